Source: an optimization exercise on an open RTL-to-GDS flow (aim: small area, a short achievable clock period and few clock cycles per item). Production flows keep margins and buffers that such runs may drop.
In this exercise RTL edits were held to simulation tests only and were not proved equivalent to the original.
The runs stand in the order in which they began. Some may have run side by side, so a run need not build on the results above it, and the first need not be the original design.
Not every run is shown, and edits may drop behaviour that the tests do not exercise.

[run.sh]
#!/bin/bash
# synth_recipe.tcl (not shown) runs the flow's synth.tcl, then flattens the netlist and writes it again
# the make line also repeats each setting of config.mk as NAME=value (left out here)
make -C /OpenROAD-flow-scripts/flow DESIGN_CONFIG=/design/flow/config.mk WORK_HOME=/design/flow/orfs CLKGATE_MAP_FILE= SYNTH_SCRIPT=/design/flow/synth_recipe.tcl finish
[config.mk]
export PLATFORM = sky130hd
export DESIGN_NAME = simonCipherTop
export DESIGN_NICKNAME = simonCipherTop
export VERILOG_FILES = /design/flow/design.v
export SDC_FILE = /design/flow/constraint.sdc
export NUM_CORES = 8
export LEC_CHECK = 0
export CAP_MARGIN = 20
export CORE_MARGIN = 2
export CORE_UTILIZATION = 25
export SLEW_MARGIN = 20
[constraint.sdc]
create_clock -name core_clock -period 10.0 [get_ports {clk}]
set_input_delay 2.0000 -clock core_clock [delete_from_list [all_inputs] [get_ports {clk}]]
set_output_delay 2.0000 -clock core_clock [all_outputs]
set_load 0.01 [all_outputs]
[design.v]
package simonCipherPkg;
	typedef logic [32-1:0] simonWord;
	typedef logic [2*32-1:0] simonBlock;
	typedef logic [4*32-1:0] simonKey;
	typedef logic [5:0] roundIdx;
endpackage
package simonPacketPkg;
	typedef logic [18*8-1:0] pktBytes;
	typedef logic [7:0] infoByte;
	typedef logic [7:0] pktCount;
	typedef enum logic [1:0]
	{
		sIdle,
		sLatch,
		sCheck,
		sIssue
	} pktInState;
endpackage
`timescale 1ns/10ps
module simonPacketIn
(
	input logic clk,
	input logic rstN,
	input logic pktReq,
	input simonPacketPkg::pktBytes pktIn,
	input logic coreBusy,
	input logic loadData,
	input logic loadKey,
	output logic pktLoad,
	output logic pktDone,
	output logic pktError,
	output logic newKey,
	output logic newData,
	output simonCipherPkg::simonKey key,
	output simonCipherPkg::simonBlock dataBlock,
	output simonPacketPkg::pktCount blockCount
);
simonPacketPkg::pktInState state;
simonPacketPkg::pktBytes pkt;
simonPacketPkg::infoByte info;
simonPacketPkg::pktCount count;
simonPacketPkg::pktCount expCount;
logic [4*32-1:0] words;
logic reqDly;
logic reqPend;		 
logic busy;		 
logic secondBlk;
logic badPkt;
logic keyPkt;
logic twoBlock;
logic holdOff;
assign words = pkt[127:0];
assign count = pkt[135:128];
assign info = pkt[143:136];
assign badPkt = (info[3:0] != 4'h3) || (count != expCount) || info[4];
assign keyPkt = info[5];
assign twoBlock = info[7] && !keyPkt;
assign holdOff = coreBusy || newData || loadData || newKey || loadKey;
always_ff @(posedge clk, negedge rstN)
begin
	if (!rstN)
	begin
		state <= simonPacketPkg::sIdle;
		reqDly <= 1'b0;
		reqPend <= 1'b0;
		busy <= 1'b0;
		secondBlk <= 1'b0;
		expCount <= '0;
		pktLoad <= 1'b0;
		pktDone <= 1'b0;
		pktError <= 1'b0;
		newKey <= 1'b0;
		newData <= 1'b0;
	end
	else
	begin
		reqDly <= pktReq;
		pktLoad <= 1'b0;
		if (newData && loadData)
			newData <= 1'b0;
		if (newKey && loadKey)
			newKey <= 1'b0;
		unique case (state)
		simonPacketPkg::sIdle:
		begin
			if (busy)
			begin
				if (!holdOff)
					state <= simonPacketPkg::sIssue;
			end
			else if (reqPend)
				state <= simonPacketPkg::sLatch;
		end
		simonPacketPkg::sLatch:
		begin
			pktLoad <= 1'b1;
			pktDone <= 1'b0;
			reqPend <= 1'b0;
			state <= simonPacketPkg::sCheck;
		end
		simonPacketPkg::sCheck:
		begin
			expCount <= expCount + 1'b1;	 
			if (badPkt)
			begin
				pktError <= 1'b1;
				pktDone <= 1'b1;
			end
			else
				busy <= 1'b1;
			state <= simonPacketPkg::sIdle;
		end
		simonPacketPkg::sIssue:
		begin
			if (keyPkt)
				newKey <= 1'b1;
			else
				newData <= 1'b1;
			if (twoBlock && !secondBlk)
				secondBlk <= 1'b1;
			else
			begin
				secondBlk <= 1'b0;
				busy <= 1'b0;
				pktDone <= 1'b1;
			end
			state <= simonPacketPkg::sIdle;
		end
		endcase
		if (pktReq && !reqDly)
			reqPend <= 1'b1;
	end
end
always_ff @(posedge clk)
begin
	if (state == simonPacketPkg::sLatch)
		pkt <= pktIn;
	if (state == simonPacketPkg::sIssue)
	begin
		if (keyPkt)
			key <= words;
		else
		begin
			dataBlock <= secondBlk ? words[127:64] : words[63:0];
			blockCount <= count;
		end
	end
end
endmodule
`timescale 1ns/10ps
module simonKeySchedule
(
	input logic clk,
	input logic rstN,
	input logic newKey,
	input simonCipherPkg::simonKey key,
	input simonCipherPkg::roundIdx round,
	output logic loadKey,
	output logic keyReady,
	output simonCipherPkg::simonWord roundKey
);
localparam logic [61:0] z3Seq = 62'b11110000101100111001010001001000000111101001100011010111011011;
simonCipherPkg::simonWord rk [44];
simonCipherPkg::roundIdx idx;	 
simonCipherPkg::simonWord tmp;
simonCipherPkg::simonWord nextKey;
logic expanding;
logic takeKey;
function automatic simonCipherPkg::simonWord rotRight(input simonCipherPkg::simonWord w,
	input int s);
	rotRight = (w >> s) | (w << (32 - s));
endfunction
assign takeKey = newKey && !expanding && !loadKey;
always_comb
begin
	tmp = rotRight(rk[idx - 1], 3) ^ rk[idx - 3];
	nextKey = rk[idx - 4] ^ tmp ^ rotRight(tmp, 1) ^ 32'hFFFF_FFFC ^ z3Seq[idx - 4];
end
always_ff @(posedge clk, negedge rstN)
begin
	if (!rstN)
	begin
		loadKey <= 1'b0;
		keyReady <= 1'b0;
		expanding <= 1'b0;
		idx <= 4;
	end
	else
	begin
		loadKey <= takeKey;
		if (takeKey)
		begin
			expanding <= 1'b1;
			keyReady <= 1'b0;
			idx <= 4;
		end
		else if (expanding)
		begin
			if (idx == 44)	 
			begin
				expanding <= 1'b0;
				keyReady <= 1'b1;
			end
			else
				idx <= idx + 1'b1;
		end
	end
end
always_ff @(posedge clk)
begin
	if (takeKey)
	begin
		for (int i = 0; i < 4; i++)
			rk[i] <= key[32*i +: 32];
	end
	else if (expanding && idx != 44)
		rk[idx] <= nextKey;
end
assign roundKey = rk[round];
endmodule
`timescale 1ns/10ps
module simonRoundCore
(
	input logic clk,
	input logic rstN,
	input logic newData,
	input simonCipherPkg::simonBlock dataBlock,
	input logic keyReady,
	input simonPacketPkg::pktCount blockCount,
	input simonCipherPkg::simonWord roundKey,
	output logic loadData,
	output logic coreBusy,
	output simonCipherPkg::roundIdx round,
	output logic cipherValid,
	output simonCipherPkg::simonBlock cipherBlock,
	output simonPacketPkg::pktCount cipherCount
);
simonCipherPkg::simonWord x;	 
simonCipherPkg::simonWord y;
simonCipherPkg::simonWord fx;
logic startBlk;
function automatic simonCipherPkg::simonWord rotLeft(input simonCipherPkg::simonWord w,
	input int s);
	rotLeft = (w << s) | (w >> (32 - s));
endfunction
assign startBlk = newData && keyReady && !coreBusy;
assign fx = (rotLeft(x, 1) & rotLeft(x, 8)) ^ rotLeft(x, 2);
always_ff @(posedge clk, negedge rstN)
begin
	if (!rstN)
	begin
		loadData <= 1'b0;
		coreBusy <= 1'b0;
		round <= '0;
		cipherValid <= 1'b0;
	end
	else
	begin
		loadData <= startBlk;
		cipherValid <= 1'b0;
		if (startBlk)
		begin
			coreBusy <= 1'b1;
			round <= '0;
		end
		else if (coreBusy)
		begin
			if (round == 44 - 1)
			begin
				coreBusy <= 1'b0;
				cipherValid <= 1'b1;
				round <= '0;
			end
			else
				round <= round + 1'b1;
		end
	end
end
always_ff @(posedge clk)
begin
	if (startBlk)
	begin
		x <= dataBlock[63:32];
		y <= dataBlock[31:0];
		cipherCount <= blockCount;	 
	end
	else if (coreBusy)
	begin
		x <= y ^ fx ^ roundKey;
		y <= x;
	end
end
assign cipherBlock = {x, y};
endmodule
`timescale 1ns/10ps
module simonPacketOut
(
	input logic clk,
	input logic rstN,
	input logic cipherValid,
	input simonCipherPkg::simonBlock cipherBlock,
	input simonPacketPkg::pktCount cipherCount,
	output logic outValid,
	output simonPacketPkg::pktBytes outPkt
);
localparam simonPacketPkg::infoByte outInfo = {3'b000, 1'b1, 4'h3};
simonPacketPkg::pktBytes nextPkt;
always_comb
begin
	nextPkt = '0;
	nextPkt[63:0] = cipherBlock;	 
	nextPkt[135:128] = cipherCount;
	nextPkt[143:136] = outInfo;
end
always_ff @(posedge clk, negedge rstN)
begin
	if (!rstN)
		outValid <= 1'b0;
	else
		outValid <= cipherValid;
end
always_ff @(posedge clk)
begin
	if (cipherValid)
		outPkt <= nextPkt;
end
endmodule
`timescale 1ns/10ps
module simonCipherTop
(
	input logic clk,
	input logic rstN,
	input logic pktReq,
	input simonPacketPkg::pktBytes pktIn,
	output logic pktLoad,
	output logic pktDone,
	output logic pktError,
	output logic outValid,
	output simonPacketPkg::pktBytes outPkt
);
logic newKey;
logic newData;
logic loadKey;
logic loadData;
logic keyReady;
logic coreBusy;
logic cipherValid;
simonCipherPkg::simonKey key;
simonCipherPkg::simonBlock dataBlock;
simonCipherPkg::simonBlock cipherBlock;
simonCipherPkg::simonWord roundKey;
simonCipherPkg::roundIdx round;
simonPacketPkg::pktCount blockCount;
simonPacketPkg::pktCount cipherCount;
simonPacketIn packetIn
(
	.clk(clk),
	.rstN(rstN),
	.pktReq(pktReq),
	.pktIn(pktIn),
	.coreBusy(coreBusy),
	.loadData(loadData),
	.loadKey(loadKey),
	.pktLoad(pktLoad),
	.pktDone(pktDone),
	.pktError(pktError),
	.newKey(newKey),
	.newData(newData),
	.key(key),
	.dataBlock(dataBlock),
	.blockCount(blockCount)
);
simonKeySchedule keySchedule
(
	.clk(clk),
	.rstN(rstN),
	.newKey(newKey),
	.key(key),
	.round(round),
	.loadKey(loadKey),
	.keyReady(keyReady),
	.roundKey(roundKey)
);
simonRoundCore roundCore
(
	.clk(clk),
	.rstN(rstN),
	.newData(newData),
	.dataBlock(dataBlock),
	.keyReady(keyReady),
	.blockCount(blockCount),
	.roundKey(roundKey),
	.loadData(loadData),
	.coreBusy(coreBusy),
	.round(round),
	.cipherValid(cipherValid),
	.cipherBlock(cipherBlock),
	.cipherCount(cipherCount)
);
simonPacketOut packetOut
(
	.clk(clk),
	.rstN(rstN),
	.cipherValid(cipherValid),
	.cipherBlock(cipherBlock),
	.cipherCount(cipherCount),
	.outValid(outValid),
	.outPkt(outPkt)
);
endmodule
==> reports/metrics.yaml, run 1 <==
logic_synthesis:
  synth_compound_area_frac: 0.0840
  yosysSeqAreaShare: 0.526
  ys_types: 87
  synthMuxAreaShare: 0.271
  yosys.area_share.adder: 0.000796
  avgSynthCellArea_um2: 14.3
  synth.yosys.warnings: 4
  synth_edf_count: 1895
  synth-async-reset-ratio: 0.0197
  synth_comb_area_leader: "multiplexers"
  synthCells: 7711
  synthesis.area_um2: 110000
  synth_flop_cell: "edfxtp_1"
  synth-xor-area-share: 0.0191
  ys_ff_latch: 1933
  synthSimpleGateAreaFrac: 0.0639
critical_path:
  cp_slowest_stage_delay_ns: 1.15
  crit_family: "buffers and inverters"
  path_cells: "inv_2 > ha_4 > buf_4 > buf_4 > nor2_1 > a21oi_1 > o22ai_1 > xnor2_1 > xnor2_1 > clkinv_1"
  crit_path_end_kind: "flip-flop"
  worstPathArrival_ns: 8.11
  cp.buffers_inverters: 4
  slowest_stage: "dfstp_4"
  required_ns: 10.26
  critical_path_peak_fanout: 46
  path_class: "flip-flop to flip-flop"
  start_kind: "flip-flop"
grt:
  grt_pass1_wl_mm: 681
  antenna_found_initial: 56
  grt_max_degree: 106
  grt_overflow: 0
  track_usage: 0.219
  grt_pass1_vias: 79400
sta:
  period_needed_ns: 7.85
  slew-limit-headroom: 0.119
  setup_ws_ns: 2.15
  drv_slew: 0
  fin_tns_setup_ns: 0
  fin_skew_ns: 0.0390
  setup_viol: 0
  max_clock_freq_mhz: 127
  fin_crit_sh: 0.785
  worst_pin_slew_ns: 1.32
  rsz0062_at_grt: "no"
  hold_viol_final: 0
worst_hold_path:
  holdCritPathClass: "flip-flop to flip-flop"
floorplan:
  io-pin-count: 295
  core-area_um2: 438000
  placementRows: 243
  start_util: 0.251
  die-area_um2: 446000
  die_x_um: 668
  die_y_um: 668
drt:
  wl_mm: 506
  viasPerCell: 6.19
  remaining_drc_errors: 0
  first_iter_violations: 17100
  avgRoutedWirePerCell_um: 36.4
  drtAntennaViolNets: 0
  num_vias: 86200
  firstDrtPassIters: 9
layout:
  fin_area_um2: 127000
  final_nets: 7927
  mostFrequentLayoutCell: "edfxtp_1"
  postLayoutCoreUtil: 0.290
  drive_gt1_frac: 0.258
  layout_common_cells: "edfxtp_1, mux4_2, nand2_1"
  syn_to_final_growth_pct: 15.4
clock_tree:
  cts_resized: 0
  cts_sinks: 1933
  cts_made_buffers: 207
  clk_pin_slew_ns: 0.07
  ctsHoldBuffers: 0
  ctsHtreeMaxLevel: 4
  postCtsSetupRepairBufs: 0
  cts_buffer_depth: 3
  clockRootBuffer: "clkbuf_16"
  tritoncts: "done"
  clk_latency_ns: 0.90
placement:
  hpwl_mm: 307
  place_area_um2: 120000
  globalplace.congestion: 0.973
  port_buffers: 221
  pre_cts_slack_ns: 2.85
job:
  max-cap-violations: 0
run_status:
  status: "no timing/DRC/antenna violations"
==> per-stage QoR <==
stage	hold slack (ns)	cells
after CTS	0.410	13800
final	0.415	13900
after global routing	0.420	13900
after detailed placement	0.405	13400
after floorplan	0.400	7781
after global placement	0.401	13400
==> cell usage after synthesis, types with 32 or more instances <==
cell,count,area [um^2]
o22ai_1,77,482
mux2i_1,372,3720
nand3_1,206,1030
edfxtp_1,1895,56900
a22oi_1,100,751
xor2_1,55,482
a21oi_1,366,1830
nand2_1,1034,3880
a211oi_1,44,330
buf_6,32,360
nor2_1,312,1170
o21ai_0,240,1200
a221oi_1,128,1120
xnor2_1,168,1470
mux4_2,1032,23200
clkbuf_1,261,980
a31oi_1,98,613
dfrtp_1,37,926
buf_1,82,308
a32oi_1,54,473
buf_4,140,1050
buf_2,226,1130
o221ai_1,47,412
o21ai_1,58,290
nand4_1,45,282
mux2_2,231,2600
==> worst paths after layout <==
| check | startpoint | endpoint | slack [ns] | depth (start not counted) |
|---|---|---|---|---|
| worst min register to register | packetIn.blockCount[2] | roundCore.cipherCount[2] | 0.42 | 0 |
| max in group asynchronous | rstN | roundCore.cipherValid | 8.41 | 1 |
| worst min-delay path | packetIn.blockCount[2] | roundCore.cipherCount[2] | 0.42 | 0 |
| worst max register to register | keySchedule.idx[2] | keySchedule.rk[40][31] | 2.15 | 10 |
| min in group asynchronous | rstN | packetOut.outValid | 1.12 | 1 |
| worst max-delay path | keySchedule.idx[2] | keySchedule.rk[40][31] | 2.15 | 10 |
==> logic make-up after synthesis <==
family,after synthesis
flops,1933
fa+ha+maj,7
buf+inv,774
xor+xnor,229
other cells,2
simple gates,1704
mux,1656
compound gates,1406
==> per-layer routing <==
metal  wire (um)  global-route usage  vias up
li1            -                   -    31400
met1      166000               0.262    43100
met2      204000               0.299     9309
met3       89500               0.108     2389
met4       46300               0.167       26
met5         233                   0        -
==> flip-flops by register name, summed over array words and instances, names as in the netlist, 2 cells and up <==
signal,cells
roundCore.cipherCount,8
packetIn.expCount,8
packetIn.pkt,143
roundCore.x,32
roundCore.y,32
packetIn.blockCount,8
packetIn.dataBlock,64
packetOut.outPkt,72
packetIn.state,2
packetIn.key,128
keySchedule.idx,6
keySchedule.rk,1408
roundCore.round,6
==> final cells by class <==
cell class | instances | area [um^2]
clock buffer | 256 | 5520
tap | 5880 | 7360
clock inverter | 135 | 1530
antenna | 82 | 205
timing repair buffer | 524 | 4980
multi-input combinational | 5074 | 49500
fill | 43800 | 311000
sequential | 1933 | 57900
inverter | 33 | 153
Testbench counts, summed over its fixed seeds: cycles 28,113, blocks 583.
Power of run 1 is left out: the tool's default activity adds up to more than one toggle a clock period on the data nets, which glitch-free logic cannot reach.
==> run 2, diff against run 1 <==
==> design.v (replaced) <==
package simonCipherPkg;
	typedef logic [32-1:0] simonWord;
	typedef logic [2*32-1:0] simonBlock;
	typedef logic [4*32-1:0] simonKey;
	typedef logic [5:0] roundIdx;
endpackage
package simonPacketPkg;
	typedef logic [18*8-1:0] pktBytes;
	typedef logic [7:0] infoByte;
	typedef logic [7:0] pktCount;
	typedef enum logic [1:0]
	{
		sIdle,
		sLatch,
		sCheck,
		sIssue
	} pktInState;
endpackage
`timescale 1ns/10ps
module simonKeySchedule
#(
	parameter int RPC = 4
)
(
	input logic [127:0] ks,
	input logic [RPC-1:0] z,
	output logic [32*(RPC+4)-1:0] keys
);
assign keys[127:0] = ks;
for (genvar j = 0; j < RPC; j++)
begin : gKey
	simonKeyRound keyRound
	(
		.k0(keys[32*j +: 32]),
		.k1(keys[32*(j+1) +: 32]),
		.k3(keys[32*(j+3) +: 32]),
		.z(z[j]),
		.k4(keys[32*(j+4) +: 32])
	);
end
endmodule
module simonKeyRound
(
	input logic [31:0] k0,
	input logic [31:0] k1,
	input logic [31:0] k3,
	input logic z,
	output logic [31:0] k4
);
logic [31:0] t;
assign t = {k3[2:0], k3[31:3]} ^ k1;
assign k4 = k0 ^ t ^ {t[0], t[31:1]} ^ {31'h7FFF_FFFE, z};
endmodule
`timescale 1ns/10ps
module simonRoundCore
#(
	parameter int RPC = 4
)
(
	input logic [63:0] blkIn,
	input logic [32*RPC-1:0] keys,
	output logic [63:0] blkOut
);
logic [31:0] x [RPC+2];	 
assign x[0] = blkIn[31:0];
assign x[1] = blkIn[63:32];
for (genvar j = 0; j < RPC; j++)
begin : gRound
	simonRound round
	(
		.x(x[j+1]),
		.y(x[j]),
		.k(keys[32*j +: 32]),
		.xOut(x[j+2])
	);
end
assign blkOut = {x[RPC+1], x[RPC]};
endmodule
module simonRound
(
	input logic [31:0] x,
	input logic [31:0] y,
	input logic [31:0] k,
	output logic [31:0] xOut
);
assign xOut = y ^ ({x[30:0], x[31]} & {x[23:0], x[31:24]}) ^ {x[29:0], x[31:30]} ^ k;
endmodule
`timescale 1ns/10ps
module simonCipherTop
(
	input logic clk,
	input logic rstN,
	input logic pktReq,
	input logic [143:0] pktIn,
	output logic pktLoad,
	output logic pktDone,
	output logic pktError,
	output logic outValid,
	output logic [143:0] outPkt
);
localparam int RPC = 4;		 
localparam int STEPS = 44 / RPC;	 
localparam logic [63:0] z3Seq = {2'b00, 62'b11110000101100111001010001001000000111101001100011010111011011};
function automatic logic [31:0] rol(input logic [31:0] w, input int s);
	rol = (w << s) | (w >> (32 - s));
endfunction
function automatic logic [31:0] ror(input logic [31:0] w, input int s);
	ror = (w >> s) | (w << (32 - s));
endfunction
logic reqDly;
logic pend;		 
logic okR;		 
logic keyR;
logic twoR;
logic [7:0] expCount;
logic goKey;		 
logic goS;		 
logic go;		 
logic gP;		 
logic gRefill;		 
logic sFull;
logic half;		 
logic [1:0] sAge;
logic [63:0] slot;
logic [7:0] sCnt;
logic run;
logic [3:0] step;
logic two;		 
logic p2;		 
logic ov;
logic [127:0] master;
logic [127:0] ks;		 
logic [63:0] lane1, lane2;
logic [7:0] cnt1, cnt2, cnt2d;
logic [63:0] out2;
logic [63:0] outBlk;
logic [7:0] outCnt;
logic reqRise;
logic lastStep;
logic idle;
logic freeNext;
logic pData;
logic pKey;
logic goNext;
logic take;
logic [RPC-1:0] zStep;
logic [32*(RPC+4)-1:0] keys;
logic [63:0] res1, res2;
assign reqRise = pktReq && !reqDly;
assign lastStep = run && (step == STEPS - 1);
assign idle = !go && !goS && !goKey;
assign freeNext = !go && (!run || lastStep || (step == STEPS - 2));
assign pData = pend && okR && !keyR;
assign pKey = pend && okR && keyR;
assign goNext = idle && freeNext && sFull && (pData || pKey || (sAge == 2'd3));
assign take = (go && gP) || (goS && !twoR) || goKey || (pend && !okR);
always_ff @(posedge clk, negedge rstN)
begin
	if (!rstN)
	begin
		reqDly <= 1'b0;
		pend <= 1'b0;
		okR <= 1'b0;
		keyR <= 1'b0;
		twoR <= 1'b0;
		expCount <= '0;
		goKey <= 1'b0;
		goS <= 1'b0;
		go <= 1'b0;
		gP <= 1'b0;
		gRefill <= 1'b0;
		sFull <= 1'b0;
		half <= 1'b0;
		sAge <= '0;
		pktLoad <= 1'b0;
		pktDone <= 1'b0;
		pktError <= 1'b0;
		run <= 1'b0;
		step <= '0;
		two <= 1'b0;
		p2 <= 1'b0;
		ov <= 1'b0;
	end
	else
	begin
		reqDly <= pktReq;
		okR <= (pktIn[135:128] == expCount) && (pktIn[139:136] == 4'h3) && !pktIn[140];
		keyR <= pktIn[141];
		twoR <= pktIn[143];
		if (reqRise)
			pend <= 1'b1;
		else if (take)
			pend <= 1'b0;
		goKey <= idle && pKey && !sFull;
		goS <= idle && pData && !sFull;
		go <= goNext;
		gP <= pData;
		gRefill <= pData && twoR && !half;
		if (goS || (go && gRefill))
			sFull <= 1'b1;
		else if (go)
			sFull <= 1'b0;
		if (goS && twoR)
			half <= 1'b1;
		else if (go && gP)
			half <= 1'b0;
		if (goS || (go && gRefill))
			sAge <= '0;
		else if (sAge != 2'd3)
			sAge <= sAge + 1'b1;
		pktLoad <= take;
		if (take)
			pktDone <= 1'b0;
		else if (pktLoad)
			pktDone <= 1'b1;
		if (pend && !okR)
			pktError <= 1'b1;
		if (take)
			expCount <= expCount + 1'b1;
		if (go)
		begin
			run <= 1'b1;
			step <= '0;
			two <= gP;
		end
		else if (run)
		begin
			step <= step + 1'b1;
			if (lastStep)
				run <= 1'b0;
		end
		p2 <= lastStep && two;
		ov <= lastStep || p2;
	end
end
assign zStep = z3Seq[RPC*step +: RPC];
simonKeySchedule #(.RPC(RPC)) keySchedule
(
	.ks(ks),
	.z(zStep),
	.keys(keys)
);
simonRoundCore #(.RPC(RPC)) core1
(
	.blkIn(lane1),
	.keys(keys[32*RPC-1:0]),
	.blkOut(res1)
);
simonRoundCore #(.RPC(RPC)) core2
(
	.blkIn(lane2),
	.keys(keys[32*RPC-1:0]),
	.blkOut(res2)
);
always_ff @(posedge clk)
begin
	if (goKey)
		master <= pktIn[127:0];
	if (goS)
	begin
		slot <= pktIn[63:0];
		sCnt <= pktIn[135:128];
	end
	else if (go && gRefill)
	begin
		slot <= pktIn[127:64];
		sCnt <= pktIn[135:128];
	end
	if (go)
	begin
		ks <= master;
		lane1 <= slot;
		lane2 <= half ? pktIn[127:64] : pktIn[63:0];
		cnt1 <= sCnt;
		cnt2 <= pktIn[135:128];
	end
	else
	begin
		ks <= keys[32*RPC +: 128];
		lane1 <= res1;
		lane2 <= res2;
	end
	cnt2d <= cnt2;
	out2 <= res2;
	outBlk <= p2 ? out2 : res1;
	outCnt <= p2 ? cnt2d : cnt1;
end
assign outValid = ov;
assign outPkt = {8'h13, outCnt, 64'h0, outBlk};
endmodule
--- a/config.mk
+++ b/config.mk
@@ -5,7 +5,8 @@
 export SDC_FILE = /design/flow/constraint.sdc
 export NUM_CORES = 8
 export LEC_CHECK = 0
-export CAP_MARGIN = 20
+export CAP_MARGIN = 60
 export CORE_MARGIN = 2
-export CORE_UTILIZATION = 25
-export SLEW_MARGIN = 20
+export CORE_UTILIZATION = 55
+export PLACE_DENSITY = 0.7
+export SLEW_MARGIN = 60
==> run 2 against run 1 <==
Net effect: final area down 65%; hold slack worse by 0.078 ns; global-route usage up 16 points; sequential share of layout area down 11 points; non-clock buffer count down 276; via count down 71%; fmax up 89%; highest routed layer unchanged; synthesized cell count down 58%; critical path type unchanged.
==> reports/metrics.yaml, run 2 <==
placement:
  port_buffers: 221  # unchanged
  hpwl_mm: 110  # was 307 mm
  globalplace.congestion: 1.03  # was 0.973
drt:
  firstDrtPassIters: 5  # was 9
  num_vias: 25400  # was 86200
  first_iter_violations: 2576  # was 17100
  avgRoutedWirePerCell_um: 31.2  # was 36.4 um
  viasPerCell: 5.81  # was 6.19
  wl_mm: 136  # was 506 mm
  drtAntennaViolNets: 0  # unchanged
  remaining_drc_errors: 0  # unchanged
layout:
  layout_common_cells: "xnor2_1, dfxtp_1, nand2_1"  # was edfxtp_1, mux4_2, nand2_1
  antenna_cells: 0  # was 82
  syn_to_final_growth_pct: 15.1  # was 15.4%
  reg_top3: "ks (128), master (128)"  # was keySchedule.rk (1408), packetIn.pkt (143), packetIn.key (128)
  final_nets: 3520  # was 7927
  n_fill_cell: 5412  # was 43800
  register_area_um2: 15300  # was 57900 um^2
  drive_gt1_frac: 0.158  # was 0.258
  mostFrequentLayoutCell: "xnor2_1"  # was edfxtp_1
  multiInputGateArea_um2: 22500  # was 49500 um^2
job:
  max-cap-violations: 0  # unchanged
floorplan:
  die_x_um: 269  # was 668 um
  start_util: 0.554  # was 0.251
  die-area_um2: 72200  # was 446000 um^2
  placementRows: 97  # was 243
  io-pin-count: 295  # unchanged
  core-area_um2: 69700  # was 438000 um^2
  die_y_um: 269  # was 668 um
logic_synthesis:
  synth_top_area_frac: 0.208  # was 0.517
  synth_comb_area_leader: "XOR/XNOR gates"  # was multiplexers
  synth_compound_area_frac: 0.0436  # was 0.0840
  synthTopCellsByCount: "xnor2_1, dfxtp_1, nand2_1"  # was edfxtp_1, nand2_1, mux4_2
  synthesis.area_um2: 38600  # was 110000 um^2
  synth.yosys.warnings: 4  # unchanged
  avgSynthCellArea_um2: 11.8  # was 14.3 um^2
  netlist_top_cells_area: "dfxtp_1, edfxtp_1, xnor2_1, xnor3_1, mux2_2"  # was edfxtp_1, mux4_2, nand2_1, mux2i_1, mux2_2
  synth-async-reset-ratio: 0.0508  # was 0.0197
  synth_edf_count: 216  # was 1895
  synth_flop_cell: "dfxtp_1"  # was edfxtp_1
  synthSimpleGateAreaFrac: 0.0690  # was 0.0639
  yosysMostFrequentCell: "xnor2_1"  # was edfxtp_1
  synthMuxAreaShare: 0.0683  # was 0.271
  ys_types: 53  # was 87
  synth_area_leader_cell: "dfxtp_1"  # was edfxtp_1
  yosys.area_share.adder: 0.00227  # was 0.000796
  synth-xor-area-share: 0.374  # was 0.0191
  ys_ff_latch: 649  # was 1933
  yosysSeqAreaShare: 0.397  # was 0.526
  synthCells: 3255  # was 7711
sta:
  fin_tns_setup_ns: 0  # unchanged
  period_needed_ns: 4.15  # was 7.85 ns
  hold_viol_final: 0  # unchanged
  fin_skew_ns: 0.0232  # was 0.0390 ns
  max_clock_freq_mhz: 241  # was 127 MHz
  drv_slew: 0  # unchanged
  rsz0062_at_grt: "no"  # unchanged
  slew-limit-headroom: 0.572  # was 0.119
  fin_crit_sh: 0.415  # was 0.785
  worst_pin_slew_ns: 0.637  # was 1.32 ns
  setup_viol: 0  # unchanged
grt:
  grt_pass1_wl_mm: 188  # was 681 mm
  track_usage: 0.377  # was 0.219
  grt_overflow: 0  # unchanged
  grt_pass1_vias: 25500  # was 79400
  grt_max_degree: 98  # was 106
  antenna_found_initial: 3  # was 56
critical_path:
  path_cells: "nand2_1 > xnor3_1 > xnor2_1 > xor2_2 > nor3_2 > or2_1 > xor3_1 > mux2_2"  # was inv_2 > ha_4 > buf_4 > buf_4 > nor2_1 > a21oi_1 > o22ai_1 > xnor2_1 > xnor2_1 > clkinv_1
  worstPathArrival_ns: 4.65  # was 8.11 ns
  cp.buffers_inverters: 0  # was 4
  slowest_stage: "dfxtp_1"  # was dfstp_4
  critical_path_peak_fanout: 5  # was 46
  crit_path_end_kind: "flip-flop"  # unchanged
  crit_family: "XOR/XNOR gates"  # was buffers and inverters
  start_kind: "flip-flop"  # unchanged
  cp_slowest_stage_delay_ns: 0.69  # was 1.15 ns
  path_class: "flip-flop to flip-flop"  # unchanged
  required_ns: 10.50  # was 10.26 ns
clock_tree:
  cts_sinks: 649  # was 1933
  clk_pin_slew_ns: 0.06  # was 0.07 ns
  clk_latency_ns: 0.64  # was 0.90 ns
  postCtsSetupRepairBufs: 0  # unchanged
  cts_buffer_depth: 3  # unchanged
  ctsHtreeMaxLevel: 3  # was 4
  ctsHoldBuffers: 0  # unchanged
  cts_made_buffers: 69  # was 207
  cts_resized: 0  # unchanged
  tritoncts: "done"  # unchanged
  clockRootBuffer: "clkbuf_16"  # unchanged
worst_hold_path:
  holdCritPathClass: "flip-flop to flip-flop"  # unchanged
run_status:
  status: "no timing/DRC/antenna violations"  # unchanged
[run 2: cell count changes after synthesis, sizes merged, moves of 332 or more]
| cell | before | now |
|---|---|---|
| dfxtp | 0 | 400 |
| buf | 480 | 148 |
| nand2 | 1034 | 327 |
| mux2i | 372 | 3 |
| edfxtp | 1895 | 216 |
| mux4 | 1032 | 2 |
| xnor2 | 171 | 587 |
[run 2: kinds of logic (layout without fill, tap and decap cells)]
| family | Yosys count | count (layout) |
|---|---|---|
| compound gates | 299 | 299 |
| xor+xnor | 1140 | 1140 |
| fa+ha+maj | 7 | 7 |
| buf+inv | 349 | 446 |
| flops | 649 | 649 |
| mux | 232 | 232 |
| other cells | 2 | 72 |
| simple gates | 577 | 577 |
[run 2: cell type report]
cell class	count	area share
Sequential cell	649	0.346
Clock inverter	39	0.0128
Clock buffer	88	0.0428
Inverter	71	0.00617
Timing Repair Buffer	248	0.0592
Tap cell	940	0.0265
Multi-Input combinational cell	2327	0.507
[run 2: final timing paths]
kind | from | to | slack (ns) | cells past startpoint
setup / recovery | lane1[62] | outBlk[43] | 5.85 | 8
hold / removal | cnt2[5] | cnt2d[5] | 0.34 | 0
setup reg to reg | lane1[62] | outBlk[43] | 5.85 | 8
hold reg to reg | cnt2[5] | cnt2d[5] | 0.34 | 0
max in group asynchronous | rstN | half | 7.88 | 2
min in group asynchronous | rstN | pktLoad | 1.78 | 2
[run 2: per-layer routing]
layer  vias up  track usage  part of all wire
li1      11000            -                 -
met2      1169        0.607              0.47
met5         -            0          0.000095
met4         2        0.152             0.042
met1     12900        0.499              0.41
met3       246       0.0768             0.081
[run 2: per-stage QoR]
| step | cells | worst slack, ns | area [um^2] | utilization | hold slack, ns |
|---|---|---|---|---|---|
| after floorplan | 3325 | 5.86 | 38800 | - | 0.323 |
| after global placement | 4223 | 5.72 | 40900 | 0.587 | 0.325 |
| after detailed placement | 4233 | 6.00 | 41600 | 0.598 | 0.328 |
| after CTS | 4360 | 5.97 | 44100 | 0.633 | 0.339 |
| after global routing | 4362 | 5.88 | 44400 | 0.637 | 0.346 |
| final | 4362 | 5.85 | 44400 | 0.637 | 0.338 |
Testbench counts for the RTL of run 2, summed over its fixed seeds: cycles 3,340, blocks 583.
Power of run 2 is left out for the same reason.
==> run 3, diff against run 2 <==
--- a/design.v
+++ b/design.v
@@ -27,29 +27,50 @@
 	output logic [32*(RPC+4)-1:0] keys
 );
 assign keys[127:0] = ks;
+logic [31:0] v [1:RPC+2];
+logic [31:0] e [RPC];
+for (genvar m = 1; m <= RPC + 2; m++)
+begin : gV
+	simonXor32 xorV
+	(
+		.a(keys[32*m +: 32]),
+		.b({keys[32*m], keys[32*m+1 +: 31]}),
+		.y(v[m])
+	);
+end
 for (genvar j = 0; j < RPC; j++)
 begin : gKey
-	simonKeyRound keyRound
+	simonKeyFinal keyEarly
 	(
+		.u(v[j+1]),
 		.k0(keys[32*j +: 32]),
-		.k1(keys[32*(j+1) +: 32]),
-		.k3(keys[32*(j+3) +: 32]),
 		.z(z[j]),
-		.k4(keys[32*(j+4) +: 32])
+		.k4(e[j])
+	);
+	simonXor32 xorK
+	(
+		.a({v[j+3][2:0], v[j+3][31:3]}),
+		.b(e[j]),
+		.y(keys[32*(j+4) +: 32])
 	);
 end
 endmodule
-module simonKeyRound
+module simonKeyFinal
 (
+	input logic [31:0] u,
 	input logic [31:0] k0,
-	input logic [31:0] k1,
-	input logic [31:0] k3,
 	input logic z,
 	output logic [31:0] k4
 );
-logic [31:0] t;
-assign t = {k3[2:0], k3[31:3]} ^ k1;
-assign k4 = k0 ^ t ^ {t[0], t[31:1]} ^ {31'h7FFF_FFFE, z};
+assign k4 = u ^ k0 ^ {30'h3FFF_FFFF, 1'b0, z};
+endmodule
+module simonXor32
+(
+	input logic [31:0] a,
+	input logic [31:0] b,
+	output logic [31:0] y
+);
+assign y = a ^ b;
 endmodule
 `timescale 1ns/10ps
 module simonRoundCore
@@ -83,7 +104,36 @@
 	input logic [31:0] k,
 	output logic [31:0] xOut
 );
-assign xOut = y ^ ({x[30:0], x[31]} & {x[23:0], x[31:24]}) ^ {x[29:0], x[31:30]} ^ k;
+logic [31:0] yk;
+logic [31:0] t;
+simonXor32 xorYK
+(
+	.a(y),
+	.b(k),
+	.y(yk)
+);
+simonXor32 xorT
+(
+	.a(yk),
+	.b({x[29:0], x[31:30]}),
+	.y(t)
+);
+simonAndXor32 andXor
+(
+	.a({x[30:0], x[31]}),
+	.b({x[23:0], x[31:24]}),
+	.c(t),
+	.y(xOut)
+);
+endmodule
+module simonAndXor32
+(
+	input logic [31:0] a,
+	input logic [31:0] b,
+	input logic [31:0] c,
+	output logic [31:0] y
+);
+assign y = (a & b) ^ c;
 endmodule
 `timescale 1ns/10ps
 module simonCipherTop
@@ -143,7 +193,7 @@
 logic pKey;
 logic goNext;
 logic take;
-logic [RPC-1:0] zStep;
+logic [RPC-1:0] zStep;	 
 logic [32*(RPC+4)-1:0] keys;
 logic [63:0] res1, res2;
 assign reqRise = pktReq && !reqDly;
@@ -233,7 +283,6 @@
 		ov <= lastStep || p2;
 	end
 end
-assign zStep = z3Seq[RPC*step +: RPC];
 simonKeySchedule #(.RPC(RPC)) keySchedule
 (
 	.ks(ks),
@@ -254,6 +303,10 @@
 );
 always_ff @(posedge clk)
 begin
+	if (go)
+		zStep <= z3Seq[RPC-1:0];
+	else
+		zStep <= z3Seq[RPC*(step+1) +: RPC];
 	if (goKey)
 		master <= pktIn[127:0];
 	if (goS)
--- a/config.mk
+++ b/config.mk
@@ -5,8 +5,10 @@
 export SDC_FILE = /design/flow/constraint.sdc
 export NUM_CORES = 8
 export LEC_CHECK = 0
-export CAP_MARGIN = 60
+export CAP_MARGIN = 20
 export CORE_MARGIN = 2
 export CORE_UTILIZATION = 55
 export PLACE_DENSITY = 0.7
-export SLEW_MARGIN = 60
+export SLEW_MARGIN = 70
+export SYNTH_HIERARCHICAL = 1
+export SYNTH_MINIMUM_KEEP_SIZE = 0
==> run 3 against run 2 <==
Net effect: non-clock buffer count increased by 134; critical path type unchanged; area after synthesis decreased by 11%; wire length decreased by 19%.
==> reports/metrics.yaml, run 3 <==
clock_tree:
  ctsHtreeMaxLevel: 3  # unchanged
  clk_pin_slew_ns: 0.06  # about the same
  clk_latency_ns: 0.64  # about the same
  ctsHoldBuffers: 0  # unchanged
  cts_sinks: 653  # was 649
  postCtsSetupRepairBufs: 0  # unchanged
  clockRootBuffer: "clkbuf_16"  # unchanged
  cts_buffer_depth: 3  # unchanged
  cts_resized: 0  # unchanged
  cts_made_buffers: 70  # was 69
  tritoncts: "done"  # unchanged
grt:
  antenna_found_initial: 2  # was 3
  track_usage: 0.340  # was 0.377
  use_met2: 0.553  # was 0.607
  grt_pass1_wl_mm: 157  # was 188 mm
  grt_max_degree: 56  # was 98
  grt_overflow: 0  # unchanged
  grt_pass1_vias: 22800  # was 25500
  gr-usage-met1: 0.470  # was 0.499
  use_met3: 0.0480  # was 0.0768
  top_usage_layer: "met2"  # unchanged
critical_path:
  start_kind: "flip-flop"  # unchanged
  path_cells: "xor2_1 > xnor2_1 > xor2_2 > xor2_1 > xor2_1 > xor2_1 > xor2_2 > xor2_1 > xor2_1 > mux2_2"  # was nand2_1 > xnor3_1 > xnor2_1 > xor2_2 > nor3_2 > or2_1 > xor3_1 > mux2_2
  slowest_stage: "dfxtp_1"  # unchanged
  cp_slowest_stage_delay_ns: 0.61  # was 0.69 ns
  path_class: "flip-flop to flip-flop"  # unchanged
  worstPathArrival_ns: 4.26  # was 4.65 ns
  critical_path_peak_fanout: 5  # unchanged
  crit_top_cell: "xor2_1"
  required_ns: 10.51  # was 10.50 ns
  crit_path_end_kind: "flip-flop"  # unchanged
placement:
  port_buffers: 221  # unchanged
  globalplace.congestion: 0.946  # was 1.03
  hpwl_mm: 86.6  # was 110 mm
job:
  max-cap-violations: 0  # unchanged
logic_synthesis:
  synth_flop_cell: "dfxtp_1"  # unchanged
  synthTopCellsByCount: "xor2_1, dfxtp_1, xnor2_1"  # was xnor2_1, dfxtp_1, nand2_1
  synthCells: 3018  # was 3255
  synth.yosys.warnings: 13  # was 4
  synth-async-reset-ratio: 0.0505  # was 0.0508
  synthesis.area_um2: 34500  # was 38600 um^2
  synth_edf_count: 216  # unchanged
  synth_top_area_frac: 0.234  # was 0.208
  yosysSeqAreaShare: 0.446  # was 0.397
  ys_ff_latch: 653  # was 649
  synth_area_leader_cell: "dfxtp_1"  # unchanged
  netlist_top_cells_area: "dfxtp_1, xor2_1, edfxtp_1, mux2_2, xnor2_1"  # was dfxtp_1, edfxtp_1, xnor2_1, xnor3_1, mux2_2
  ys_types: 42  # was 53
  yosysMostFrequentCell: "xor2_1"  # was xnor2_1
  avgSynthCellArea_um2: 11.4  # was 11.8 um^2
floorplan:
  die_x_um: 254  # was 269 um
  start_util: 0.558  # was 0.554
  die_y_um: 254  # was 269 um
  io-pin-count: 295  # unchanged
  placementRows: 91  # was 97
  die-area_um2: 64800  # was 72200 um^2
  core-area_um2: 61800  # was 69700 um^2
layout:
  mostFrequentLayoutCell: "xor2_1"  # was xnor2_1
  syn_to_final_growth_pct: 23.7  # was 15.1%
  final_nets: 3431  # was 3520
  n_fill_cell: 4611  # was 5412
  drive_gt1_frac: 0.284  # was 0.158
  layout_common_cells: "xor2_1, dfxtp_1, mux2_2"  # was xnor2_1, dfxtp_1, nand2_1
  reg_top3: "ks (128), master (128)"  # unchanged
sta:
  slew-limit-headroom: 0.666  # was 0.572
  max_clock_freq_mhz: 266  # was 241 MHz
  hold_viol_final: 0  # unchanged
  fin_tns_setup_ns: 0  # unchanged
  drv_slew: 0  # unchanged
  fin_skew_ns: 0.0241  # was 0.0232 ns
  worst_pin_slew_ns: 0.499  # was 0.637 ns
  period_needed_ns: 3.75  # was 4.15 ns
  setup_viol: 0  # unchanged
  fin_crit_sh: 0.375  # was 0.415
  rsz0062_at_grt: "no"  # unchanged
drt:
  firstDrtPassIters: 5  # unchanged
  first_iter_violations: 1984  # was 2576
  wl_mm: 110  # was 136 mm
  avgRoutedWirePerCell_um: 26.3  # was 31.2 um
  remaining_drc_errors: 0  # unchanged
  viasPerCell: 5.37  # was 5.81
  num_vias: 22400  # was 25400
  drtAntennaViolNets: 0  # unchanged
run_status:
  status: "no timing/DRC/antenna violations"  # unchanged
worst_hold_path:
  holdCritPathClass: "flip-flop to flip-flop"  # unchanged
-- run 3: changes by cell type in the layout (fill, tap and decap cells not counted), sizes merged, moves of 102 or more --
cell   previous run  this run
xor2            262       842
xnor3           200         0
xnor2           587       389
o21ai           171         6
buf              26       156
mux2            227       329
-- run 3: modules after synthesis, one instance, submodules excluded, excerpt --
| module | copies in the design | cell area, um^2 |
|---|---|---|
| simonKeyFinal | 4 | 295 |
| simonAndXor32 | 8 | 400 |
| simonCipherTop | 1 | 21900 |
| simonXor32 | 26 | 280 |
-- run 3: routing by layer --
layer / vias to the layer above / part of all wire
li1: 9978 / -
met1: 11300 / 0.42
met2: 884 / 0.48
met3: 203 / 0.066
met4: 4 / 0.033
met5: - / 0.00024
-- run 3: path summary, 6_finish.rpt --
path,from,end,slack (ns),cells past startpoint
min in group asynchronous,rstN,pktDone,1.73,2
setup reg to reg,ks[47],ks[100],6.25,10
setup / recovery,ks[47],ks[100],6.25,10
hold reg to reg,cnt2[4],cnt2d[4],0.33,0
max in group asynchronous,rstN,half,8.00,2
hold / removal,cnt2[4],cnt2d[4],0.33,0
-- run 3: area by class of cell --
class,instances,area (um^2),share of cell area
inverters,6,22.5,0.000528
repair buffers,382,3640,0.0853
clock buffers,96,1960,0.0460
well taps,837,1050,0.0245
diodes,1,2.50,0.0000586
flip-flops and latches,653,15400,0.361
multi-input cells,2164,20200,0.473
clock inverters,31,393,0.00920
-- run 3: kinds of logic after synthesis --
logic type	Yosys count	synth area share
compound gates	84	0.0129
simple gates	371	0.0428
other cells	2	0.000218
mux	395	0.127
flops	653	0.446
xor+xnor	1235	0.315
fa+ha+maj	7	0.00254
buf+inv	271	0.0534
-- run 3: worst max-delay path, delay by kind of cell, from the launching register on --
family | cells | cell delay, ns
XOR/XNOR | 9 | 2.73
multiplexers | 1 | 0.28
flip-flops | 1 | 0.61
-- run 3: per-stage QoR --
step | setup WS, ns | instance area (um^2) | util | std cells | hold slack [ns]
after floorplan | 6.38 | 34800 | - | 3088 | 0.323
after global placement | 5.65 | 36400 | 0.589 | 3902 | 0.325
after detailed placement | 6.32 | 39800 | 0.644 | 4041 | 0.331
after CTS | 6.28 | 42200 | 0.682 | 4168 | 0.336
after global routing | 6.16 | 42700 | 0.691 | 4169 | 0.339
final | 6.25 | 42700 | 0.691 | 4170 | 0.334
Testbench counts for the RTL of run 3, summed over its fixed seeds: cycles 3,340, blocks 583.
Power of run 3 is left out for the same reason.
==> run 4, diff against run 3 <==
--- a/design.v
+++ b/design.v
@@ -148,62 +148,64 @@
 	output logic outValid,
 	output logic [143:0] outPkt
 );
-localparam int RPC = 4;		 
+localparam int K = 4;			 
+localparam int RPC = 4;			 
 localparam int STEPS = 44 / RPC;	 
+localparam int NW = 3;			 
 localparam logic [63:0] z3Seq = {2'b00, 62'b11110000101100111001010001001000000111101001100011010111011011};
-function automatic logic [31:0] rol(input logic [31:0] w, input int s);
-	rol = (w << s) | (w >> (32 - s));
-endfunction
-function automatic logic [31:0] ror(input logic [31:0] w, input int s);
-	ror = (w >> s) | (w << (32 - s));
-endfunction
 logic reqDly;
 logic pend;		 
 logic okR;		 
 logic keyR;
 logic twoR;
 logic [7:0] expCount;
-logic goKey;		 
-logic goS;		 
-logic go;		 
-logic gP;		 
-logic gRefill;		 
-logic sFull;
+logic [NW-1:0] n;
 logic half;		 
-logic [1:0] sAge;
-logic [63:0] slot;
-logic [7:0] sCnt;
+logic [1:0] sAge;	 
+logic [63:0] slot [K];
+logic [7:0] sCnt [K];
+logic go;		 
 logic run;
 logic [3:0] step;
-logic two;		 
-logic p2;		 
-logic ov;
+logic [NW-1:0] nb;	 
 logic [127:0] master;
-logic [127:0] ks;		 
-logic [63:0] lane1, lane2;
-logic [7:0] cnt1, cnt2, cnt2d;
-logic [63:0] out2;
-logic [63:0] outBlk;
-logic [7:0] outCnt;
+logic [127:0] ks;	 
+logic [63:0] lane [K];
+logic [7:0] lCnt [K];
+logic [NW-1:0] oRem;	 
+logic ov;
+logic [63:0] outQ [K];
+logic [7:0] oCnt [K];
 logic reqRise;
 logic lastStep;
-logic idle;
 logic freeNext;
 logic pData;
 logic pKey;
+logic takeS;
+logic splitS;		 
+logic dbl;		 
+logic [NW-1:0] nAfter;
+logic halfAfter;
 logic goNext;
+logic takeKey;
 logic take;
 logic [RPC-1:0] zStep;	 
 logic [32*(RPC+4)-1:0] keys;
-logic [63:0] res1, res2;
+logic [63:0] res [K];
 assign reqRise = pktReq && !reqDly;
 assign lastStep = run && (step == STEPS - 1);
-assign idle = !go && !goS && !goKey;
 assign freeNext = !go && (!run || lastStep || (step == STEPS - 2));
 assign pData = pend && okR && !keyR;
 assign pKey = pend && okR && keyR;
-assign goNext = idle && freeNext && sFull && (pData || pKey || (sAge == 2'd3));
-assign take = (go && gP) || (goS && !twoR) || goKey || (pend && !okR);
+assign takeS = pData && !go && (n != K);
+assign splitS = twoR && !half && (n == K - 1);
+assign dbl = twoR && !half && (n != K - 1);
+assign nAfter = !takeS ? n : dbl ? n + 2'd2 : n + 1'b1;
+assign halfAfter = takeS ? splitS : half;
+assign goNext = !go && freeNext && (nAfter != 0) &&
+	((nAfter == K) || halfAfter || pKey || (!takeS && (sAge == 2'd3)));
+assign takeKey = pKey && (n == 0) && !go;
+assign take = (takeS && !splitS) || takeKey || (pend && !okR);
 always_ff @(posedge clk, negedge rstN)
 begin
 	if (!rstN)
@@ -214,22 +216,18 @@
 		keyR <= 1'b0;
 		twoR <= 1'b0;
 		expCount <= '0;
-		goKey <= 1'b0;
-		goS <= 1'b0;
-		go <= 1'b0;
-		gP <= 1'b0;
-		gRefill <= 1'b0;
-		sFull <= 1'b0;
+		n <= '0;
 		half <= 1'b0;
 		sAge <= '0;
-		pktLoad <= 1'b0;
-		pktDone <= 1'b0;
-		pktError <= 1'b0;
+		go <= 1'b0;
 		run <= 1'b0;
 		step <= '0;
-		two <= 1'b0;
-		p2 <= 1'b0;
+		nb <= '0;
+		oRem <= '0;
 		ov <= 1'b0;
+		pktLoad <= 1'b0;
+		pktDone <= 1'b0;
+		pktError <= 1'b0;
 	end
 	else
 	begin
@@ -241,23 +239,6 @@
 			pend <= 1'b1;
 		else if (take)
 			pend <= 1'b0;
-		goKey <= idle && pKey && !sFull;
-		goS <= idle && pData && !sFull;
-		go <= goNext;
-		gP <= pData;
-		gRefill <= pData && twoR && !half;
-		if (goS || (go && gRefill))
-			sFull <= 1'b1;
-		else if (go)
-			sFull <= 1'b0;
-		if (goS && twoR)
-			half <= 1'b1;
-		else if (go && gP)
-			half <= 1'b0;
-		if (goS || (go && gRefill))
-			sAge <= '0;
-		else if (sAge != 2'd3)
-			sAge <= sAge + 1'b1;
 		pktLoad <= take;
 		if (take)
 			pktDone <= 1'b0;
@@ -267,11 +248,21 @@
 			pktError <= 1'b1;
 		if (take)
 			expCount <= expCount + 1'b1;
+		go <= goNext;
+		if (go)
+			n <= '0;
+		else
+			n <= nAfter;
+		half <= halfAfter;
+		if (takeS)
+			sAge <= '0;
+		else if (sAge != 2'd3)
+			sAge <= sAge + 1'b1;
 		if (go)
 		begin
 			run <= 1'b1;
 			step <= '0;
-			two <= gP;
+			nb <= n;
 		end
 		else if (run)
 		begin
@@ -279,8 +270,11 @@
 			if (lastStep)
 				run <= 1'b0;
 		end
-		p2 <= lastStep && two;
-		ov <= lastStep || p2;
+		if (lastStep)
+			oRem <= nb;
+		else if (oRem != 0)
+			oRem <= oRem - 1'b1;
+		ov <= lastStep || (oRem > 1);
 	end
 end
 simonKeySchedule #(.RPC(RPC)) keySchedule
@@ -289,55 +283,58 @@
 	.z(zStep),
 	.keys(keys)
 );
-simonRoundCore #(.RPC(RPC)) core1
-(
-	.blkIn(lane1),
-	.keys(keys[32*RPC-1:0]),
-	.blkOut(res1)
-);
-simonRoundCore #(.RPC(RPC)) core2
-(
-	.blkIn(lane2),
-	.keys(keys[32*RPC-1:0]),
-	.blkOut(res2)
-);
+for (genvar i = 0; i < K; i++)
+begin : gLane
+	simonRoundCore #(.RPC(RPC)) core
+	(
+		.blkIn(lane[i]),
+		.keys(keys[32*RPC-1:0]),
+		.blkOut(res[i])
+	);
+	always_ff @(posedge clk)
+	begin
+		if (takeS && (n == i))
+		begin
+			slot[i] <= half ? pktIn[127:64] : pktIn[63:0];
+			sCnt[i] <= pktIn[135:128];
+		end
+		else if (takeS && dbl && (n + 1'b1 == i))
+		begin
+			slot[i] <= pktIn[127:64];
+			sCnt[i] <= pktIn[135:128];
+		end
+		if (go)
+		begin
+			lane[i] <= slot[i];
+			lCnt[i] <= sCnt[i];
+		end
+		else
+			lane[i] <= res[i];
+		if (lastStep || (i == K - 1))
+		begin
+			outQ[i] <= res[i];
+			oCnt[i] <= lCnt[i];
+		end
+		else
+		begin
+			outQ[i] <= outQ[(i + 1) % K];
+			oCnt[i] <= oCnt[(i + 1) % K];
+		end
+	end
+end
 always_ff @(posedge clk)
 begin
 	if (go)
 		zStep <= z3Seq[RPC-1:0];
 	else
 		zStep <= z3Seq[RPC*(step+1) +: RPC];
-	if (goKey)
+	if (takeKey)
 		master <= pktIn[127:0];
-	if (goS)
-	begin
-		slot <= pktIn[63:0];
-		sCnt <= pktIn[135:128];
-	end
-	else if (go && gRefill)
-	begin
-		slot <= pktIn[127:64];
-		sCnt <= pktIn[135:128];
-	end
 	if (go)
-	begin
 		ks <= master;
-		lane1 <= slot;
-		lane2 <= half ? pktIn[127:64] : pktIn[63:0];
-		cnt1 <= sCnt;
-		cnt2 <= pktIn[135:128];
-	end
 	else
-	begin
 		ks <= keys[32*RPC +: 128];
-		lane1 <= res1;
-		lane2 <= res2;
-	end
-	cnt2d <= cnt2;
-	out2 <= res2;
-	outBlk <= p2 ? out2 : res1;
-	outCnt <= p2 ? cnt2d : cnt1;
 end
 assign outValid = ov;
-assign outPkt = {8'h13, outCnt, 64'h0, outBlk};
+assign outPkt = {8'h13, oCnt[0], 64'h0, outQ[0]};
 endmodule
==> run 4 against run 3 <==
Net effect: hold slack improved by 0.0088 ns; via count rose by 82%; die area is 73% higher; sequential share of layout area is 1.5 points higher; area after synthesis is 74% higher; utilization is 0.40 points lower; critical endpoint is now lane[2][58]; highest routed layer unchanged.
==> reports/metrics.yaml, run 4 <==
run_status:
  status: "no timing/DRC/antenna violations"  # unchanged
drt:
  num_vias: 40800  # was 22400
  drtAntennaViolNets: 0  # unchanged
  avgRoutedWirePerCell_um: 33.6  # was 26.3 um
  viasPerCell: 5.77  # was 5.37
  wl_mm: 238  # was 110 mm
  first_iter_violations: 5090  # was 1984
  remaining_drc_errors: 0  # unchanged
  firstDrtPassIters: 7  # was 5
clock_tree:
  cts_buffer_depth: 3  # unchanged
  clk_pin_slew_ns: 0.07  # was 0.06 ns
  postCtsSetupRepairBufs: 0  # unchanged
  cts_resized: 0  # unchanged
  cts_sinks: 1159  # was 653
  ctsHoldBuffers: 0  # unchanged
  tritoncts: "done"  # unchanged
  clk_latency_ns: 0.75  # was 0.64 ns
  cts_made_buffers: 116  # was 70
  ctsHtreeMaxLevel: 3  # unchanged
  clockRootBuffer: "clkbuf_16"  # unchanged
layout:
  final_nets: 5720  # was 3431
  layout_common_cells: "xor2_1, mux2_2, nand2_1"  # was xor2_1, dfxtp_1, mux2_2
  mostFrequentLayoutCell: "xor2_1"  # unchanged
  syn_to_final_growth_pct: 24.0  # was 23.7%
  reg_top3: "lane (256), outQ (256), slot (256)"  # was ks (128), master (128)
  drive_gt1_frac: 0.380  # was 0.284
sta:
  period_needed_ns: 3.93  # was 3.75 ns
  setup_viol: 0  # unchanged
  worst_pin_slew_ns: 0.522  # was 0.499 ns
  fin_crit_sh: 0.393  # was 0.375
  fin_skew_ns: 0.0493  # was 0.0241 ns
  fin_tns_setup_ns: 0  # unchanged
  slew-limit-headroom: 0.649  # was 0.666
  max_clock_freq_mhz: 254  # was 266 MHz
  hold_viol_final: 0  # unchanged
  rsz0062_at_grt: "no"  # unchanged
  drv_slew: 0  # unchanged
logic_synthesis:
  synth_edf_count: 448  # was 216
  synth-async-reset-ratio: 0.0302  # was 0.0505
  synth.yosys.warnings: 26  # was 13
  synth_top_area_frac: 0.225  # was 0.234
  synthCells: 4986  # was 3018
  netlist_top_cells_area: "dfxtp_1, edfxtp_1, xor2_1, mux2_2, xnor2_1"  # was dfxtp_1, xor2_1, edfxtp_1, mux2_2, xnor2_1
  ys_types: 48  # was 42
  yosysSeqAreaShare: 0.463  # was 0.446
  ys_ff_latch: 1159  # was 653
  avgSynthCellArea_um2: 12.1  # was 11.4 um^2
  yosysMostFrequentCell: "xor2_1"  # unchanged
  synthesis.area_um2: 60200  # was 34500 um^2
  synth_flop_cell: "dfxtp_1"  # unchanged
  synthTopCellsByCount: "xor2_1, mux2_2, dfxtp_1"  # was xor2_1, dfxtp_1, xnor2_1
  synth_area_leader_cell: "dfxtp_1"  # unchanged
critical_path:
  path_class: "flip-flop to flip-flop"  # unchanged
  crit_path_end_kind: "flip-flop"  # unchanged
  required_ns: 10.60  # was 10.51 ns
  worstPathArrival_ns: 4.53  # was 4.26 ns
  critical_path_peak_fanout: 5  # unchanged
  start_kind: "flip-flop"  # unchanged
  rr_worst_depth: 13  # was 10
worst_hold_path:
  holdCritPathClass: "flip-flop to flip-flop"  # unchanged
  hold_depth: 0  # unchanged
grt:
  grt_overflow: 0  # unchanged
  grt_pass1_vias: 39500  # was 22800
  grt_max_degree: 52  # was 56
  grt_pass1_wl_mm: 321  # was 157 mm
  track_usage: 0.420  # was 0.340
  antenna_found_initial: 14  # was 2
placement:
  port_buffers: 221  # unchanged
  hpwl_mm: 186  # was 86.6 mm
  globalplace.congestion: 1.03  # was 0.946
floorplan:
  die_y_um: 335  # was 254 um
  start_util: 0.554  # was 0.558
  io-pin-count: 295  # unchanged
  placementRows: 121  # was 91
  die_x_um: 335  # was 254 um
  die-area_um2: 112000  # was 64800 um^2
  core-area_um2: 109000  # was 61800 um^2
job:
  max-cap-violations: 0  # unchanged
[run 4: changes by cell type after synthesis, moves of 22 or more]
| cell | delta |
|---|---|
| a21oi_1 | -60 |
| buf_6 | +22 |
| clkbuf_1 | +34 |
| dfxtp_1 | +272 |
| edfxtp_1 | +232 |
| mux2_1 | +29 |
| mux2_2 | +504 |
| mux2i_1 | -62 |
| nand2_1 | +267 |
| nor2_1 | -55 |
| xnor2_1 | +258 |
| xor2_1 | +512 |
[run 4: logic make-up (layout without fill, tap and decap cells)]
family / count (synthesis) / in the layout / share of synthesized area
xor+xnor: 2005 / 2005 / 0.293
flops: 1159 / 1159 / 0.463
mux: 865 / 865 / 0.162
simple gates: 595 / 595 / 0.0395
buf+inv: 309 / 913 / 0.0355
compound gates: 34 / 34 / 0.00385
fa+ha+maj: 17 / 17 / 0.00353
other cells: 2 / 75 / 0.000125
[run 4: final timing paths]
check                      startpoint          end  slack, ns
min reg2reg                lCnt[3][2]   oCnt[3][2]       0.34
max                            ks[21]  lane[2][58]       6.07
min                        lCnt[3][2]   oCnt[3][2]       0.34
min in group asynchronous        rstN  expCount[2]       1.63
max in group asynchronous        rstN           go       8.09
max reg2reg                    ks[21]  lane[2][58]       6.07
[run 4: Yosys stat by module (local to each module, per instance), excerpt]
module,flip-flops and latches,copies in the design
simonCipherTop,1159,1
simonXor32,0,42
simonAndXor32,0,16
simonKeyFinal,0,4
[run 4: final cells by class]
type / count / area [um^2]
diodes: 3 / 7.51
clock buffers: 173 / 3500
clock inverters: 49 / 538
fillers: 8051 / 34100
inverters: 8 / 30.0
multi-input cells: 3588 / 34900
flip-flops and latches: 1159 / 28100
well taps: 1414 / 1770
repair buffers: 683 / 5840
[run 4: routing by layer]
layer  track usage  vias up  part of all wire
met4         0.224       24             0.065
met5             0        -           0.00068
met3        0.0835      567             0.095
met2         0.628     2362              0.43
met1         0.575    20600              0.41
li1              -    17300                 -
[run 4: through the flow]
step | cells | instance area, um^2 | setup WS (ns) | utilization | hold WS [ns]
2_1_floorplan | 5056 | 60500 | 3.25 | - | 0.323
3_3_place_gp | 6534 | 63700 | 5.16 | 0.586 | 0.323
3_5_place_dp | 6848 | 70100 | 6.24 | 0.645 | 0.328
4_1_cts | 7070 | 74100 | 6.14 | 0.682 | 0.345
5_1_grt | 7074 | 74600 | 6.06 | 0.687 | 0.352
6_report | 7077 | 74600 | 6.07 | 0.687 | 0.343
[run 4: critical path: stages, from the launching register on]
cell,delay (ns)
dfxtp_1,0.56
xor2_1,0.48
xor2_1,0.19
xnor2_2,0.34
buf_2,0.25
nand2_1,0.17
xnor2_2,0.37
buf_4,0.24
xor2_1,0.19
xnor2_1,0.14
buf_4,0.23
xor2_1,0.20
xnor2_1,0.14
mux2_2,0.27
Testbench counts for the RTL of run 4, summed over its fixed seeds: cycles 1,776, blocks 583.
Power of run 4 is left out for the same reason.
==> run 5, diff against run 4 <==
--- a/design.v
+++ b/design.v
@@ -148,10 +148,10 @@
 	output logic outValid,
 	output logic [143:0] outPkt
 );
-localparam int K = 4;			 
+localparam int K = 3;			 
 localparam int RPC = 4;			 
 localparam int STEPS = 44 / RPC;	 
-localparam int NW = 3;			 
+localparam int NW = 2;			 
 localparam logic [63:0] z3Seq = {2'b00, 62'b11110000101100111001010001001000000111101001100011010111011011};
 logic reqDly;
 logic pend;		 
==> run 5 against run 4 <==
Net effect: worst setup slack better by 0.18 ns; first-iteration DRC count fell by 28%; die area fell by 19%; register-to-register slack improved by 0.18 ns; critical endpoint is now ks[110]; synthesized cell count shrank 20%; highest routed layer unchanged; hold slack hardly changed; area after synthesis fell by 19%; final area fell by 21%; via count fell by 23%.
==> reports/metrics.yaml, run 5 <==
logic_synthesis:
  synth_top_area_frac: 0.228  # was 0.225
  synthCells: 4004  # was 4986
  synth_compound_area_frac: 0.00418  # was 0.00385
  synth_comb_area_leader: "XOR/XNOR gates"  # unchanged
  avgSynthCellArea_um2: 12.1  # about the same
  synth-xor-area-share: 0.294  # was 0.293
  synth-async-reset-ratio: 0.0340  # was 0.0302
  synth_area_leader_cell: "edfxtp_1"  # was dfxtp_1
  synth.yosys.warnings: 26  # unchanged
  synthTopCellsByCount: "xor2_1, mux2_2, dfxtp_1"  # unchanged
  yosysMostFrequentCell: "xor2_1"  # unchanged
  synth_flop_cell: "dfxtp_1"  # unchanged
  yosysSeqAreaShare: 0.467  # was 0.463
  netlist_top_cells_area: "edfxtp_1, dfxtp_1, xor2_1, mux2_2, xnor2_1"  # was dfxtp_1, edfxtp_1, xor2_1, mux2_2, xnor2_1
  yosys.area_share.adder: 0.00361  # was 0.00353
  synth_edf_count: 368  # was 448
  synthesis.area_um2: 48500  # was 60200 um^2
  synthMuxAreaShare: 0.154  # was 0.162
  ys_types: 44  # was 48
  synthSimpleGateAreaFrac: 0.0371  # was 0.0395
  ys_ff_latch: 940  # was 1159
placement:
  dp.cells: 5463  # was 6848
  place_area_um2: 55700  # was 70100 um^2
  globalplace.congestion: 1.00  # was 1.03
  port_buffers: 221  # unchanged
  hpwl_mm: 129  # was 186 mm
  pre_cts_slack_ns: 6.25  # was 6.24 ns
grt:
  antenna_found_initial: 2  # was 14
  grt_max_degree: 50  # was 52
  grt_pass1_vias: 30700  # was 39500
  grt_pass1_wl_mm: 230  # was 321 mm
  track_usage: 0.363  # was 0.420
  grt_overflow: 0  # unchanged
critical_path:
  start_kind: "flip-flop"  # unchanged
  rr_worst_depth: 10  # was 13
  worstPathArrival_ns: 4.34  # was 4.53 ns
  rr_startpoint: "ks[57]"  # was ks[21]
  critical_path_peak_fanout: 6  # was 5
  rr_endpoint: "ks[110]"  # was lane[2][58]
  path_class: "flip-flop to flip-flop"  # unchanged
  required_ns: 10.59  # was 10.60 ns
  crit_path_end_kind: "flip-flop"  # unchanged
  rrSetupSlack_ns: 6.25  # was 6.07 ns
clock_tree:
  cts_sinks: 940  # was 1159
  ctsHoldBuffers: 0  # unchanged
  postCtsSetupRepairBufs: 0  # unchanged
  tritoncts: "done"  # unchanged
  clockRootBuffer: "clkbuf_16"  # unchanged
  ctsHtreeMaxLevel: 3  # unchanged
  clk_pin_slew_ns: 0.06  # was 0.07 ns
  cts_resized: 0  # unchanged
  cts_buffer_depth: 3  # unchanged
  cts_made_buffers: 97  # was 116
  clk_latency_ns: 0.72  # was 0.75 ns
drt:
  first_iter_violations: 3642  # was 5090
  met3_length_mm: 13.2  # was 22.6 mm
  wl_mm: 166  # was 238 mm
  met1Wirelength_mm: 68.5  # was 96.4 mm
  num_vias: 31500  # was 40800
  firstDrtPassIters: 6  # was 7
  drtAntennaViolNets: 0  # unchanged
  routed.top_layer: "met5"  # unchanged
  avgRoutedWirePerCell_um: 29.3  # was 33.6 um
  wl_met2_mm: 76.7  # was 103 mm
  remaining_drc_errors: 0  # unchanged
  viasPerCell: 5.56  # was 5.77
layout:
  mostFrequentLayoutCell: "xor2_1"  # unchanged
  layout_common_cells: "xor2_1, mux2_2, dfxtp_1"  # was xor2_1, mux2_2, nand2_1
  syn_to_final_growth_pct: 22.3  # was 24.0%
  reg_top3: "lane (192), outQ (192), slot (192)"  # was lane (256), outQ (256), slot (256)
  final_nets: 4572  # was 5720
  fin_cells: 5654  # was 7077
  drive_gt1_frac: 0.350  # was 0.380
  fin_area_um2: 59300  # was 74600 um^2
worst_hold_path:
  worstHoldStart: "lCnt[2][0]"  # was lCnt[3][2]
  holdCritPathClass: "flip-flop to flip-flop"  # unchanged
  hold_depth: 0  # unchanged
  worstHoldEndpoint: "oCnt[2][0]"  # was oCnt[3][2]
sta:
  setup_ws_ns: 6.25  # was 6.07 ns
  fin_tns_setup_ns: 0  # unchanged
  max_clock_freq_mhz: 267  # was 254 MHz
  period_needed_ns: 3.75  # was 3.93 ns
  drv_slew: 0  # unchanged
  fin_crit_sh: 0.375  # was 0.393
  rsz0062_at_grt: "no"  # unchanged
  setup_viol: 0  # unchanged
  hold_viol_final: 0  # unchanged
  fin_skew_ns: 0.0286  # was 0.0493 ns
floorplan:
  die-area_um2: 90600  # was 112000 um^2
  core-area_um2: 87000  # was 109000 um^2
  die_y_um: 301  # was 335 um
  start_util: 0.557  # was 0.554
  die_x_um: 301  # was 335 um
  io-pin-count: 295  # unchanged
  placementRows: 108  # was 121
run_status:
  status: "no timing/DRC/antenna violations"  # unchanged
job:
  max-cap-violations: 0  # unchanged
[run 5: changes by cell type after synthesis, moves of 10 or more]
cell and delta:
dfxtp_1 -136, buf_1 +10, edfxtp_1 -80, nand2_1 -133, mux2_1 +16, buf_6 -12
mux2_2 -217, xnor2_1 -127, xor2_1 -258, clkbuf_1 -25
[run 5: cell type report]
type                    count  area (um^2)
inverters                  10         42.5
fillers                  6535        27700
diodes                      3         7.51
flip-flops and latches    940        22800
clock inverters            45          388
repair buffers            514         4380
clock buffers             139         2780
well taps                1155         1450
multi-input cells        2848        27500
[run 5: worst max-delay path, stage by stage (launching register included)]
cell and delay (ns):
dfxtp_1 0.60, xor2_1 0.25, xnor2_1 0.20, xor2_2 0.32, xor2_2 0.40, xor2_2 0.36, xor2_1 0.26, xor2_2 0.37
xor2_1 0.44, xor2_1 0.13, mux2_2 0.28
[run 5: worst max-delay path by stage]
stage / startpoint / end / slack, ns / cells after the start
global placement: ks[26] / outQ[0][38] / 5.46 / 10
floorplan: go / sCnt[0][0] / 4.90 / 3
finish: ks[57] / ks[110] / 6.25 / 10
detailed placement: ks[43] / ks[127] / 6.25 / 10
CTS: ks[44] / ks[127] / 6.16 / 10
global route: ks[26] / outQ[1][32] / 6.14 / 14
[run 5: layer usage]
layer / vias to the layer above / global-route usage
met4: 4 / 0.142
met3: 308 / 0.0504
met2: 1552 / 0.575
met5: - / 0
met1: 15900 / 0.506
li1: 13700 / -
[run 5: logic make-up after synthesis]
group | Yosys count
other cells | 2
flops | 940
compound gates | 32
fa+ha+maj | 14
mux | 662
simple gates | 448
xor+xnor | 1620
buf+inv | 286
[run 5: Yosys stat by module, one instance, submodules excluded, excerpt]
module | cells | cell area (um^2) | flops+latches
simonAndXor32 | 64 | 400 | 0
simonCipherTop | 1892 | 32000 | 940
simonKeyFinal | 32 | 295 | 0
simonXor32 | 32 | 280 | 0
[run 5: per-stage QoR]
step            util  hold slack [ns]
3_5_place_dp   0.640            0.331
5_1_grt        0.682            0.348
6_report       0.682            0.342
3_3_place_gp   0.587            0.324
2_1_floorplan      -            0.323
4_1_cts        0.676            0.346
Testbench counts for the RTL of run 5, summed over its fixed seeds: cycles 2,284, blocks 583.
Power of run 5 is left out for the same reason.
==> run 6, diff against run 5 <==
--- a/design.v
+++ b/design.v
@@ -151,6 +151,7 @@
 localparam int K = 3;			 
 localparam int RPC = 4;			 
 localparam int STEPS = 44 / RPC;	 
+localparam int S = K - 1;		 
 localparam int NW = 2;			 
 localparam logic [63:0] z3Seq = {2'b00, 62'b11110000101100111001010001001000000111101001100011010111011011};
 logic reqDly;
@@ -162,9 +163,10 @@
 logic [NW-1:0] n;
 logic half;		 
 logic [1:0] sAge;	 
-logic [63:0] slot [K];
-logic [7:0] sCnt [K];
+logic [63:0] slot [S];
+logic [7:0] sCnt [S];
 logic go;		 
+logic gP;		 
 logic run;
 logic [3:0] step;
 logic [NW-1:0] nb;	 
@@ -186,6 +188,7 @@
 logic dbl;		 
 logic [NW-1:0] nAfter;
 logic halfAfter;
+logic pAfter;
 logic goNext;
 logic takeKey;
 logic take;
@@ -197,15 +200,16 @@
 assign freeNext = !go && (!run || lastStep || (step == STEPS - 2));
 assign pData = pend && okR && !keyR;
 assign pKey = pend && okR && keyR;
-assign takeS = pData && !go && (n != K);
-assign splitS = twoR && !half && (n == K - 1);
-assign dbl = twoR && !half && (n != K - 1);
+assign takeS = pData && !go && (n != S);
+assign splitS = twoR && !half && (n == S - 1);
+assign dbl = twoR && !half && (n != S - 1);
 assign nAfter = !takeS ? n : dbl ? n + 2'd2 : n + 1'b1;
 assign halfAfter = takeS ? splitS : half;
-assign goNext = !go && freeNext && (nAfter != 0) &&
-	((nAfter == K) || halfAfter || pKey || (!takeS && (sAge == 2'd3)));
+assign pAfter = takeS ? splitS : pData;
+assign goNext = !go && freeNext && (((nAfter == S) && pAfter) ||
+	((nAfter != 0) && (pKey || (!takeS && (sAge == 2'd3)))));
 assign takeKey = pKey && (n == 0) && !go;
-assign take = (takeS && !splitS) || takeKey || (pend && !okR);
+assign take = (takeS && !splitS) || (go && gP && (half || !twoR)) || takeKey || (pend && !okR);
 always_ff @(posedge clk, negedge rstN)
 begin
 	if (!rstN)
@@ -220,6 +224,7 @@
 		half <= 1'b0;
 		sAge <= '0;
 		go <= 1'b0;
+		gP <= 1'b0;
 		run <= 1'b0;
 		step <= '0;
 		nb <= '0;
@@ -249,11 +254,15 @@
 		if (take)
 			expCount <= expCount + 1'b1;
 		go <= goNext;
+		gP <= (nAfter == S) && pAfter;
 		if (go)
 			n <= '0;
 		else
 			n <= nAfter;
-		half <= halfAfter;
+		if (go && gP)
+			half <= !half && twoR;
+		else
+			half <= halfAfter;
 		if (takeS)
 			sAge <= '0;
 		else if (sAge != 2'd3)
@@ -262,7 +271,7 @@
 		begin
 			run <= 1'b1;
 			step <= '0;
-			nb <= n;
+			nb <= n + gP;
 		end
 		else if (run)
 		begin
@@ -291,25 +300,44 @@
 		.keys(keys[32*RPC-1:0]),
 		.blkOut(res[i])
 	);
-	always_ff @(posedge clk)
-	begin
-		if (takeS && (n == i))
-		begin
-			slot[i] <= half ? pktIn[127:64] : pktIn[63:0];
-			sCnt[i] <= pktIn[135:128];
+	if (i < S)
+	begin : gSlot
+		always_ff @(posedge clk)
+		begin
+			if (takeS && (n == i))
+			begin
+				slot[i] <= half ? pktIn[127:64] : pktIn[63:0];
+				sCnt[i] <= pktIn[135:128];
+			end
+			else if (takeS && dbl && (n + 1'b1 == i))
+			begin
+				slot[i] <= pktIn[127:64];
+				sCnt[i] <= pktIn[135:128];
+			end
+			if (go)
+			begin
+				lane[i] <= slot[i];
+				lCnt[i] <= sCnt[i];
+			end
+			else
+				lane[i] <= res[i];
 		end
-		else if (takeS && dbl && (n + 1'b1 == i))
-		begin
-			slot[i] <= pktIn[127:64];
-			sCnt[i] <= pktIn[135:128];
-		end
-		if (go)
+	end
+	else
+	begin : gLast
+		always_ff @(posedge clk)
 		begin
-			lane[i] <= slot[i];
-			lCnt[i] <= sCnt[i];
+			if (go)
+			begin
+				lane[i] <= half ? pktIn[127:64] : pktIn[63:0];
+				lCnt[i] <= pktIn[135:128];
+			end
+			else
+				lane[i] <= res[i];
 		end
-		else
-			lane[i] <= res[i];
+	end
+	always_ff @(posedge clk)
+	begin
 		if (lastStep || (i == K - 1))
 		begin
 			outQ[i] <= res[i];
==> run 6 against run 5 <==
Net effect: via count down 1.1%; cell count down 1.6%; critical path depth unchanged; die area down 4.6%; synthesized cell count up 0.67%; hold slack worse by 0.0023 ns; fmax down 0.84%; flip-flop and latch count down 71; clock skew up 0.0024 ns; global-route usage down 0.071 points; area after synthesis down 4.7%; register-to-register slack worse by 0.03 ns; largest cell class unchanged; highest routed layer unchanged.
==> reports/metrics.yaml, run 6 <==
run_status:
  status: "no timing/DRC/antenna violations"  # unchanged
logic_synthesis:
  synth_compound_area_frac: 0.0129  # was 0.00418
  yosysMostFrequentCell: "xor2_1"  # unchanged
  avgSynthCellArea_um2: 11.5  # was 12.1 um^2
  synth-async-reset-ratio: 0.0380  # was 0.0340
  synthesis.area_um2: 46200  # was 48500 um^2
  synthCells: 4031  # was 4004
  synth_flop_cell: "dfxtp_1"  # unchanged
  yosys.area_share.adder: 0.00406  # was 0.00361
  synth_comb_area_leader: "XOR/XNOR gates"  # unchanged
  ys_types: 50  # was 44
  synth_top_area_frac: 0.234  # was 0.228
  ys_ff_latch: 869  # was 940
  synthMuxAreaShare: 0.144  # was 0.154
  synth.yosys.warnings: 26  # unchanged
  netlist_top_cells_area: "dfxtp_1, xor2_1, edfxtp_1, mux2_2, xnor2_1"  # was edfxtp_1, dfxtp_1, xor2_1, mux2_2, xnor2_1
  synthSimpleGateAreaFrac: 0.0448  # was 0.0371
  synth-xor-area-share: 0.307  # was 0.294
  synth_edf_count: 296  # was 368
  yosysSeqAreaShare: 0.444  # was 0.467
  synth_area_leader_cell: "dfxtp_1"  # was edfxtp_1
  synthTopCellsByCount: "xor2_1, dfxtp_1, mux2_2"  # was xor2_1, mux2_2, dfxtp_1
critical_path:
  critical_path_peak_fanout: 6  # unchanged
  required_ns: 10.55  # was 10.59 ns
  cp.buffers_inverters: 0  # unchanged
  crit_family: "XOR/XNOR gates"  # unchanged
  path_class: "flip-flop to flip-flop"  # unchanged
  rr_startpoint: "ks[33]"  # was ks[57]
  worstPathArrival_ns: 4.33  # was 4.34 ns
  start_kind: "flip-flop"  # unchanged
  crit_path_end_kind: "flip-flop"  # unchanged
  rr_endpoint: "ks[116]"  # was ks[110]
  cp_slowest_stage_delay_ns: 0.59  # was 0.60 ns
  rrSetupSlack_ns: 6.22  # was 6.25 ns
  crit_cells: 10  # unchanged
  path_cells: "xor2_1 > xor3_1 > xor2_2 > xor2_2 > xor2_2 > xor2_1 > xor2_2 > xor2_1 > xor2_1 > mux2_2"  # was xor2_1 > xnor2_1 > xor2_2 > xor2_2 > xor2_2 > xor2_1 > xor2_2 > xor2_1 > xor2_1 > mux2_2
  rr_worst_depth: 10  # unchanged
  slowest_stage: "dfxtp_1"  # unchanged
clock_tree:
  cts_sinks: 869  # was 940
  clk_latency_ns: 0.68  # was 0.72 ns
  ctsHtreeMaxLevel: 3  # unchanged
  cts_made_buffers: 92  # was 97
  clockRootBuffer: "clkbuf_16"  # unchanged
  ctsHoldBuffers: 0  # unchanged
  postCtsSetupRepairBufs: 0  # unchanged
  cts_resized: 0  # unchanged
  cts_buffer_depth: 3  # unchanged
  clk_pin_slew_ns: 0.06  # about the same
  tritoncts: "done"  # unchanged
grt:
  grt_pass1_wl_mm: 221  # was 230 mm
  grt_overflow: 0  # unchanged
  grt_pass1_vias: 30300  # was 30700
  grt_max_degree: 43  # was 50
  antenna_found_initial: 5  # was 2
  track_usage: 0.363  # about the same
sta:
  period_needed_ns: 3.78  # was 3.75 ns
  setup_viol: 0  # unchanged
  fin_tns_setup_ns: 0  # unchanged
  max_clock_freq_mhz: 264  # was 267 MHz
  slew-limit-headroom: 0.665
  fin_skew_ns: 0.0310  # was 0.0286 ns
  rsz0062_at_grt: "no"  # unchanged
  drv_slew: 0  # unchanged
  worst_pin_slew_ns: 0.502
  fin_crit_sh: 0.378  # was 0.375
  hold_viol_final: 0  # unchanged
layout:
  drive_gt1_frac: 0.326  # was 0.350
  mostFrequentLayoutCell: "xor2_1"  # unchanged
  final_nets: 4562  # was 4572
  reg_top3: "lane (192), outQ (192)"  # was lane (192), outQ (192), slot (192)
  syn_to_final_growth_pct: 23.2  # was 22.3%
  layout_common_cells: "xor2_1, mux2_2, dfxtp_1"  # unchanged
floorplan:
  start_util: 0.554  # was 0.557
  io-pin-count: 295  # unchanged
  placementRows: 106  # was 108
  die-area_um2: 86400  # was 90600 um^2
  core-area_um2: 83400  # was 87000 um^2
  die_y_um: 294  # was 301 um
  die_x_um: 294  # was 301 um
worst_hold_path:
  worstHoldStart: "lCnt[2][2]"  # was lCnt[2][0]
  holdCritPathClass: "flip-flop to flip-flop"  # unchanged
  hold_depth: 0  # unchanged
  worstHoldEndpoint: "oCnt[2][2]"  # was oCnt[2][0]
drt:
  wl_mm: 159  # was 166 mm
  drtAntennaViolNets: 0  # unchanged
  firstDrtPassIters: 5  # was 6
  remaining_drc_errors: 0  # unchanged
  avgRoutedWirePerCell_um: 28.5  # was 29.3 um
  num_vias: 31100  # was 31500
  first_iter_violations: 3516  # was 3642
  viasPerCell: 5.59  # was 5.56
placement:
  port_buffers: 221  # unchanged
  hpwl_mm: 124  # was 129 mm
  globalplace.congestion: 1.01  # was 1.00
job:
  max-cap-violations: 0  # unchanged
[run 6: cell types whose count changed after synthesis, moves of 6 or more]
| cell | previous run | this run |
|---|---|---|
| edfxtp_1 | 368 | 296 |
| clkbuf_1 | 22 | 65 |
| nand2_1 | 399 | 405 |
| mux2_1 | 45 | 9 |
| buf_2 | 32 | 4 |
| mux2_2 | 615 | 521 |
| mux2i_1 | 2 | 67 |
| nor2_1 | 17 | 83 |
| a21oi_1 | 9 | 72 |
[run 6: worst max path at each step]
stage,from,endpoint,slack (ns)
2_1_floorplan,go,master[0],3.03
3_3_place_gp,ks[19],outQ[0][61],5.49
3_5_place_dp,ks[114],ks[99],6.24
4_1_cts,ks[114],ks[99],6.14
5_1_grt,ks[33],ks[116],6.15
6_report,ks[33],ks[116],6.22
[run 6: cell type report]
cell class / instances / area (um^2)
multi-input combinational: 2927 / 27400
fill: 6175 / 26500
sequential: 869 / 20600
timing repair buffer: 497 / 4420
clock buffer: 126 / 2600
tap: 1080 / 1350
clock inverter: 47 / 520
inverter: 13 / 48.8
antenna: 3 / 7.51
[run 6: Yosys stat by module, one instance, submodules excluded, a selection]
module / flops+latches / times used
simonKeyFinal: 0 / 4
simonCipherTop: 869 / 1
simonXor32: 0 / 34
simonAndXor32: 0 / 12
[run 6: layer usage]
layer | vias to the layer above | global-route usage | share of wire | wire [um]
met4 | 8 | 0.156 | 0.051 | 8040
met3 | 397 | 0.0610 | 0.089 | 14100
met1 | 15600 | 0.486 | 0.40 | 63300
li1 | 13600 | - | - | -
met2 | 1551 | 0.582 | 0.46 | 73200
met5 | - | 0 | 0.00038 | 60
[run 6: logic make-up after synthesis]
family,Yosys count
other,2
and+or+nand+nor,523
adders and majority gates,15
DFF,869
buffers and inverters,305
muxes,597
xor gates and xnor gates,1616
AOI/OAI and AO/OA,104
[run 6: worst register-to-register path, delay by kind of cell (launching register included)]
family	cells	cell delay, ns
muxes	1	0.27
DFF	1	0.59
xor gates and xnor gates	9	2.80
[run 6: through the flow]
step / worst slack [ns] / util / area [um^2] / instances / hold slack (ns)
5_1_grt: 6.15 / 0.683 / 57000 / 5559 / 0.341
3_5_place_dp: 6.24 / 0.640 / 53400 / 5386 / 0.327
3_3_place_gp: 5.49 / 0.583 / 48600 / 5166 / 0.324
2_1_floorplan: 3.03 / - / 46500 / 4101 / 0.323
4_1_cts: 6.14 / 0.677 / 56500 / 5559 / 0.340
6_report: 6.22 / 0.683 / 57000 / 5562 / 0.340
Testbench counts for the RTL of run 6, summed over its fixed seeds: cycles 2,284, blocks 583.
Power of run 6 is left out for the same reason.
==> run 7, diff against run 6 <==
--- a/config.mk
+++ b/config.mk
@@ -8,6 +8,8 @@
 export CAP_MARGIN = 20
 export CORE_MARGIN = 2
 export CORE_UTILIZATION = 55
+export CTS_CLUSTER_DIAMETER = 100
+export CTS_CLUSTER_SIZE = 25
 export PLACE_DENSITY = 0.7
 export SLEW_MARGIN = 70
 export SYNTH_HIERARCHICAL = 1
==> run 7 against run 6 <==
Net effect: synthesized cell count unchanged; fmax rose by 2.0%; clock skew up 0.0072 ns; global-route usage down 0.61 points; critical path type unchanged; first-iteration DRC count is 1.7% lower; critical path depth increased by 3; die area is the same; worst setup slack gained 0.074 ns; via count is 1.4% lower; flip-flop and latch count stayed put; non-clock buffer count did not move.
==> reports/metrics.yaml, run 7 <==
drt:
  avgRoutedWirePerCell_um: 28.6  # was 28.5 um
  wl_mm: 156  # was 159 mm
  first_iter_violations: 3455  # was 3516
  viasPerCell: 5.61  # was 5.59
  firstDrtPassIters: 6  # was 5
  remaining_drc_errors: 0  # unchanged
  drtAntennaViolNets: 0  # unchanged
  num_vias: 30700  # was 31100
job:
  max-cap-violations: 0  # unchanged
floorplan:
  core-area_um2: 83400  # unchanged
  die-area_um2: 86400  # unchanged
  start_util: 0.554  # unchanged
  io-pin-count: 295  # unchanged
  placementRows: 106  # unchanged
  die_x_um: 294  # unchanged
  die_y_um: 294  # unchanged
layout:
  syn_to_final_growth_pct: 19.1  # was 23.2%
  layout_common_cells: "xor2_1, mux2_2, dfxtp_1"  # unchanged
  postLayoutCoreUtil: 0.660  # was 0.683
  fin_cells: 5461  # was 5562
  reg_top3: "lane (192), outQ (192)"  # unchanged
  mostFrequentLayoutCell: "xor2_1"  # unchanged
  final_nets: 4511  # was 4562
  n_fill_cell: 6367  # was 6175
  drive_gt1_frac: 0.308  # was 0.326
logic_synthesis:
  synth_top_area_frac: 0.234  # unchanged
  yosysMostFrequentCell: "xor2_1"  # unchanged
  synthesis.area_um2: 46200  # unchanged
  synth_flop_cell: "dfxtp_1"  # unchanged
  synthTopCellsByCount: "xor2_1, dfxtp_1, mux2_2"  # unchanged
  synth_area_leader_cell: "dfxtp_1"  # unchanged
  yosysSeqAreaShare: 0.444  # unchanged
  avgSynthCellArea_um2: 11.5  # unchanged
  ys_ff_latch: 869  # unchanged
  synthCells: 4031  # unchanged
  ys_types: 50  # unchanged
  synth_edf_count: 296  # unchanged
  synth-async-reset-ratio: 0.0380  # unchanged
  netlist_top_cells_area: "dfxtp_1, xor2_1, edfxtp_1, mux2_2, xnor2_1"  # unchanged
  synth.yosys.warnings: 26  # unchanged
critical_path:
  worstPathArrival_ns: 4.23  # was 4.33 ns
  crit_top_cell: "xor2_1"
  slowest_stage: "dfxtp_1"  # unchanged
  crit_path_end_kind: "flip-flop"  # unchanged
  rr_startpoint: "ks[12]"  # was ks[33]
  required_ns: 10.52  # was 10.55 ns
  cp.buffers_inverters: 3  # was 0
  cp_slowest_stage_delay_ns: 0.45  # was 0.59 ns
  path_cells: "xor2_1 > xor2_1 > xnor2_2 > clkdlybuf4s18_2 > xor2_1 > xnor2_2 > buf_2 > xor2_1 > xnor2_2 > clkdlybuf4s18_2 > xor2_1 > xnor2_1 > mux2_2"  # was xor2_1 > xor3_1 > xor2_2 > xor2_2 > xor2_2 > xor2_1 > xor2_2 > xor2_1 > xor2_1 > mux2_2
  start_kind: "flip-flop"  # unchanged
  worstSetupStartpoint: "ks[12]"  # was ks[33]
  critical_path_peak_fanout: 4  # was 6
  path_class: "flip-flop to flip-flop"  # unchanged
  crit_family: "XOR/XNOR gates"  # unchanged
placement:
  globalplace.congestion: 1.01  # unchanged
  hpwl_mm: 124  # unchanged
  port_buffers: 221  # unchanged
  dp.cells: 5386  # unchanged
grt:
  grt_max_degree: 43  # unchanged
  track_usage: 0.357  # was 0.363
  grt_overflow: 0  # unchanged
  grt_pass1_wl_mm: 217  # was 221 mm
  grt_pass1_vias: 29600  # was 30300
  antenna_found_initial: 7  # was 5
run_status:
  status: "no timing/DRC/antenna violations"  # unchanged
clock_tree:
  cts_buffer_depth: 3  # unchanged
  cts_sinks: 869  # unchanged
  tritoncts: "done"  # unchanged
  postCtsSetupRepairBufs: 0  # unchanged
  clk_latency_ns: 0.63  # was 0.68 ns
  ctsHoldBuffers: 0  # unchanged
  clockRootBuffer: "clkbuf_16"  # unchanged
  cts_made_buffers: 41  # was 92
  clk_pin_slew_ns: 0.10  # was 0.06 ns
  cts_resized: 0  # unchanged
  ctsHtreeMaxLevel: 2  # was 3
sta:
  rsz0062_at_grt: "no"  # unchanged
  period_needed_ns: 3.71  # was 3.78 ns
  fin_tns_setup_ns: 0  # unchanged
  setup_viol: 0  # unchanged
  drv_slew: 0  # unchanged
  hold_ws_ns: 0.344  # was 0.340 ns
  slew-limit-headroom: 0.630  # was 0.665
  worst_pin_slew_ns: 0.554  # was 0.502 ns
  max_clock_freq_mhz: 270  # was 264 MHz
  fin_crit_sh: 0.371  # was 0.378
  fin_skew_ns: 0.0382  # was 0.0310 ns
  hold_viol_final: 0  # unchanged
worst_hold_path:
  holdCritPathClass: "flip-flop to flip-flop"  # unchanged
  worstHoldStart: "lCnt[2][2]"  # unchanged
[run 7: Yosys stat by module, one instance, submodules excluded, excerpt]
module | cell area (um^2) | cells | copies in the design
simonCipherTop | 29800 | 1919 | 1
simonAndXor32 | 400 | 64 | 12
simonKeyFinal | 295 | 32 | 4
simonXor32 | 280 | 32 | 34
[run 7: per-stage QoR]
| step | area (um^2) | setup slack (ns) |
|---|---|---|
| floorplan | 46500 | 3.03 |
| global placement | 48600 | 5.49 |
| detailed placement | 53400 | 6.24 |
| CTS | 54600 | 6.22 |
| global route | 55000 | 6.17 |
| finish | 55000 | 6.29 |
[run 7: final cells by class]
| class | instances | area (um^2) | share of cell area |
|---|---|---|---|
| Sequential cell | 869 | 20600 | 0.375 |
| Clock inverter | 3 | 41.3 | 0.000750 |
| Tap cell | 1080 | 1350 | 0.0245 |
| Antenna cell | 1 | 2.50 | 0.0000455 |
| Multi-Input combinational cell | 2927 | 27300 | 0.497 |
| Timing Repair Buffer | 497 | 4420 | 0.0803 |
| Clock buffer | 71 | 1210 | 0.0220 |
| Inverter | 13 | 48.8 | 0.000886 |
[run 7: worst paths after layout]
check	endpoint	slack, ns	cells after the start
max	outQ[1][50]	6.29	13
min	oCnt[2][2]	0.34	0
max reg2reg	outQ[1][50]	6.29	13
min reg2reg	oCnt[2][2]	0.34	0
max in group asynchronous	go	7.99	2
min in group asynchronous	half	1.74	2
[run 7: cell families (layout without fill, tap and decap cells)]
logic type      after synthesis  after routing  synth area share
xor+xnor                   1616           1616             0.307
flops                       869            869             0.444
simple gates                523            523            0.0448
other cells                   2             73          0.000162
buf+inv                     305            584            0.0431
fa+ha+maj                    15             15           0.00406
compound gates              104            104            0.0129
mux                         597            597             0.144
[run 7: worst reg2reg max path: stages, from the launching register on]
cell	delay (ns)
dfxtp_1	0.45
xor2_1	0.32
xor2_1	0.29
xnor2_2	0.20
clkdlybuf4s18_2	0.32
xor2_1	0.24
xnor2_2	0.17
buf_2	0.20
xor2_1	0.12
xnor2_2	0.40
clkdlybuf4s18_2	0.35
xor2_1	0.19
xnor2_1	0.12
mux2_2	0.27
[run 7: metal layers]
layer | vias up | track usage | wire (um)
met4 | 10 | 0.142 | 7300
met1 | 15400 | 0.486 | 63100
met5 | - | 0 | 63
met3 | 339 | 0.0467 | 13000
li1 | 13400 | - | -
met2 | 1484 | 0.576 | 72800
Power of run 7 is left out for the same reason.
==> run 8, diff against run 7 <==
==> flow/run.sh (new file) <==
#!/bin/bash
# The standard layout (standard.sh, with its unchanged synthesis, floorplan,
# power grid, placement, clock tree and routing), with two changes to how it
# is optimised: the port buffers are buf_2 cells, and the resizer's setup
# repair aims for 6.5 ns of slack against the design's 10 ns clock.
# The make output goes to standard.log; each ORFS step keeps its own log
# under orfs/logs.
set -o pipefail
bash standard.sh "BUFFER_PORTS_ARGS=-buffer_cell sky130_fd_sc_hd__buf_2" SETUP_SLACK_MARGIN=6.5 finish > standard.log 2>&1
==> standard.sh (new file) <==
#!/bin/bash
# synth_recipe.tcl (not shown) runs the flow's synth.tcl, then flattens the netlist and writes it again
# the make line also repeats each setting of config.mk as NAME=value (left out here)
make -C /OpenROAD-flow-scripts/flow DESIGN_CONFIG=/design/flow/config.mk WORK_HOME=/design/flow/orfs CLKGATE_MAP_FILE= SYNTH_SCRIPT=/design/flow/synth_recipe.tcl "${@:-finish}"
--- a/config.mk
+++ b/config.mk
@@ -11,6 +11,6 @@
 export CTS_CLUSTER_DIAMETER = 100
 export CTS_CLUSTER_SIZE = 25
 export PLACE_DENSITY = 0.7
-export SLEW_MARGIN = 70
+export SLEW_MARGIN = 55
 export SYNTH_HIERARCHICAL = 1
 export SYNTH_MINIMUM_KEEP_SIZE = 0
removed: run.sh
==> run 8 against run 7 <==
Net effect: register-to-register slack improved by 0.18 ns; synthesized cell count did not move; final area is 2.1% lower; cell count down 1.4%; critical path depth fell by 4; utilization shrank 1.4 points; clock skew grew 0.011 ns; count of clock-buffer cells in the layout fell by 1; flip-flop and latch count did not move; non-clock buffer count decreased by 85; via count fell by 1.2%; still clean; hold slack better by 0.00078 ns.
==> reports/metrics.yaml, run 8 <==
clock_tree:
  ctsHoldBuffers: 0  # unchanged
  ctsHtreeMaxLevel: 2  # unchanged
  cts_sinks: 869  # unchanged
  cts_buffer_depth: 3  # unchanged
  clk_pin_slew_ns: 0.11  # was 0.10 ns
  cts_made_buffers: 42  # was 41
  tritoncts: "done"  # unchanged
  clk_latency_ns: 0.65  # was 0.63 ns
  clockRootBuffer: "clkbuf_16"  # unchanged
placement:
  port_buffers: 221  # unchanged
  place_area_um2: 49200  # was 53400 um^2
  hpwl_mm: 121  # was 124 mm
  globalplace.congestion: 1.01  # about the same
critical_path:
  crit_top_cell: "xor2_2"  # was xor2_1
  cp_slowest_stage_delay_ns: 0.61  # was 0.45 ns
  rr_endpoint: "ks[127]"  # was outQ[1][50]
  crit_path_end_kind: "flip-flop"  # unchanged
  critical_path_peak_fanout: 6  # was 4
  endpoint: "ks[127]"  # was outQ[1][50]
  worstSetupStartpoint: "ks[109]"  # was ks[12]
  required_ns: 10.51  # was 10.52 ns
  rr_startpoint: "ks[109]"  # was ks[12]
  worstPathArrival_ns: 4.03  # was 4.23 ns
  slowest_stage: "dfxtp_1"  # unchanged
  start_kind: "flip-flop"  # unchanged
  path_cells: "xor2_2 > xor2_2 > xor2_2 > xor2_2 > xor2_1 > xor2_2 > xor2_1 > xor2_1 > mux2_2"  # was xor2_1 > xor2_1 > xnor2_2 > clkdlybuf4s18_2 > xor2_1 > xnor2_2 > buf_2 > xor2_1 > xnor2_2 > clkdlybuf4s18_2 > xor2_1 > xnor2_1 > mux2_2
  rr_worst_depth: 9  # was 13
  rrSetupSlack_ns: 6.47  # was 6.29 ns
  path_class: "flip-flop to flip-flop"  # unchanged
logic_synthesis:
  synthMuxAreaShare: 0.144  # unchanged
  netlist_top_cells_area: "dfxtp_1, xor2_1, edfxtp_1, mux2_2, xnor2_1"  # unchanged
  synthTopCellsByCount: "xor2_1, dfxtp_1, mux2_2"  # unchanged
  synth-xor-area-share: 0.307  # unchanged
  synth_area_leader_cell: "dfxtp_1"  # unchanged
  synth_comb_area_leader: "XOR/XNOR gates"  # unchanged
  synth-async-reset-ratio: 0.0380  # unchanged
  yosys.area_share.adder: 0.00406  # unchanged
  synthesis.area_um2: 46200  # unchanged
  yosysMostFrequentCell: "xor2_1"  # unchanged
  synthSimpleGateAreaFrac: 0.0448  # unchanged
  ys_ff_latch: 869  # unchanged
  synthCells: 4031  # unchanged
  ys_types: 50  # unchanged
  synth_edf_count: 296  # unchanged
  avgSynthCellArea_um2: 11.5  # unchanged
  synth_compound_area_frac: 0.0129  # unchanged
  yosysSeqAreaShare: 0.444  # unchanged
  synth_top_area_frac: 0.234  # unchanged
  synth.yosys.warnings: 26  # unchanged
  synth_flop_cell: "dfxtp_1"  # unchanged
layout:
  fin_area_um2: 53900  # was 55000 um^2
  syn_to_final_growth_pct: 16.6  # was 19.1%
  reg_top3: "lane (192), outQ (192)"  # unchanged
  mostFrequentLayoutCell: "xor2_1"  # unchanged
  drive_gt1_frac: 0.340  # was 0.308
  final_nets: 4427  # was 4511
  postLayoutCoreUtil: 0.646  # was 0.660
  layout_common_cells: "xor2_1, mux2_2, dfxtp_1"  # unchanged
sta:
  fin_crit_sh: 0.353  # was 0.371
  fin_skew_ns: 0.0495  # was 0.0382 ns
  period_needed_ns: 3.53  # was 3.71 ns
  worst_pin_slew_ns: 0.688  # was 0.554 ns
  hold_viol_final: 0  # unchanged
  max_clock_freq_mhz: 284  # was 270 MHz
  rsz0062_at_grt: "no"  # unchanged
  fin_tns_setup_ns: 0  # unchanged
  slew-limit-headroom: 0.539  # was 0.630
  drv_slew: 0  # unchanged
  setup_viol: 0  # unchanged
floorplan:
  core-area_um2: 83400  # unchanged
  io-pin-count: 295  # unchanged
  die-area_um2: 86400  # unchanged
  die_x_um: 294  # unchanged
  start_util: 0.554  # unchanged
  die_y_um: 294  # unchanged
  placementRows: 106  # unchanged
grt:
  track_usage: 0.362  # was 0.357
  grt_pass1_wl_mm: 220  # was 217 mm
  grt_max_degree: 80  # was 43
  grt_overflow: 0  # unchanged
  grt_pass1_vias: 29200  # was 29600
  antenna_found_initial: 11  # was 7
drt:
  firstDrtPassIters: 5  # was 6
  wl_mm: 159  # was 156 mm
  drtAntennaViolNets: 0  # unchanged
  num_vias: 30300  # was 30700
  viasPerCell: 5.63  # was 5.61
  remaining_drc_errors: 0  # unchanged
  avgRoutedWirePerCell_um: 29.5  # was 28.6 um
  first_iter_violations: 3125  # was 3455
worst_hold_path:
  holdCritPathClass: "flip-flop to flip-flop"  # unchanged
job:
  max-cap-violations: 0  # unchanged
run_status:
  status: "no timing/DRC/antenna violations"  # unchanged
==> run 8: changes by cell type in the layout (fill, tap and decap cells not counted), moves of 18 or more <==
cell and change:
xnor2_4 +40, xnor2_1 +20, dfxtp_2 -18, buf_4 +100, buf_2 +61, clkdlybuf4s50_1 -221
xnor2_2 -60, dfxtp_1 +18
==> run 8: cell type report <==
| cell class | count | area [um^2] |
|---|---|---|
| fill | 6576 | 29500 |
| multi-input combinational | 2927 | 27800 |
| sequential | 869 | 20600 |
| timing repair buffer | 412 | 2810 |
| tap | 1080 | 1350 |
| clock buffer | 70 | 1190 |
| clock inverter | 6 | 75.1 |
| inverter | 13 | 48.8 |
| antenna | 7 | 17.5 |
==> run 8: timing repair <==
item	4_1_cts	5_1_grt
setup buffers	12	86
endpoints found under the hold margin	0	0
setup endpoints to repair	206	228
pin swaps	25	57
resized for setup	232	124
==> run 8: through the flow <==
step	setup WS, ns	hold WS (ns)	instances
floorplan	6.11	0.323	4101
global placement	5.35	0.324	5179
detailed placement	5.97	0.329	5201
CTS	6.44	0.346	5289
global route	6.45	0.361	5379
finish	6.47	0.345	5384
==> run 8: critical path, delay by kind of cell (launching register included) <==
kind | cells | cell delay (ns)
XOR/XNOR | 8 | 2.54
flip-flops | 1 | 0.61
multiplexers | 1 | 0.27
==> run 8: layer usage <==
metal | wire (um) | GRT usage
met4 | 8120 | 0.155
met1 | 64400 | 0.495
met3 | 13800 | 0.0524
met5 | 84 | 0
met2 | 72200 | 0.576
==> run 8: logic make-up (layout without fill, tap and decap cells) <==
kind of cell	count (synthesis)	count (layout)
muxes	597	597
DFF	869	869
buffers and inverters	305	501
and+or+nand+nor	523	523
xor gates and xnor gates	1616	1616
other	2	79
adders and majority gates	15	15
AOI/OAI and AO/OA	104	104
==> run 8: worst min-delay path by stage <==
| stage | from | to | slack (ns) | cells after the start |
|---|---|---|---|---|
| after global routing | lCnt[2][6] | oCnt[2][6] | 0.36 | 0 |
| after floorplan | lCnt[2][0] | oCnt[2][0] | 0.32 | 0 |
| final | lCnt[2][1] | oCnt[2][1] | 0.34 | 0 |
| after CTS | lCnt[2][2] | oCnt[2][2] | 0.35 | 0 |
| after detailed placement | lCnt[2][2] | oCnt[2][2] | 0.33 | 0 |
| after global placement | lCnt[2][3] | oCnt[2][3] | 0.32 | 0 |
==> run 8: per-module statistics from Yosys (local to each module, per instance), excerpt <==
module,copies in the design,flip-flops and latches,area [um^2]
simonKeyFinal,4,0,295
simonCipherTop,1,869,29800
simonXor32,34,0,280
simonAndXor32,12,0,400
Power of run 8 is left out for the same reason.

static timing again, ports no longer ideal:
Ports are ideal in the flow. The routed layouts listed here were re-timed in OpenROAD. Step 1, drivers: a clkbuf_16 drives clk and a buf_2 each remaining input, both assumed. Step 2 adds t to the input delays and takes it off the output delays; t is the mean of the earliest and latest rising clock arrival at the registers after step 1. Input paths then give back, and output paths get back, about the clock's delay inside the block. Three values: no drivers, after step 1, after step 2; two values: the first two.
| run | t, ns | slack for setup (ns) | worst setup path at the end |
|---|---|---|---|
| run 1 | 0.968 | 2.155 / 2.155 / 2.155 | register to register |
| run 2 | 0.695 | 5.849 / 5.849 / 5.849 | register to register |
| run 3 | 0.699 | 6.247 / 6.247 / 6.247 | register to register |
| run 4 | 0.798 | 6.069 / 6.069 / 6.069 | register to register |
| run 5 | 0.788 | 6.249 / 6.249 / 6.249 | register to register |
| run 6 | 0.732 | 6.217 / 6.217 / 6.217 | register to register |
| run 7 | 0.677 | 6.291 / 6.291 / 6.291 | register to register |
| run 8 | 0.695 | 6.475 / 6.475 / 6.475 | register to register |
After both steps setup and hold are still met in every run listed.
